This design comes from an exercise in tuning for small area, a short achievable clock period and few clock cycles per item on the open sky130 flow, not from production work.
Only simulation tests tie the RTL to the original design; equivalence was not proved.
Runs are listed by start time; runs that overlapped did not see each other's results, and the first one shown may already differ from the original design.
Some runs may be left out. An edit can pass the tests and still lose a function that they never use.
Power figures rest on the tool's default switching activity, not on a simulated workload.

==> design.v <==
package avst_pkg;
  localparam int AVST_DATA_W  = 128;
  localparam int AVST_EMPTY_W = 4;
  localparam int AVST_CHAN_W  = 128;
  typedef struct packed {
    logic                    sop;
    logic                    eop;
    logic [AVST_DATA_W-1:0]  data;
    logic [AVST_EMPTY_W-1:0] empty;
    logic [AVST_CHAN_W-1:0]  channel;
  } avst_beat_t;
  typedef enum logic [0:0] {
    IDLE   = 1'b0,
    LOCKED = 1'b1
  } arb_state_e;
endpackage
module avst_skid_buf #(
  parameter int  BEAT_W = 2 + avst_pkg::AVST_DATA_W + avst_pkg::AVST_EMPTY_W + avst_pkg::AVST_CHAN_W,
  parameter int  IDX_W  = 2
) (
  input  logic             clk,
  input  logic             rst,
  input  logic             push_i,
  input  logic [BEAT_W-1:0] in_beat_i,
  input  logic [IDX_W-1:0] in_idx_i,
  output logic             space_o,
  output logic             out_valid_o,
  input  logic             out_ready_i,
  output logic [BEAT_W-1:0] out_beat_o,
  output logic [IDX_W-1:0] out_idx_o
);
  logic [BEAT_W-1:0] beat0_q, beat0_d, beat1_q, beat1_d;
  logic [IDX_W-1:0] idx0_q, idx0_d, idx1_q, idx1_d;
  logic [1:0]       count_q, count_d;
  logic             space_q;
  logic             pop;
  assign pop = (count_q != 2'd0) && out_ready_i;
  always_comb begin
    beat0_d = beat0_q;
    beat1_d = beat1_q;
    idx0_d  = idx0_q;
    idx1_d  = idx1_q;
    if (pop && (count_q == 2'd2)) begin
      beat0_d = beat1_q;
      idx0_d  = idx1_q;
    end
    if (push_i) begin
      if ((count_q == 2'd0) || ((count_q == 2'd1) && pop)) begin
        beat0_d = in_beat_i;
        idx0_d  = in_idx_i;
      end else begin
        beat1_d = in_beat_i;
        idx1_d  = in_idx_i;
      end
    end
    count_d = count_q + {1'b0, push_i} - {1'b0, pop};
  end
  always_ff @(posedge clk) begin
    if (rst) begin
      beat0_q <= '0;
      beat1_q <= '0;
      idx0_q  <= '0;
      idx1_q  <= '0;
      count_q <= 2'd0;
      space_q <= 1'b0;
    end else begin
      beat0_q <= beat0_d;
      beat1_q <= beat1_d;
      idx0_q  <= idx0_d;
      idx1_q  <= idx1_d;
      count_q <= count_d;
      space_q <= (count_d != 2'd2);
    end
  end
  assign space_o     = space_q;
  assign out_valid_o = (count_q != 2'd0);
  assign out_beat_o  = beat0_q;
  assign out_idx_o   = idx0_q;
endmodule
module avst_pkt_arbiter #(
  parameter int N_PORTS = 4,
  parameter int DATA_W  = avst_pkg::AVST_DATA_W,
  parameter int EMPTY_W = avst_pkg::AVST_EMPTY_W,
  parameter int CHAN_W  = avst_pkg::AVST_CHAN_W,
  parameter int IDX_W   = (N_PORTS > 1) ? $clog2(N_PORTS) : 1
) (
  input  logic                   clk,
  input  logic                   rst,
  input  logic [N_PORTS-1:0]     avst_in_valid,
  output logic [N_PORTS-1:0]     avst_in_ready,
  input  logic [N_PORTS-1:0]     avst_in_startofpacket,
  input  logic [N_PORTS-1:0]     avst_in_endofpacket,
  input  logic [N_PORTS*DATA_W-1:0]  avst_in_data,
  input  logic [N_PORTS*EMPTY_W-1:0] avst_in_empty,
  input  logic [N_PORTS*CHAN_W-1:0]  avst_in_channel,
  input  logic                   avst_out_ready,
  output logic                   avst_out_valid,
  output logic                   avst_out_startofpacket,
  output logic                   avst_out_endofpacket,
  output logic [DATA_W-1:0]      avst_out_data,
  output logic [EMPTY_W-1:0]     avst_out_empty,
  output logic [CHAN_W-1:0]      avst_out_channel,
  output logic [IDX_W-1:0]       avst_out_port,
  output logic                   sop_err
);
  typedef struct packed {
    logic               sop;
    logic               eop;
    logic [DATA_W-1:0]  data;
    logic [EMPTY_W-1:0] empty;
    logic [CHAN_W-1:0]  channel;
  } arb_beat_t;
  avst_pkg::arb_state_e state_q, state_d;
  logic [IDX_W-1:0] lock_idx_q, lock_idx_d, last_idx_q, last_idx_d;
  logic [IDX_W-1:0] pick_idx, cand_idx, sel_idx;
  logic             pick_valid, grant_en, push, space;
  logic             gap_q, sop_err_q;
  localparam int BEAT_W = 2 + DATA_W + EMPTY_W + CHAN_W;
  logic [N_PORTS*BEAT_W-1:0] port_beat;
  arb_beat_t        sel_beat, out_beat;
  for (genvar gi = 0; gi < N_PORTS; gi++) begin : g_port
    assign port_beat[gi*BEAT_W +: BEAT_W] = {avst_in_startofpacket[gi], avst_in_endofpacket[gi],
                            avst_in_data[gi*DATA_W +: DATA_W],
                            avst_in_empty[gi*EMPTY_W +: EMPTY_W],
                            avst_in_channel[gi*CHAN_W +: CHAN_W]};
    assign avst_in_ready[gi] = grant_en && (sel_idx == IDX_W'(gi));
  end
  always_comb begin
    pick_valid = 1'b0;
    pick_idx   = '0;
    cand_idx   = '0;
    for (int k = 1; k <= N_PORTS; k++) begin
      cand_idx = IDX_W'((int'(last_idx_q) + k) % N_PORTS);
      if (!pick_valid && avst_in_valid[cand_idx]) begin
        pick_valid = 1'b1;
        pick_idx   = cand_idx;
      end
    end
  end
  assign sel_idx  = (state_q == avst_pkg::LOCKED) ? lock_idx_q : pick_idx;
  assign grant_en = !rst && space && !gap_q && ((state_q == avst_pkg::LOCKED) || pick_valid);
  assign sel_beat = port_beat[sel_idx*BEAT_W +: BEAT_W];
  assign push     = grant_en && avst_in_valid[sel_idx];
  always_comb begin
    state_d    = state_q;
    lock_idx_d = lock_idx_q;
    last_idx_d = last_idx_q;
    if (push) begin
      last_idx_d = sel_idx;
      if (state_q == avst_pkg::IDLE) begin
        if (!sel_beat.eop) begin
          state_d    = avst_pkg::LOCKED;
          lock_idx_d = sel_idx;
        end
      end else if (sel_beat.eop) begin
        state_d = avst_pkg::IDLE;
      end
    end
  end
  always_ff @(posedge clk) begin
    if (rst) begin
      state_q    <= avst_pkg::IDLE;
      lock_idx_q <= '0;
      last_idx_q <= IDX_W'(N_PORTS - 1);
      gap_q      <= 1'b0;
      sop_err_q  <= 1'b0;
    end else begin
      state_q    <= state_d;
      lock_idx_q <= lock_idx_d;
      last_idx_q <= last_idx_d;
      gap_q      <= push && sel_beat.eop;
      sop_err_q  <= push && (state_q == avst_pkg::IDLE) && !sel_beat.sop;
    end
  end
  avst_skid_buf #(
    .BEAT_W (BEAT_W),
    .IDX_W  (IDX_W)
  ) u_skid (
    .clk         (clk),
    .rst         (rst),
    .push_i      (push),
    .in_beat_i   (sel_beat),
    .in_idx_i    (sel_idx),
    .space_o     (space),
    .out_valid_o (avst_out_valid),
    .out_ready_i (avst_out_ready),
    .out_beat_o  (out_beat),
    .out_idx_o   (avst_out_port)
  );
  assign avst_out_startofpacket = out_beat.sop;
  assign avst_out_endofpacket   = out_beat.eop;
  assign avst_out_data          = out_beat.data;
  assign avst_out_empty         = out_beat.empty;
  assign avst_out_channel       = out_beat.channel;
  assign sop_err                = sop_err_q;
endmodule
==> run.sh <==
#!/bin/bash
# synth_recipe.tcl (not shown) runs the flow's synth.tcl, then flattens the netlist and writes it again
# the make line also repeats each setting of config.mk as NAME=value (left out here)
make -C /OpenROAD-flow-scripts/flow DESIGN_CONFIG=/design/flow/config.mk WORK_HOME=/design/flow/orfs CLKGATE_MAP_FILE= SYNTH_SCRIPT=/design/flow/synth_recipe.tcl finish
==> config.mk <==
export PLATFORM = sky130hd
export DESIGN_NAME = avst_pkt_arbiter
export DESIGN_NICKNAME = avst_pkt_arbiter
export VERILOG_FILES = /design/flow/design.v
export SDC_FILE = /design/flow/constraint.sdc
export NUM_CORES = 4
export LEC_CHECK = 0
export CAP_MARGIN = 20
export CORE_AREA = 5 5 475 475
export DIE_AREA = 0 0 480 480
export SLEW_MARGIN = 20
==> constraint.sdc <==
create_clock -name core_clock -period 4.5 [get_ports {clk}]
set_input_delay 0.9000 -clock core_clock [delete_from_list [all_inputs] [get_ports {clk}]]
set_output_delay 0.9000 -clock core_clock [all_outputs]
set_load 0.01 [all_outputs]
==> summary.txt, run 1 <==
Floorplan
  • Starting Density: 15.0%
  • Die X: 480 um
  • Core ar.: 220000 sq um
  • Top-Level Pins: 1325
  • Std-Cell Rows: 172
  • Die Y: 480 um
  • Die ar.: 230000 sq um

Drt
  • 1st-iter DRT viols: 2625
  • Via count: 35700
  • DRC: 0
  • Drt first pass iters: 5
  • Via density: 4.26
  • Final WL: 219000 um
  • Final ANT Viol Nets: 0
  • Routed len/inst: 26.2 um

Clock tree
  • TritonCTS clock tree: done
  • Clock root buffer: clkbuf_16
  • Clk pin slew, worst setup/hold paths: 0.06 ns
  • Clock buffer depth: 3
  • # hold bufs at CTS: 0
  • Clock sinks: 538
  • Clock latency on the worst-skew pair: 0.67 ns
  • H-Tree Depth: 3
  • TritonCTS Buffers: 69

Timing
  • Achievable Freq: 0.232 GHz
  • Fin. max-slew vios: 0
  • Unrepaired setup endpoints after global routing: no
  • Endpoints failing hold: 0
  • Slew margin rel.: 33.2%
  • Final count of negative-setup-slack endpoints: 0
  • Worst-margin pin slew: 1.00 ns
  • Final total negative setup slack: 0 ns
  • Final Cycle Share: 95.6%
  • Fin crit period: 4.30 ns
  • Layout Skew: 0.0283 ns

Global route
  • Vias in the first global route: 35600
  • Total GRT Usage: 18.0%
  • Initial antenna violation count: 103
  • Largest net degree at the start of global routing: 209
  • First-pass GRT wire length: 294000 um
  • Global route total overflow: 0

Logic synthesis
  • Syn_nets: 5204
  • Register area share after synthesis: 32.6%
  • Post-synthesis cell count: 4148
  • Syn avg cell area: 7.95 sq um
  • Synth warnings: 2
  • Ranking of synthesized cells by area: dfxtp_1 33%, nand2_1 18%, mux2_4 10%
  • Mapped cell area: 33000 sq um
  • Area fraction of the dominant cell type after synthesis: 32.6%
  • Largest area contributor in the netlist: dfxtp_1
  • Yosys cell types: 49
  • Yosys reg bits: 538

Setup path
  • CP endpoint kind: output pin
  • R2R depth: 8
  • Crit. Startpoint: avst_in_valid[1]
  • Reg2reg end: u_skid.beat0_q[225]$_SDFF_PP0_
  • Crit-path max FO: 11
  • Startpoint types: input pin
  • CP Data Required Time: 3.60 ns
  • Crit Path Class: in2out
  • FF-to-FF Start: state_q$_SDFFE_PP0P_
  • Worst path arrival time: 3.40 ns
  • Setup slack, reg-to-reg: 1.24 ns
  • CP endpoint: avst_in_ready[3]

Run
  • Max-cap violations: 0

Cells and area
  • # fillers: 24000
  • Share of cells above drive strength 1: 9.65%
  • Multi-input logic area: 20200 sq um
  • Area Overhead vs Synth: 57.7%
  • Register Area: 10800 sq um
  • Total Nets Final: 6371

Pwr
  • Pwr dens: 525 nW/um^2
  • Pwr Total: 27300 uW
  • Static Leak: 0.0209 uW
  • Max IR drop VDD: 589 uV

Outcome
  • Status: finished clean

Placed design
  • I/O Buffers: 1324
  • RePlAce Congestion: 0.984
  • Dpl hpwl: 180000 um

Worst hold path
  • HP Class: reg2reg
cell usage after synthesis, drive strengths merged:
cell type	n
nand2	1563
dfxtp	538
mux2	520
clkbuf	292
a21oi	267
and3	263
nor2b	263
a311oi	260
buf	91
mux2i	12
nor3	11
nand3	9
nor2	8
a211oi	7
o21ai	7
inv	5
nand2b	5
a22oi	3
o211ai	3
or3	3
a211o	2
a21o	2
and2	2
o211a	2
a221oi	1
a22o	1
ha	1
nand3b	1
nor4	1
o21ba	1
o221ai	1
o2bb2ai	1
or2	1
xor2	1
how the worst min path moves through the flow:
| stage | from | slack (ns) | cells after the start | endpoint |
|---|---|---|---|---|
| after floorplan | u_skid.beat1_q[260]$_SDFFE_PP0P_ | 0.45 | 2 | u_skid.beat1_q[260]$_SDFFE_PP0P_ |
| after global placement | u_skid.beat1_q[261]$_SDFFE_PP0P_ | 0.47 | 2 | u_skid.beat1_q[261]$_SDFFE_PP0P_ |
| after detailed placement | u_skid.idx1_q[0]$_SDFFE_PP0P_ | 0.47 | 2 | u_skid.idx1_q[0]$_SDFFE_PP0P_ |
| after CTS | u_skid.beat1_q[260]$_SDFFE_PP0P_ | 0.49 | 2 | u_skid.beat1_q[260]$_SDFFE_PP0P_ |
| after global routing | u_skid.idx1_q[1]$_SDFFE_PP0P_ | 0.53 | 2 | u_skid.idx1_q[1]$_SDFFE_PP0P_ |
| final | u_skid.beat1_q[260]$_SDFFE_PP0P_ | 0.49 | 2 | u_skid.beat1_q[260]$_SDFFE_PP0P_ |
repair_timing:
item / 4_1_cts / 5_1_grt
resized for setup: 4 / 0
endpoints found under the setup margin: 3 / 0
setup buffers: 0 / 0
cells by family after synthesis:
kind of cell | synth area share [%]
AO/OA/AOI/OAI | 11.7
buffers and inverters | 6.35
XOR/XNOR | 0.0266
AND/OR/NAND/NOR | 28.5
multiplexers | 20.7
flip-flops | 32.6
adder cells (fa/ha/maj) | 0.0379
worst max-delay path, cell delays in order:
cell and delay [ns]:
dlygate4sd2_1 0.52, inv_1 0.14, a211oi_1 0.34, a211o_1 0.24, nand2_4 0.16, nor3_4 0.38, buf_4 0.17, clkdlybuf4s50_1 0.54
cell type report:
type | instances | area share (%)
inverters | 5 | 0.0361
well taps | 2958 | 7.11
diodes | 35 | 0.168
multi-input cells | 3222 | 38.8
repair buffers | 1479 | 28.6
clock buffers | 89 | 3.70
flip-flops and latches | 538 | 20.7
clock inverters | 35 | 0.899
stage by stage:
stage / cells / util, % / hold WS, ns / worst slack [ns] / area, sq um
final: 8361 / 23.7 / 0.486 / 0.197 / 52000
after global routing: 8348 / 23.7 / 0.528 / 0.0314 / 52000
after CTS: 8326 / 23.6 / 0.489 / 0.103 / 51900
after detailed placement: 8202 / 22.6 / 0.471 / -0.635 / 49500
after global placement: 8202 / 22.6 / 0.466 / -0.733 / 49600
after floorplan: 4148 / - / 0.453 / 1.30 / 33000
where the power goes:
part	switching [uW]	leakage, uW	internal, uW	total, uW
logic	9060	0.0153	6070	15100
registers	574	0.00435	5640	6220
clock network	2470	0.00118	3520	5980
sequential cells by signal, indices dropped and copies added, names as in the netlist:
signal	cells
u_skid.beat0_q	262
u_skid.beat1_q	262
last_idx_q	2
lock_idx_q	2
u_skid.count_q	2
u_skid.idx0_q	2
u_skid.idx1_q	2
gap_q	1
sop_err_q	1
state_q	1
u_skid.space_q	1
per-layer routing:
| metal | vias up | GRT usage [%] | wire length (um) |
|---|---|---|---|
| li1 | 16500 | - | - |
| met1 | 17100 | 21.9 | 89100 |
| met2 | 1677 | 29.4 | 101000 |
| met4 | 42 | 6.27 | 7580 |
| met3 | 315 | 6.33 | 21600 |
| met5 | - | 0 | 280 |
cells in the final DEF, fill, tap and decap left out, types with 3 or more instances in the layout:
master,Yosys,final
mux2i_1,12,12
a311oi_1,260,260
dfxtp_1,538,538
and3_1,263,261
a211oi_1,7,7
nor2_1,7,6
clkdlybuf4s50_1,0,1320
nand3_1,8,6
buf_12,22,37
o21ai_0,7,7
clkbuf_1,292,10
clkbuf_8,0,8
diode_2,0,35
nand2b_1,5,5
a21oi_1,266,266
mux2_4,230,230
clkinv_4,0,3
inv_1,5,5
nor2b_1,262,262
mux2_1,289,289
or3_1,3,3
buf_4,2,118
clkinvlp_4,0,3
clkbuf_16,0,71
clkinv_2,0,15
nand2_1,1562,1561
nor3_1,10,9
bufinv_16,0,8
Testbench counts, summed over its fixed seeds: cycles 9,172, beats 7,399.
==> run 2, diff against run 1 <==
==> design.v (replaced) <==
package avst_pkg;
  localparam int AVST_DATA_W  = 128;
  localparam int AVST_EMPTY_W = 4;
  localparam int AVST_CHAN_W  = 128;
  typedef struct packed {
    logic                    sop;
    logic                    eop;
    logic [AVST_DATA_W-1:0]  data;
    logic [AVST_EMPTY_W-1:0] empty;
    logic [AVST_CHAN_W-1:0]  channel;
  } avst_beat_t;
  typedef enum logic [0:0] {
    IDLE   = 1'b0,
    LOCKED = 1'b1
  } arb_state_e;
endpackage
module avst_skid_buf #(
  parameter int BEAT_W = 266
) (
  input  logic              clk,
  input  logic              rst,
  input  logic              push_i,
  input  logic [BEAT_W-1:0] in_beat_i,
  output logic              space_d_o,
  output logic              out_valid_o,
  input  logic              out_ready_i,
  output logic [BEAT_W-1:0] out_beat_o
);
  logic [BEAT_W-1:0] out_q, skid_q, nxt;
  logic              out_v_q, skid_v_q, out_v_d, skid_v_d, load;
  assign nxt  = skid_v_q ? skid_q : in_beat_i;
  assign load = !out_v_q || out_ready_i;
  always_comb begin
    if (load) begin
      out_v_d  = skid_v_q || push_i;
      skid_v_d = 1'b0;
    end else begin
      out_v_d  = 1'b1;
      skid_v_d = skid_v_q || push_i;
    end
    if (rst) begin
      out_v_d  = 1'b0;
      skid_v_d = 1'b0;
    end
  end
  always_ff @(posedge clk) begin
    out_v_q  <= out_v_d;
    skid_v_q <= skid_v_d;
    skid_q   <= nxt;
    if (load) out_q <= nxt;
  end
  assign space_d_o   = !skid_v_d;
  assign out_valid_o = out_v_q;
  assign out_beat_o  = out_q;
endmodule
module avst_pkt_arbiter #(
  parameter int N_PORTS = 4,
  parameter int DATA_W  = avst_pkg::AVST_DATA_W,
  parameter int EMPTY_W = avst_pkg::AVST_EMPTY_W,
  parameter int CHAN_W  = avst_pkg::AVST_CHAN_W,
  parameter int IDX_W   = (N_PORTS > 1) ? $clog2(N_PORTS) : 1
) (
  input  logic                   clk,
  input  logic                   rst,
  input  logic [N_PORTS-1:0]     avst_in_valid,
  output logic [N_PORTS-1:0]     avst_in_ready,
  input  logic [N_PORTS-1:0]     avst_in_startofpacket,
  input  logic [N_PORTS-1:0]     avst_in_endofpacket,
  input  logic [N_PORTS*DATA_W-1:0]  avst_in_data,
  input  logic [N_PORTS*EMPTY_W-1:0] avst_in_empty,
  input  logic [N_PORTS*CHAN_W-1:0]  avst_in_channel,
  input  logic                   avst_out_ready,
  output logic                   avst_out_valid,
  output logic                   avst_out_startofpacket,
  output logic                   avst_out_endofpacket,
  output logic [DATA_W-1:0]      avst_out_data,
  output logic [EMPTY_W-1:0]     avst_out_empty,
  output logic [CHAN_W-1:0]      avst_out_channel,
  output logic [IDX_W-1:0]       avst_out_port,
  output logic                   sop_err
);
  localparam int BEAT_W = 2 + DATA_W + EMPTY_W + CHAN_W + IDX_W;
  logic [N_PORTS-1:0] sel_q, sel_d, mask_q, mask_d;
  logic               locked_q, locked_d;
  logic [IDX_W-1:0]   last_q, last_d, cand;
  logic               sop_err_q, ok, push, push_sop, push_eop, space_d;
  logic [BEAT_W-1:0]  in_beat, out_beat;
  assign ok   = !rst && ((avst_in_valid & mask_q) == '0);
  assign avst_in_ready = ok ? sel_q : '0;
  assign push = ok && ((avst_in_valid & sel_q) != '0);
  always_comb begin
    in_beat  = '0;
    push_sop = 1'b0;
    push_eop = 1'b0;
    for (int i = 0; i < N_PORTS; i++) begin
      if (sel_q[i]) begin
        in_beat = in_beat | {avst_in_startofpacket[i], avst_in_endofpacket[i],
                             avst_in_data[i*DATA_W +: DATA_W],
                             avst_in_empty[i*EMPTY_W +: EMPTY_W],
                             avst_in_channel[i*CHAN_W +: CHAN_W], IDX_W'(i)};
        push_sop = push_sop | avst_in_startofpacket[i];
        push_eop = push_eop | avst_in_endofpacket[i];
      end
    end
  end
  always_comb begin
    locked_d = locked_q;
    last_d   = last_q;
    if (push) begin
      for (int i = 0; i < N_PORTS; i++) if (sel_q[i]) last_d = IDX_W'(i);
      locked_d = !push_eop;
    end
    if (rst) begin
      locked_d = 1'b0;
      last_d   = IDX_W'(N_PORTS - 1);
    end
    cand   = IDX_W'((int'(last_d) + 1) % N_PORTS);
    mask_d = '0;
    begin : scan
      logic found;
      logic [N_PORTS-1:0] ahead;
      found = 1'b0;
      ahead = '0;
      for (int k = 1; k <= N_PORTS; k++) begin
        if (!found && avst_in_valid[(int'(last_d) + k) % N_PORTS]) begin
          found  = 1'b1;
          cand   = IDX_W'((int'(last_d) + k) % N_PORTS);
          mask_d = ahead;
        end
        ahead[(int'(last_d) + k) % N_PORTS] = 1'b1;
      end
    end
    if (locked_d) begin
      cand   = last_d;
      mask_d = '0;
    end
    sel_d = '0;
    if (space_d) sel_d[cand] = 1'b1;
  end
  always_ff @(posedge clk) begin
    if (rst) begin
      sop_err_q <= 1'b0;
    end else begin
      sop_err_q <= push && !locked_q && !push_sop;
    end
    locked_q <= locked_d;
    last_q   <= last_d;
    sel_q    <= sel_d;
    mask_q   <= mask_d;
  end
  avst_skid_buf #(
    .BEAT_W (BEAT_W)
  ) u_skid (
    .clk         (clk),
    .rst         (rst),
    .push_i      (push),
    .in_beat_i   (in_beat),
    .space_d_o   (space_d),
    .out_valid_o (avst_out_valid),
    .out_ready_i (avst_out_ready),
    .out_beat_o  (out_beat)
  );
  assign {avst_out_startofpacket, avst_out_endofpacket, avst_out_data, avst_out_empty,
          avst_out_channel, avst_out_port} = out_beat;
  assign sop_err = sop_err_q;
endmodule
==> summary.txt, run 2 <==
Drt
  • Via count: 22500 (was 35700)
  • 1st-iter DRT viols: 1894 (was 2625)
  • Final WL: 191000 um (was 219000 um)
  • Via density: 3.62 (was 4.26)
  • DRC: 0 (unchanged)
  • Drt first pass iters: 5 (unchanged)
  • Final ANT Viol Nets: 0 (unchanged)
  • Routed len/inst: 30.8 um (was 26.2 um)

Setup path
  • Worst path arrival time: 4.61 ns (was 3.40 ns)
  • Setup slack, reg-to-reg: 0.82 ns (was 1.24 ns)
  • Crit Path Class: in2reg (was in2out)
  • Critical path cell sequence: clkdlybuf4s50_1 -> a222oi_1 -> nand2_2 -> or3_4 -> a221oi_4 -> inv_1 -> ha_1 -> buf_4 -> mux2_2 -> o31ai_1 -> buf_4 -> a31oi_1 -> nor3_1 (was dlygate4sd2_1 -> inv_1 -> a211oi_1 -> a211o_1 -> nand2_4 -> nor3_4 -> buf_4 -> clkdlybuf4s50_1)
  • CP endpoint kind: register (was output pin)
  • Startpoint types: input pin (unchanged)
  • FF-to-FF Start: mask_q[0]$_SDFF_PP0_ (was state_q$_SDFFE_PP0P_)
  • Reg2reg end: sel_q[2]$_SDFF_PP0_ (was u_skid.beat0_q[225]$_SDFF_PP0_)
  • CP Data Required Time: 5.06 ns (was 3.60 ns)
  • Critical Path Max Stage Delay: 0.53 ns (was 0.54 ns)
  • Crit-path max FO: 4 (was 11)
  • Worst path slowest cell: a222oi_1 (was clkdlybuf4s50_1)
  • CP dominant cell by count: buf_4
  • R2R depth: 12 (was 8)

Clock tree
  • Clk pin slew, worst setup/hold paths: 0.06 ns (about the same)
  • Clock buffer depth: 3 (unchanged)
  • TritonCTS Buffers: 70 (was 69)
  • Post-CTS Setup Inserts: 0 (unchanged)
  • Clock sinks: 542 (was 538)
  • H-Tree Depth: 3 (unchanged)
  • Clock root buffer: clkbuf_16 (unchanged)
  • # hold bufs at CTS: 0 (unchanged)
  • Clock latency on the worst-skew pair: 0.67 ns (about the same)
  • Post-CTS resize count: 0 (was 4)
  • TritonCTS clock tree: done (unchanged)

Logic synthesis
  • Post-synthesis cell count: 1845 (was 4148)
  • Most numerous cell in the Yosys netlist: a22oi_1 (was nand2_1)
  • Synth async-reset ratio: 0% (unchanged)
  • Register area share after synthesis: 59.4% (was 32.6%)
  • Area fraction of the dominant cell type after synthesis: 34.9% (was 32.6%)
  • Number of flops mapped to enable cells by yosys: 264 (was 0)
  • Syn avg cell area: 12.3 sq um (was 7.95 sq um)
  • Ranking of synthesized cells by area: edfxtp_1 35%, dfxtp_1 25%, a22oi_1 17% (was dfxtp_1 33%, nand2_1 18%, mux2_4 10%)
  • Synth warnings: 2 (unchanged)
  • Most frequent cells after synthesis: 522 x a22oi_1, 278 x dfxtp_1, 264 x edfxtp_1, 264 x mux2_2, 264 x nand2_1 (was 1562 x nand2_1, 538 x dfxtp_1, 292 x clkbuf_1, 289 x mux2_1, 266 x a21oi_1)
  • Yosys cell types: 45 (was 49)
  • Largest area contributor in the netlist: edfxtp_1 (was dfxtp_1)
  • Main flop type after synthesis: dfxtp_1 (unchanged)
  • Syn_nets: 2906 (was 5204)
  • Yosys reg bits: 542 (was 538)
  • Mapped cell area: 22700 sq um (was 33000 sq um)

Timing
  • Endpoints failing hold: 0 (unchanged)
  • Fin crit period: 4.05 ns (was 4.30 ns)
  • Setup ws final: 0.452 ns (was 0.197 ns)
  • Worst-margin pin slew: 1.05 ns (was 1.00 ns)
  • Unrepaired setup endpoints after global routing: no (unchanged)
  • Final count of negative-setup-slack endpoints: 0 (unchanged)
  • Slew margin rel.: 29.7% (was 33.2%)
  • Achievable Freq: 0.247 GHz (was 0.232 GHz)
  • Fin. max-slew vios: 0 (unchanged)
  • Layout Skew: 0.0302 ns (was 0.0283 ns)
  • Final Cycle Share: 89.9% (was 95.6%)

Cells and area
  • Fin util: 19.2% (was 23.7%)
  • Share of cells above drive strength 1: 14.5% (was 9.65%)
  • Area Overhead vs Synth: 85.8% (was 57.7%)
  • Largest regs: u_skid.out_q: 264 flops, u_skid.skid_q: 264 flops (was u_skid.beat0_q: 262 flops, u_skid.beat1_q: 262 flops)
  • Most frequent cells in the layout: 1324 x clkdlybuf4s50_1, 522 x a22oi_1, 273 x dfxtp_1 (was 1561 x nand2_1, 1320 x clkdlybuf4s50_1, 538 x dfxtp_1)
  • Total Nets Final: 4220 (was 6371)
  • Commonest non-fill, non-tap cell in the layout: clkdlybuf4s50_1 (was nand2_1)

Placed design
  • RePlAce Congestion: 0.934 (was 0.984)
  • I/O Buffers: 1324 (unchanged)
  • Dpl hpwl: 165000 um (was 180000 um)
  • Post-place setup slack: -0.207 ns (was -0.635 ns)

Outcome
  • Status: finished clean (unchanged)

Global route
  • Initial antenna violation count: 140 (was 103)
  • Vias in the first global route: 23000 (was 35600)
  • Global route total overflow: 0 (unchanged)
  • Total GRT Usage: 15.8% (was 18.0%)
  • Largest net degree at the start of global routing: 116 (was 209)
  • First-pass GRT wire length: 239000 um (was 294000 um)

Pwr
  • Psw: 10200 uW (was 12100 uW)
  • Logic pwr share: 44.8% (was 55.4%)
  • Static Leak: 0.0153 uW (was 0.0209 uW)
  • Clk network pwr share: 21.7% (was 21.9%)
  • Pwr dens: 636 nW/um^2 (was 525 nW/um^2)
  • Pint: 16600 uW (was 15200 uW)
  • Sw Share: 38.1% (was 44.3%)
  • Max IR drop VDD: 299 uV (was 589 uV)
  • Sequential power share: 33.5% (was 22.7%)

Worst hold path
  • Hold Path Origin: locked_q$_DFF_P_ (was u_skid.beat1_q[260]$_SDFFE_PP0P_)
  • HP Class: reg2reg (unchanged)
  • Hold endpoint: sop_err_q$_SDFF_PP0_ (was u_skid.beat1_q[260]$_SDFFE_PP0P_)
  • Hold path cells: 1 (was 2)

Floorplan
  • Die ar.: 230000 sq um (unchanged)
  • Top-Level Pins: 1325 (unchanged)
  • Die Y: 480 um (unchanged)
  • Die X: 480 um (unchanged)
  • Core ar.: 220000 sq um (unchanged)
  • Starting Density: 10.3% (was 15.0%)
  • Std-Cell Rows: 172 (unchanged)

Run
  • Max-cap violations: 0 (unchanged)
==> run 2: cell count changes after synthesis, moves of 262 or more <==
| cell | delta |
|---|---|
| mux2_2 | +263 |
| mux2_1 | -289 |
| and3_1 | -262 |
| a22oi_1 | +520 |
| edfxtp_1 | +264 |
| nand2_1 | -1298 |
==> run 2: layer usage <==
metal | up-vias | track usage [%] | routed length [um]
met3 | 294 | 7.76 | 23600
li1 | 9807 | - | -
met4 | 112 | 3.37 | 3600
met1 | 10900 | 17.6 | 71000
met5 | - | 0 | 715
met2 | 1344 | 27.1 | 92300
==> run 2: cell families after synthesis <==
logic type | after synthesis | share of synthesized area (%)
compound gates | 551 | 18.4
xor+xnor | 2 | 0.0772
fa+ha+maj | 6 | 0.331
buf+inv | 162 | 2.73
flops | 542 | 59.4
mux | 276 | 13.7
simple gates | 306 | 5.36
==> run 2: area by class of cell <==
cell class | instances | area [sq um]
fillers | 24100 | 178000
repair buffers | 1397 | 13900
flip-flops and latches | 542 | 13500
multi-input cells | 1141 | 8590
well taps | 2958 | 3700
clock buffers | 88 | 1900
clock inverters | 39 | 434
diodes | 33 | 82.6
inverters | 7 | 26.3
==> run 2: worst max-delay path by stage <==
stage	start	to	slack, ns	cells after the start
after detailed placement	avst_in_valid[1]	sel_q[2]$_SDFF_PP0_	-0.21	13
final	avst_in_valid[1]	sel_q[2]$_SDFF_PP0_	0.45	13
after global placement	avst_in_valid[1]	sel_q[2]$_SDFF_PP0_	-0.31	13
after floorplan	avst_in_valid[1]	sel_q[0]$_SDFF_PP0_	0.09	15
after CTS	avst_in_valid[1]	sel_q[2]$_SDFF_PP0_	0.54	13
after global routing	avst_in_valid[1]	sel_q[2]$_SDFF_PP0_	0.28	13
==> run 2: per-stage QoR <==
step	hold WS (ns)	instances	setup TNS (ns)	cell area, sq um	power (uW)
2_1_floorplan	0.397	1845	0	22700	13400
3_3_place_gp	0.415	6045	-1.39	39700	21300
3_5_place_dp	0.425	6045	-0.676	39700	21400
4_1_cts	0.438	6172	0	42100	27400
5_1_grt	0.458	6179	0	42100	28200
6_report	0.431	6205	0	42200	26800
==> run 2: critical path: cells and delay by family <==
| kind | cells | cell delay [ns] |
|---|---|---|
| mux | 1 | 0.33 |
| buf+inv | 4 | 0.85 |
| simple gates | 3 | 0.85 |
| fa+ha+maj | 1 | 0.35 |
| compound gates | 4 | 1.34 |
==> run 2: power by group through the flow <==
stage | clock network, uW | registers, uW | logic, uW
floorplan | 0 | 9410 | 3990
global placement | 0 | 9050 | 12200
detailed placement | 0 | 9090 | 12300
CTS | 6050 | 9020 | 12300
global route | 6230 | 9220 | 12700
finish | 5830 | 8980 | 12000
Testbench counts for the RTL of run 2, summed over its fixed seeds: cycles 8,437, beats 7,399.
==> run 3, diff against run 2 <==
==> design.v (replaced) <==
package avst_pkg;
  localparam int AVST_DATA_W  = 128;
  localparam int AVST_EMPTY_W = 4;
  localparam int AVST_CHAN_W  = 128;
  typedef struct packed {
    logic                    sop;
    logic                    eop;
    logic [AVST_DATA_W-1:0]  data;
    logic [AVST_EMPTY_W-1:0] empty;
    logic [AVST_CHAN_W-1:0]  channel;
  } avst_beat_t;
  typedef enum logic [0:0] {
    IDLE   = 1'b0,
    LOCKED = 1'b1
  } arb_state_e;
endpackage
module avst_skid_buf #(
  parameter int N_IN   = 4,
  parameter int BEAT_W = 266
) (
  input  logic                   clk,
  input  logic                   rst,
  input  logic                   push_i,
  input  logic [N_IN-1:0]        sel_i,
  input  logic [N_IN*BEAT_W-1:0] in_beats_i,
  output logic                   space_d_o,
  output logic                   out_valid_o,
  input  logic                   out_ready_i,
  output logic [BEAT_W-1:0]      out_beat_o
);
  logic [BEAT_W-1:0] out_q, skid_q, nxt;
  logic              out_v_q, skid_v_q, out_v_d, skid_v_d, load;
  always_comb begin
    nxt = {BEAT_W{skid_v_q}} & skid_q;
    for (int i = 0; i < N_IN; i++) nxt = nxt | ({BEAT_W{sel_i[i]}} & in_beats_i[i*BEAT_W +: BEAT_W]);
  end
  assign load = !out_v_q || out_ready_i;
  always_comb begin
    if (load) begin
      out_v_d  = skid_v_q || push_i;
      skid_v_d = 1'b0;
    end else begin
      out_v_d  = 1'b1;
      skid_v_d = skid_v_q || push_i;
    end
    if (rst) begin
      out_v_d  = 1'b0;
      skid_v_d = 1'b0;
    end
  end
  always_ff @(posedge clk) begin
    out_v_q  <= out_v_d;
    skid_v_q <= skid_v_d;
    skid_q   <= nxt;
    if (load) out_q <= nxt;
  end
  assign space_d_o   = !skid_v_d;
  assign out_valid_o = out_v_q;
  assign out_beat_o  = out_q;
endmodule
module avst_pkt_arbiter #(
  parameter int N_PORTS = 4,
  parameter int DATA_W  = avst_pkg::AVST_DATA_W,
  parameter int EMPTY_W = avst_pkg::AVST_EMPTY_W,
  parameter int CHAN_W  = avst_pkg::AVST_CHAN_W,
  parameter int IDX_W   = (N_PORTS > 1) ? $clog2(N_PORTS) : 1
) (
  input  logic                   clk,
  input  logic                   rst,
  input  logic [N_PORTS-1:0]     avst_in_valid,
  output logic [N_PORTS-1:0]     avst_in_ready,
  input  logic [N_PORTS-1:0]     avst_in_startofpacket,
  input  logic [N_PORTS-1:0]     avst_in_endofpacket,
  input  logic [N_PORTS*DATA_W-1:0]  avst_in_data,
  input  logic [N_PORTS*EMPTY_W-1:0] avst_in_empty,
  input  logic [N_PORTS*CHAN_W-1:0]  avst_in_channel,
  input  logic                   avst_out_ready,
  output logic                   avst_out_valid,
  output logic                   avst_out_startofpacket,
  output logic                   avst_out_endofpacket,
  output logic [DATA_W-1:0]      avst_out_data,
  output logic [EMPTY_W-1:0]     avst_out_empty,
  output logic [CHAN_W-1:0]      avst_out_channel,
  output logic [IDX_W-1:0]       avst_out_port,
  output logic                   sop_err
);
  localparam int BEAT_W = 2 + DATA_W + EMPTY_W + CHAN_W + IDX_W;
  logic [N_PORTS-1:0] sel_q, sel_d, mask_q, mask_d, last_q, last_d;
  logic [N_PORTS-1:0] sel_push, mask_push, sel_hold, mask_hold;
  logic [2*N_PORTS-1:0] scan_push, scan_hold;
  logic               locked_q, locked_d, sop_err_q;
  logic               ok, push, push_sop, push_eop, space_d;
  logic [N_PORTS*BEAT_W-1:0] port_beat;
  logic [BEAT_W-1:0]  out_beat;
  for (genvar gi = 0; gi < N_PORTS; gi++) begin : g_port
    assign port_beat[gi*BEAT_W +: BEAT_W] = {avst_in_startofpacket[gi], avst_in_endofpacket[gi],
                                             avst_in_data[gi*DATA_W +: DATA_W],
                                             avst_in_empty[gi*EMPTY_W +: EMPTY_W],
                                             avst_in_channel[gi*CHAN_W +: CHAN_W],
                                             IDX_W'(gi)};
  end
  assign ok            = !rst && ((avst_in_valid & mask_q) == '0);
  assign avst_in_ready = ok ? sel_q : '0;
  assign push          = ok && ((avst_in_valid & sel_q) != '0);
  assign push_sop      = (avst_in_startofpacket & sel_q) != '0;
  assign push_eop      = (avst_in_endofpacket & sel_q) != '0;
  function automatic logic [2*N_PORTS-1:0] rr_scan(input logic [N_PORTS-1:0] from,
                                                   input logic [N_PORTS-1:0] valid);
    logic [N_PORTS-1:0] win, mask, ahead;
    logic               found;
    win  = '0;
    mask = '0;
    for (int j = 0; j < N_PORTS; j++) begin
      if (from[j]) begin
        found = 1'b0;
        ahead = '0;
        for (int k = 1; k <= N_PORTS; k++) begin
          if (!found && valid[(j + k) % N_PORTS]) begin
            found = 1'b1;
            win[(j + k) % N_PORTS] = 1'b1;
            mask = mask | ahead;
          end
          ahead[(j + k) % N_PORTS] = 1'b1;
        end
        if (!found) win[(j + 1) % N_PORTS] = 1'b1;
      end
    end
    rr_scan = {win, mask};
  endfunction
  assign scan_push = rr_scan(sel_q, avst_in_valid);
  assign scan_hold = rr_scan(last_q, avst_in_valid);
  always_comb begin
    if (!push_eop) begin
      sel_push  = sel_q;
      mask_push = '0;
    end else begin
      sel_push  = scan_push[2*N_PORTS-1:N_PORTS];
      mask_push = scan_push[N_PORTS-1:0];
    end
    if (locked_q) begin
      sel_hold  = last_q;
      mask_hold = '0;
    end else begin
      sel_hold  = scan_hold[2*N_PORTS-1:N_PORTS];
      mask_hold = scan_hold[N_PORTS-1:0];
    end
    if (rst) begin
      sel_d    = N_PORTS'(1);
      mask_d   = '0;
      last_d   = N_PORTS'(1) << (N_PORTS - 1);
      locked_d = 1'b0;
    end else if (push) begin
      sel_d    = space_d ? sel_push : '0;
      mask_d   = mask_push;
      last_d   = sel_q;
      locked_d = !push_eop;
    end else begin
      sel_d    = space_d ? sel_hold : '0;
      mask_d   = mask_hold;
      last_d   = last_q;
      locked_d = locked_q;
    end
  end
  always_ff @(posedge clk) begin
    sop_err_q <= !rst && push && !locked_q && !push_sop;
    locked_q  <= locked_d;
    last_q    <= last_d;
    sel_q     <= sel_d;
    mask_q    <= mask_d;
  end
  avst_skid_buf #(
    .N_IN   (N_PORTS),
    .BEAT_W (BEAT_W)
  ) u_skid (
    .clk         (clk),
    .rst         (rst),
    .push_i      (push),
    .sel_i       (sel_q),
    .in_beats_i  (port_beat),
    .space_d_o   (space_d),
    .out_valid_o (avst_out_valid),
    .out_ready_i (avst_out_ready),
    .out_beat_o  (out_beat)
  );
  assign {avst_out_startofpacket, avst_out_endofpacket, avst_out_data, avst_out_empty,
          avst_out_channel, avst_out_port} = out_beat;
  assign sop_err = sop_err_q;
endmodule
==> flow/run.sh (new file) <==
#!/bin/bash
# The standard layout, with every port buffer made from the smallest buffer cell
# (the standard flow leaves the choice to the resizer, which picks a slow delay buffer).
set -o pipefail
export BUFFER_PORTS_ARGS="-buffer_cell sky130_fd_sc_hd__buf_1"
bash standard.sh > standard.log 2>&1
==> standard.sh (new file) <==
#!/bin/bash
# synth_recipe.tcl (not shown) runs the flow's synth.tcl, then flattens the netlist and writes it again
# the make line also repeats each setting of config.mk as NAME=value (left out here)
make -C /OpenROAD-flow-scripts/flow DESIGN_CONFIG=/design/flow/config.mk WORK_HOME=/design/flow/orfs CLKGATE_MAP_FILE= SYNTH_SCRIPT=/design/flow/synth_recipe.tcl "${@:-finish}"
--- a/config.mk
+++ b/config.mk
@@ -8,4 +8,4 @@
 export CAP_MARGIN = 20
-export CORE_AREA = 5 5 475 475
-export DIE_AREA = 0 0 480 480
+export CORE_AREA = 5 5 295 295
+export DIE_AREA = 0 0 300 300
 export SLEW_MARGIN = 20
removed: run.sh
==> summary.txt, run 3 <==
Logic synthesis
  • Number of flops mapped to enable cells by yosys: 264 (unchanged)
  • Synth async-reset ratio: 0% (unchanged)
  • Yosys reg bits: 544 (was 542)
  • Ranking of synthesized cells by area: edfxtp_1 39%, dfxtp_1 27%, a222oi_1 13% (was edfxtp_1 35%, dfxtp_1 25%, a22oi_1 17%)
  • Syn_nets: 2680 (was 2906)
  • Synth warnings: 2 (unchanged)
  • Main flop type after synthesis: dfxtp_1 (unchanged)
  • Most numerous cell in the Yosys netlist: nand2_1 (was a22oi_1)
  • Largest area contributor in the netlist: edfxtp_1 (unchanged)
  • Area fraction of the dominant cell type after synthesis: 38.8% (was 34.9%)
  • Yosys cell types: 43 (was 45)
  • Syn avg cell area: 12.6 sq um (was 12.3 sq um)
  • Most frequent cells after synthesis: 281 x nand2_1, 280 x dfxtp_1, 266 x a22oi_1, 264 x edfxtp_1, 261 x a222oi_1 (was 522 x a22oi_1, 278 x dfxtp_1, 264 x edfxtp_1, 264 x mux2_2, 264 x nand2_1)
  • Post-synthesis cell count: 1625 (was 1845)
  • Register area share after synthesis: 66.2% (was 59.4%)
  • Mapped cell area: 20400 sq um (was 22700 sq um)

Outcome
  • Failed at: I/O pin placement (3_2_place_iop)
  • Status: aborted with a tool error (was finished clean)
  • Halt Reason: [ERROR PPL-0024] Number of IO pins (1325) exceeds maximum number of available positions (1082). Increase the die perimeter from 1200.00um to 1802.00um.

Floorplan
  • Die X: 300 um (was 480 um)
  • Die Y: 300 um (was 480 um)
  • Starting Density: 24.5% (was 10.3%)
  • Std-Cell Rows: 106 (was 172)
## run 3: cell count changes after synthesis, moves of 5 or more
cell and delta:
a21oi_1 +11, a221oi_1 -5, a222oi_1 +260, a22oi_1 -256
buf_1 -22, clkbuf_1 +28, ha_1 -6, mux2_2 -264
mux2i_1 -10, nand2_1 +17, nand3_1 +5, o21ai_0 +16
## run 3: cell families after synthesis
group	after synthesis	synth area share, %
DFF	544	66.2
and+or+nand+nor	326	6.31
buffers and inverters	169	3.13
AOI/OAI and AO/OA	585	24.3
muxes	1	0.0490
Testbench counts for the RTL of run 3, summed over its fixed seeds: cycles 8,437, beats 7,399.
==> run 4, diff against run 3 <==
--- a/config.mk
+++ b/config.mk
@@ -8,4 +8,5 @@
 export CAP_MARGIN = 20
-export CORE_AREA = 5 5 295 295
-export DIE_AREA = 0 0 300 300
+export CORE_AREA = 5 5 475 475
+export DIE_AREA = 0 0 480 480
+export SETUP_SLACK_MARGIN = 2.0
 export SLEW_MARGIN = 20
==> summary.txt, run 4 <==
Clock tree
  • Clock sinks: 544
  • TritonCTS Buffers: 66
  • Clock latency on the worst-skew pair: 0.67 ns
  • # hold bufs at CTS: 0
  • H-Tree Depth: 3
  • Clock root buffer: clkbuf_16
  • Clock buffer depth: 3
  • TritonCTS clock tree: done
  • Clk pin slew, worst setup/hold paths: 0.06 ns

Floorplan
  • Starting Density: 9.31% (was 24.5%)
  • Die Y: 480 um (was 300 um)
  • Die ar.: 230000 sq um
  • Core ar.: 220000 sq um
  • Std-Cell Rows: 172 (was 106)
  • Die X: 480 um (was 300 um)
  • Top-Level Pins: 1325

Logic synthesis
  • Yosys cell types: 43 (unchanged)
  • Most numerous cell in the Yosys netlist: nand2_1 (unchanged)
  • Synth async-reset ratio: 0% (unchanged)
  • Mapped cell area: 20400 sq um (unchanged)
  • Register area share after synthesis: 66.2% (unchanged)
  • Complex-gate fraction of the synthesized area: 24.3% (unchanged)
  • Main flop type after synthesis: dfxtp_1 (unchanged)
  • Post-synthesis xor/xnor area fraction: 0% (unchanged)
  • Post-synthesis cell count: 1625 (unchanged)
  • Synth warnings: 2 (unchanged)
  • Largest area contributor in the netlist: edfxtp_1 (unchanged)
  • Yosys reg bits: 544 (unchanged)
  • Multiplexer share of the synthesized area: 0.0490% (unchanged)
  • Number of flops mapped to enable cells by yosys: 264 (unchanged)
  • Main combinational cell family by area after synthesis: compound AO/OA/AOI/OAI gates (unchanged)
  • Ranking of synthesized cells by area: edfxtp_1 39%, dfxtp_1 27%, a222oi_1 13% (unchanged)
  • Area fraction of the dominant cell type after synthesis: 38.8% (unchanged)
  • Post-synthesis simple-gate area fraction: 6.31% (unchanged)
  • Adder-cell share of the synthesized area: 0% (unchanged)
  • Syn_nets: 2680 (unchanged)
  • Most frequent cells after synthesis: 281 x nand2_1, 280 x dfxtp_1, 266 x a22oi_1, 264 x edfxtp_1, 261 x a222oi_1 (unchanged)
  • Syn avg cell area: 12.6 sq um (unchanged)

Drt
  • Final WL: 184000 um
  • Drt first pass iters: 13
  • Final ANT Viol Nets: 0
  • 1st-iter DRT viols: 2985
  • Met3 WL: 24800 um
  • Routed len/inst: 30.9 um
  • Met1 wire length: 67800 um
  • DRC: 0
  • Met2 WL: 82400 um
  • Via density: 3.75
  • Via count: 22300
  • Highest Signal Layer: met5

Cells and area
  • Non-filler cells, final: 5959
  • Commonest non-fill, non-tap cell in the layout: buf_1
  • Design Area, Final: 31900 sq um
  • Most frequent cells in the layout: 1235 x buf_1, 280 x nand2_1, 274 x dfxtp_1
  • Largest regs: u_skid.out_q: 264 flops, u_skid.skid_q: 264 flops
  • # fillers: 24900
  • Total Nets Final: 3958
  • Share of cells above drive strength 1: 8.66%
  • Area Overhead vs Synth: 56.0%
  • Fin util: 14.5%

Timing
  • Final count of negative-setup-slack endpoints: 0
  • Layout Skew: 0.0378 ns
  • Final hold slack: 0.459 ns
  • Fin crit period: 2.84 ns
  • Endpoints failing hold: 0
  • Fin. max-slew vios: 0
  • Worst-margin pin slew: 0.996 ns
  • Final Cycle Share: 63.2%
  • Slew margin rel.: 33.6%
  • Unrepaired setup endpoints after global routing: yes
  • Final total negative setup slack: 0 ns
  • Achievable Freq: 0.352 GHz

Setup path
  • Startpoint types: input pin
  • CP Data Required Time: 3.60 ns
  • Crit-path max FO: 15
  • Crit. Startpoint: avst_in_valid[0]
  • Top Family by Delay on Critical Path: buffers and inverters
  • Worst path arrival time: 1.94 ns
  • FF-to-FF Start: sel_q[0]$_SDFFE_PP1P_
  • CP endpoint kind: output pin
  • Critical path cell sequence: buf_8 -> a222oi_1 -> buf_4 -> and3_4 -> buf_6
  • WP buf/inv: 3
  • Critical Path Max Stage Delay: 0.41 ns
  • Crit Path Class: in2out
  • Worst path slowest cell: a222oi_1

Global route
  • Total GRT Usage: 15.1%
  • Initial antenna violation count: 123
  • First-pass GRT wire length: 228000 um
  • Global route total overflow: 0
  • Vias in the first global route: 22400
  • Largest net degree at the start of global routing: 112

Outcome
  • Status: finished clean (was aborted with a tool error)

Pwr
  • Static Leak: 0.0108 uW
  • Pwr dens: 590 nW/um^2
  • Max IR drop VDD: 260 uV

Placed design
  • I/O Buffers: 1324
  • RePlAce Congestion: 1.04
  • Dpl hpwl: 157000 um
  • Cell Area, Placed: 29000 sq um
  • Placed cells: 5787

Run
  • Max-cap violations: 0

Worst hold path
  • Hold Path Origin: u_skid.skid_q[263]$_DFF_P_
  • HP Class: reg2reg
run 4: cell counts after synthesis:
Identical to the previous run, type by type.
run 4: final cells by class:
class / instances / area [sq um] / share of cell area, %
multi-input cells: 912 / 6300 / 19.8
clock buffers: 92 / 1900 / 5.97
diodes: 45 / 113 / 0.353
flip-flops and latches: 544 / 13600 / 42.5
repair buffers: 1370 / 5860 / 18.4
inverters: 9 / 33.8 / 0.106
well taps: 2958 / 3700 / 11.6
clock inverters: 29 / 420 / 1.32
run 4: timing repair:
item | 4_1_cts | 5_1_grt
setup buffers | 5 | 0
gates resized for setup | 135 | 12
hold endpoints to repair | 0 | 0
pin swaps | 1 | 1
setup endpoints to repair | 83 | 10
run 4: worst reg2reg max path, cell delays in order, from the launching register on:
cell     delay (ns)
dfxtp_4        0.52
buf_12         0.28
a22oi_1        1.08
nand2_1        0.17
run 4: worst paths after layout:
path                                  to  slack (ns)  cells past startpoint
max                     avst_in_ready[0]        1.66                      5
min           u_skid.skid_q[263]$_DFF_P_        0.46                      1
max reg2reg  u_skid.out_q[137]$_DFFE_PN_        2.18                      3
min reg2reg   u_skid.skid_q[263]$_DFF_P_        0.46                      1
run 4: metrics by stage:
stage | worst slack [ns] | power, uW
2_1_floorplan | 0.616 | 9300
3_3_place_gp | 1.12 | 13100
3_5_place_dp | 1.10 | 13100
4_1_cts | 1.69 | 19300
5_1_grt | 1.63 | 19800
6_report | 1.66 | 18800
run 4: routing by layer:
layer  vias up  global-route usage, %
met3       355                   7.94
met2      1643                   24.1
met5         -                      0
met1     10900                   16.8
li1       9378                      -
met4        60                   6.33
run 4: cell families (layout without fill, tap and decap cells):
group / Yosys count / in the layout
compound gates: 585 / 585
mux: 1 / 1
other cells: 0 / 45
flops: 544 / 544
simple gates: 326 / 326
buf+inv: 169 / 1500
run 4: power breakdown:
group	switching [uW]	internal (uW)
clock network	2330	3450
registers	611	6870
logic	4150	1400
total	7100	11700
==> run 5, diff against run 4 <==
--- a/config.mk
+++ b/config.mk
@@ -10,3 +10,2 @@
 export DIE_AREA = 0 0 480 480
-export SETUP_SLACK_MARGIN = 2.0
 export SLEW_MARGIN = 20
==> summary.txt, run 5 <==
Outcome
  • Status: finished clean (unchanged)

Run
  • Max-cap violations: 0 (unchanged)

Drt
  • Via density: 3.75 (about the same)
  • Drt first pass iters: 9 (was 13)
  • 1st-iter DRT viols: 2736 (was 2985)
  • Final WL: 184000 um (about the same)
  • DRC: 0 (unchanged)
  • Routed len/inst: 30.9 um (about the same)
  • Via count: 22300 (about the same)
  • Final ANT Viol Nets: 0 (unchanged)

Floorplan
  • Core ar.: 220000 sq um (unchanged)
  • Std-Cell Rows: 172 (unchanged)
  • Top-Level Pins: 1325 (unchanged)
  • Starting Density: 9.31% (unchanged)
  • Die Y: 480 um (unchanged)
  • Die X: 480 um (unchanged)
  • Die ar.: 230000 sq um (unchanged)

Logic synthesis
  • Syn_nets: 2680 (unchanged)
  • Post-synthesis cell count: 1625 (unchanged)
  • Syn avg cell area: 12.6 sq um (unchanged)
  • Yosys reg bits: 544 (unchanged)
  • Yosys cell types: 43 (unchanged)
  • Main flop type after synthesis: dfxtp_1 (unchanged)
  • Synth async-reset ratio: 0% (unchanged)
  • Ranking of synthesized cells by area: edfxtp_1 39%, dfxtp_1 27%, a222oi_1 13% (unchanged)
  • Register area share after synthesis: 66.2% (unchanged)
  • Number of flops mapped to enable cells by yosys: 264 (unchanged)
  • Synth warnings: 2 (unchanged)
  • Area fraction of the dominant cell type after synthesis: 38.8% (unchanged)
  • Most frequent cells after synthesis: 281 x nand2_1, 280 x dfxtp_1, 266 x a22oi_1, 264 x edfxtp_1, 261 x a222oi_1 (unchanged)
  • Largest area contributor in the netlist: edfxtp_1 (unchanged)
  • Mapped cell area: 20400 sq um (unchanged)
  • Most numerous cell in the Yosys netlist: nand2_1 (unchanged)

Global route
  • Largest net degree at the start of global routing: 135 (was 112)
  • First-pass GRT wire length: 228000 um (about the same)
  • Initial antenna violation count: 87 (was 123)
  • Total GRT Usage: 15.0% (was 15.1%)
  • Global route total overflow: 0 (unchanged)
  • Vias in the first global route: 22400 (about the same)

Pwr
  • Clk network pwr share: 32.1% (was 30.7%)
  • Sequential power share: 40.7% (was 39.7%)
  • Static Leak: 0.0105 uW (was 0.0108 uW)
  • Sw Share: 38.8% (was 37.7%)
  • Psw: 7330 uW (was 7100 uW)
  • Pint: 11500 uW (was 11700 uW)
  • Pwr Total: 18900 uW (was 18800 uW)
  • Max IR drop VDD: 241 uV (was 260 uV)
  • Pwr dens: 600 nW/um^2 (was 590 nW/um^2)
  • Logic pwr share: 27.2% (was 29.5%)

Setup path
  • Reg2reg end: u_skid.out_q[225]$_DFFE_PN_ (was u_skid.out_q[137]$_DFFE_PN_)
  • CP endpoint kind: output pin (unchanged)
  • FF-to-FF Start: sel_q[2]$_SDFFE_PP0P_ (was sel_q[0]$_SDFFE_PP1P_)
  • Crit-path max FO: 15 (unchanged)
  • Worst path arrival time: 2.60 ns (was 1.94 ns)
  • Setup slack, reg-to-reg: 1.84 ns (was 2.18 ns)
  • R2R depth: 3 (unchanged)
  • CP Data Required Time: 3.60 ns (about the same)
  • Startpoint types: input pin (unchanged)
  • Crit Path Class: in2out (unchanged)

Timing
  • Final count of negative-setup-slack endpoints: 0 (unchanged)
  • Unrepaired setup endpoints after global routing: no (was yes)
  • Achievable Freq: 0.286 GHz (was 0.352 GHz)
  • Layout Skew: 0.0579 ns (was 0.0378 ns)
  • Final Cycle Share: 77.8% (was 63.2%)
  • Slew margin rel.: 20.6% (was 33.6%)
  • Fin. max-slew vios: 0 (unchanged)
  • Worst-margin pin slew: 1.19 ns (was 0.996 ns)
  • Final total negative setup slack: 0 ns (unchanged)
  • Fin crit period: 3.50 ns (was 2.84 ns)
  • Endpoints failing hold: 0 (unchanged)

Cells and area
  • Register Area: 13600 sq um (about the same)
  • Multi-input logic area: 6290 sq um (was 6300 sq um)
  • Total Nets Final: 3951 (was 3958)
  • Fin util: 14.3% (was 14.5%)
  • Area Overhead vs Synth: 53.8% (was 56.0%)
  • # fillers: 25100 (was 24900)
  • Commonest non-fill, non-tap cell in the layout: buf_1 (unchanged)
  • Share of cells above drive strength 1: 5.45% (was 8.66%)
  • Most frequent cells in the layout: 1323 x buf_1, 281 x nand2_1, 275 x dfxtp_1 (was 1235 x buf_1, 280 x nand2_1, 274 x dfxtp_1)
  • Design Area, Final: 31400 sq um (was 31900 sq um)
  • Largest regs: u_skid.out_q: 264 flops, u_skid.skid_q: 264 flops (unchanged)

Clock tree
  • TritonCTS clock tree: done (unchanged)
  • Post-CTS resize count: 0 (was 135)
  • TritonCTS Buffers: 71 (was 66)
  • H-Tree Depth: 3 (unchanged)
  • # hold bufs at CTS: 0 (unchanged)
  • Clock root buffer: clkbuf_16 (unchanged)
  • Clk pin slew, worst setup/hold paths: 0.06 ns (about the same)
  • Clock latency on the worst-skew pair: 0.71 ns (was 0.67 ns)
  • Clock buffer depth: 3 (unchanged)
  • Post-CTS Setup Inserts: 0 (was 5)
  • Clock sinks: 544 (unchanged)

Placed design
  • Cell Area, Placed: 28900 sq um (was 29000 sq um)
  • Dpl hpwl: 155000 um (was 157000 um)
  • RePlAce Congestion: 1.02 (was 1.04)
  • I/O Buffers: 1324 (unchanged)

Worst hold path
  • HP Class: in2reg (was reg2reg)
  • Hold endpoint: u_skid.skid_q[83]$_DFF_P_ (was u_skid.skid_q[263]$_DFF_P_)
  • Hold path cells: 3 (was 1)
  • Hold Path Origin: avst_in_channel[465] (was u_skid.skid_q[263]$_DFF_P_)
[run 5: cell families (layout without fill, tap and decap cells)]
family	after synthesis	after routing	synth area share, %
AO/OA/AOI/OAI	585	585	24.3
buffers and inverters	169	1499	3.13
other	0	33	0
AND/OR/NAND/NOR	326	326	6.31
flip-flops	544	544	66.2
multiplexers	1	1	0.0490
[run 5: final cells by class]
class	instances	area share [%]
inverter	9	0.107
antenna	33	0.263
multi-input combinational	912	20.0
tap	2958	11.8
clock buffer	93	6.21
timing repair buffer	1358	16.9
clock inverter	39	1.62
sequential	544	43.1
[run 5: power groups by stage]
stage / sequential (uW) / combinational (uW) / clock (uW)
6_report: 7670 / 5130 / 6060
3_5_place_dp: 7800 / 5310 / 0
5_1_grt: 7810 / 5570 / 6480
4_1_cts: 7730 / 5330 / 6300
2_1_floorplan: 7690 / 1610 / 0
3_3_place_gp: 7810 / 5270 / 0
[run 5: worst max path at each step]
stage / from / endpoint / slack [ns] / depth (start not counted)
2_1_floorplan: avst_out_ready / sel_q[1]$_SDFFE_PP0P_ / 0.61 / 6
3_3_place_gp: avst_in_valid[0] / avst_in_ready[1] / 1.13 / 4
3_5_place_dp: avst_in_valid[0] / avst_in_ready[1] / 1.06 / 4
4_1_cts: avst_in_valid[0] / avst_in_ready[1] / 1.06 / 4
5_1_grt: avst_in_valid[0] / avst_in_ready[1] / 0.94 / 4
6_report: avst_in_valid[0] / avst_in_ready[1] / 1.0 / 4
[run 5: per-stage QoR]
stage	worst slack, ns	cells	hold slack, ns
after floorplan	0.613	1625	0.419
after CTS	1.06	5913	0.320
final	0.997	5946	0.441
after global routing	0.938	5934	0.382
after detailed placement	1.06	5781	0.438
after global placement	1.13	5781	0.439
[run 5: per-layer routing]
| layer | vias to the layer above | part of all wire [%] | GRT usage [%] |
|---|---|---|---|
| li1 | 9358 | - | - |
| met1 | 11000 | 36 | 16.5 |
| met2 | 1580 | 47 | 25.0 |
| met3 | 284 | 13 | 7.38 |
| met4 | 52 | 3.4 | 5.52 |
| met5 | - | 0.34 | 0.994 |
[run 5: worst max-delay path: stages]
cell and delay [ns]:
buf_1 0.30, a222oi_1 0.78, and3_1 0.42, buf_1 0.20
==> run 6, diff against run 5 <==
--- a/design.v
+++ b/design.v
@@ -87,7 +87,8 @@
   localparam int BEAT_W = 2 + DATA_W + EMPTY_W + CHAN_W + IDX_W;
-  logic [N_PORTS-1:0] sel_q, sel_d, mask_q, mask_d, last_q, last_d;
+  logic [N_PORTS-1:0] sel_q, sel_d, mask_d, last_q, last_d;
   logic [N_PORTS-1:0] sel_push, mask_push, sel_hold, mask_hold;
   logic [2*N_PORTS-1:0] scan_push, scan_hold;
+  logic [N_PORTS*N_PORTS-1:0] pmask_q;
   logic               locked_q, locked_d, sop_err_q;
-  logic               ok, push, push_sop, push_eop, space_d;
+  logic               push, push_sop, push_eop, space_d;
   logic [N_PORTS*BEAT_W-1:0] port_beat;
@@ -101,5 +102,6 @@
   end
-  assign ok            = !rst && ((avst_in_valid & mask_q) == '0);
-  assign avst_in_ready = ok ? sel_q : '0;
-  assign push          = ok && ((avst_in_valid & sel_q) != '0);
+  for (genvar gi = 0; gi < N_PORTS; gi++) begin : g_ready
+    assign avst_in_ready[gi] = !rst && sel_q[gi] && ((avst_in_valid & pmask_q[gi*N_PORTS +: N_PORTS]) == '0);
+  end
+  assign push = (avst_in_valid & avst_in_ready) != '0;
   assign push_sop      = (avst_in_startofpacket & sel_q) != '0;
@@ -168,3 +170,4 @@
     sel_q     <= sel_d;
-    mask_q    <= mask_d;
+    for (int i = 0; i < N_PORTS; i++)
+      pmask_q[i*N_PORTS +: N_PORTS] <= sel_d[i] ? (mask_d & ~(N_PORTS'(1) << i)) : '0;
   end
--- a/config.mk
+++ b/config.mk
@@ -8,4 +8,5 @@
 export CAP_MARGIN = 20
-export CORE_AREA = 5 5 475 475
-export DIE_AREA = 0 0 480 480
+export CORE_AREA = 5 5 455 455
+export DIE_AREA = 0 0 460 460
+export SETUP_SLACK_MARGIN = 2.2
 export SLEW_MARGIN = 20
==> summary.txt, run 6 <==
Run
  • Max-cap violations: 0 (unchanged)

Logic synthesis
  • Most numerous cell in the Yosys netlist: dfxtp_1 (was nand2_1)
  • Post-synthesis cell count: 1659 (was 1625)
  • Synth warnings: 2 (unchanged)
  • Yosys reg bits: 552 (was 544)
  • Area fraction of the dominant cell type after synthesis: 38.0% (was 38.8%)
  • Main flop type after synthesis: dfxtp_1 (unchanged)
  • Ranking of synthesized cells by area: edfxtp_1 38%, dfxtp_1 28%, a222oi_1 13% (was edfxtp_1 39%, dfxtp_1 27%, a222oi_1 13%)
  • Synth async-reset ratio: 0% (unchanged)
  • Largest area contributor in the netlist: edfxtp_1 (unchanged)
  • Mapped cell area: 20900 sq um (was 20400 sq um)
  • Syn avg cell area: 12.6 sq um (about the same)
  • Most frequent cells after synthesis: 288 x dfxtp_1, 275 x nand2_1, 267 x a22oi_1, 264 x edfxtp_1, 261 x a222oi_1 (was 281 x nand2_1, 280 x dfxtp_1, 266 x a22oi_1, 264 x edfxtp_1, 261 x a222oi_1)
  • Syn_nets: 2714 (was 2680)
  • Register area share after synthesis: 65.7% (was 66.2%)
  • Number of flops mapped to enable cells by yosys: 264 (unchanged)
  • Yosys cell types: 52 (was 43)

Global route
  • First-pass GRT wire length: 204000 um (was 228000 um)
  • Global route total overflow: 0 (unchanged)
  • Initial antenna violation count: 96 (was 87)
  • Total GRT Usage: 14.3% (was 15.0%)
  • Vias in the first global route: 21700 (was 22400)
  • Largest net degree at the start of global routing: 139 (was 135)

Pwr
  • Pwr dens: 770 nW/um^2 (was 600 nW/um^2)
  • Max IR drop VDD: 440 uV (was 241 uV)
  • Static Leak: 0.0109 uW (was 0.0105 uW)

Placed design
  • Dpl hpwl: 135000 um (was 155000 um)
  • I/O Buffers: 1324 (unchanged)
  • Post-place setup slack: 1.13 ns (was 1.06 ns)
  • RePlAce Congestion: 0.966 (was 1.02)

Drt
  • Routed len/inst: 28.8 um (was 30.9 um)
  • DRC: 0 (unchanged)
  • Via count: 22400 (was 22300)
  • 1st-iter DRT viols: 3556 (was 2736)
  • Final ANT Viol Nets: 0 (unchanged)
  • Final WL: 164000 um (was 184000 um)
  • Via density: 3.94 (was 3.75)
  • Drt first pass iters: 10 (was 9)

Floorplan
  • Die Y: 460 um (was 480 um)
  • Starting Density: 10.3% (was 9.31%)
  • Die ar.: 212000 sq um (was 230000 sq um)
  • Core ar.: 202000 sq um (was 220000 sq um)
  • Std-Cell Rows: 165 (was 172)
  • Die X: 460 um (was 480 um)
  • Top-Level Pins: 1325 (unchanged)

Setup path
  • Worst path arrival time: 1.69 ns (was 2.60 ns)
  • Crit. Startpoint: avst_in_valid[2] (was avst_in_valid[0])
  • Worst path slowest cell: a22oi_2 (was a222oi_1)
  • Startpoint types: input pin (unchanged)
  • Crit-path max FO: 16 (was 15)
  • Critical path cell sequence: buf_6 -> a22oi_2 -> nand4b_1 -> inv_2 -> buf_6 (was buf_1 -> a222oi_1 -> and3_1 -> buf_1)
  • WP buf/inv: 3 (was 2)
  • Top Family by Delay on Critical Path: buffers and inverters (was compound AO/OA/AOI/OAI gates)
  • CP endpoint kind: output pin (unchanged)
  • WP depth: 5 (was 4)
  • CP Data Required Time: 3.60 ns (about the same)
  • Critical Path Max Stage Delay: 0.19 ns (was 0.78 ns)
  • CP dominant cell by count: buf_6 (was buf_1)
  • FF-to-FF Start: sel_q[3]$_DFF_P_ (was sel_q[2]$_SDFFE_PP0P_)
  • Crit Path Class: in2out (unchanged)
  • R2R depth: 5 (was 3)

Clock tree
  • Clock sinks: 552 (was 544)
  • Clk pin slew, worst setup/hold paths: 0.07 ns (was 0.06 ns)
  • Clock root buffer: clkbuf_16 (unchanged)
  • Clock buffer depth: 3 (unchanged)
  • # hold bufs at CTS: 0 (unchanged)
  • TritonCTS clock tree: done (unchanged)
  • H-Tree Depth: 2 (was 3)
  • Clock latency on the worst-skew pair: 0.69 ns (was 0.71 ns)
  • TritonCTS Buffers: 61 (was 71)

Cells and area
  • Register Area: 13700 sq um (was 13600 sq um)
  • Area Overhead vs Synth: 52.5% (was 53.8%)
  • Total Nets Final: 3975 (was 3951)
  • Multi-input logic area: 6570 sq um (was 6290 sq um)
  • Share of cells above drive strength 1: 11.2% (was 5.45%)
  • # fillers: 22900 (was 25100)
  • Most frequent cells in the layout: 1163 x buf_1, 280 x dfxtp_1, 275 x nand2_1 (was 1323 x buf_1, 281 x nand2_1, 275 x dfxtp_1)
  • Largest regs: u_skid.out_q: 264 flops, u_skid.skid_q: 264 flops, pmask_q: 12 flops (was u_skid.out_q: 264 flops, u_skid.skid_q: 264 flops)
  • Commonest non-fill, non-tap cell in the layout: buf_1 (unchanged)

Timing
  • Slew margin rel.: 25.0% (was 20.6%)
  • Setup ws final: 1.91 ns (was 0.997 ns)
  • Fin. max-slew vios: 0 (unchanged)
  • Layout Skew: 0.0407 ns (was 0.0579 ns)
  • Fin crit period: 2.59 ns (was 3.50 ns)
  • Endpoints failing hold: 0 (unchanged)
  • Final hold slack: 0.442 ns (was 0.441 ns)
  • Final Cycle Share: 57.5% (was 77.8%)
  • Final count of negative-setup-slack endpoints: 0 (unchanged)
  • Worst-margin pin slew: 1.13 ns (was 1.19 ns)
  • Unrepaired setup endpoints after global routing: yes (was no)
  • Achievable Freq: 0.386 GHz (was 0.286 GHz)

Worst hold path
  • HP Class: in2reg (unchanged)
  • Hold path cells: 3 (unchanged)
  • Hold Path Origin: avst_in_channel[219] (was avst_in_channel[465])

Outcome
  • Status: finished clean (unchanged)
==> run 6: metrics by stage <==
stage / total power, uW / cell area [sq um] / TNS (ns) / std cells / util (%)
floorplan: 13200 / 20900 / -240.17 / 1659 / -
global placement: 18700 / 28900 / 0 / 5516 / 14.3
detailed placement: 18800 / 28900 / 0 / 5516 / 14.3
CTS: 24800 / 31600 / 0 / 5643 / 15.6
global route: 25700 / 31700 / 0 / 5665 / 15.7
finish: 24500 / 31800 / 0 / 5689 / 15.7
==> run 6: final timing paths <==
check / end / slack (ns)
max: avst_in_ready[0] / 1.91
min: u_skid.skid_q[93]$_DFF_P_ / 0.44
max reg2reg: u_skid.out_q[180]$_DFFE_PN_ / 2.18
min reg2reg: u_skid.skid_q[262]$_DFF_P_ / 0.45
==> run 6: cells by family (layout without fill, tap and decap cells) <==
| family | count (synthesis) | in the layout | synth area share [%] |
|---|---|---|---|
| other | 0 | 45 | 0 |
| AOI/OAI and AO/OA | 592 | 592 | 24.4 |
| buffers and inverters | 175 | 1488 | 3.32 |
| DFF | 552 | 552 | 65.7 |
| muxes | 1 | 1 | 0.0480 |
| and+or+nand+nor | 339 | 339 | 6.63 |
==> run 6: routing by layer <==
layer	vias to the layer above	routed length [um]	global-route usage [%]
met2	1661	73000	22.8
met5	-	435	0
met1	11000	62800	17.3
met3	252	20200	5.68
met4	42	7290	5.48
li1	9453	-	-
==> run 6: final cells by class <==
cell class | instances | share of cell area (%)
multi-input cells | 932 | 20.7
clock buffers | 76 | 5.37
inverters | 12 | 0.153
repair buffers | 1361 | 18.6
diodes | 45 | 0.354
clock inverters | 39 | 1.20
flip-flops and latches | 552 | 43.1
well taps | 2672 | 10.5
==> run 6: repair_timing <==
item                                    CTS  global route
pin swaps                                 6             4
resized for setup                       319            23
endpoints found under the setup margin  313            34
gates cloned                              0             1
setup buffers                            12             0
hold endpoints to repair                  0             0
==> run 6: power breakdown <==
| part | internal [uW] | total (uW) | switching [uW] | leakage [uW] |
|---|---|---|---|---|
| combinational | 2810 | 9820 | 7010 | 0.00470 |
| sequential | 8350 | 9410 | 1070 | 0.00516 |
| clock | 2980 | 5240 | 2250 | 0.00100 |
| total | 14100 | 24500 | 10300 | 0.0109 |
==> run 6: worst min-delay path, stage by stage <==
cell     delay [ns]
buf_1          0.06
a22oi_1        0.05
nand2_1        0.08
Testbench counts for the RTL of run 6, summed over its fixed seeds: cycles 8,437, beats 7,399.
==> run 7, diff against run 6 <==
==> flow/run.sh (replaced) <==
#!/bin/bash
# The standard layout, with every port buffer made from the smallest buffer cell
# (the standard flow leaves the choice to the resizer, which picks a slow delay buffer),
# and pins allowed on every routing track so that the die can be small.
set -o pipefail
export BUFFER_PORTS_ARGS="-buffer_cell sky130_fd_sc_hd__buf_1"
export PLACE_PINS_ARGS="-min_distance 1 -min_distance_in_tracks"
bash standard.sh > standard.log 2>&1
--- a/config.mk
+++ b/config.mk
@@ -8,4 +8,6 @@
 export CAP_MARGIN = 20
-export CORE_AREA = 5 5 455 455
-export DIE_AREA = 0 0 460 460
+export CORE_AREA = 5 5 255 255
+export CTS_CLUSTER_DIAMETER = 60
+export CTS_CLUSTER_SIZE = 20
+export DIE_AREA = 0 0 260 260
 export SETUP_SLACK_MARGIN = 2.2
==> summary.txt, run 7 <==
Worst hold path
  • Hold endpoint: u_skid.skid_q[245]$_DFF_P_ (was u_skid.skid_q[93]$_DFF_P_)
  • Hold Path Origin: u_skid.skid_q[245]$_DFF_P_ (was avst_in_channel[219])
  • HP Class: reg2reg (was in2reg)
  • Hold path cells: 2 (was 3)

Drt
  • Via count: 22200 (was 22400)
  • 1st-iter DRT viols: 3798 (was 3556)
  • Via density: 5.82 (was 3.94)
  • Routed len/inst: 27.9 um (was 28.8 um)
  • Final WL: 107000 um (was 164000 um)
  • DRC: 0 (unchanged)
  • Drt first pass iters: 13 (was 10)
  • Final ANT Viol Nets: 0 (unchanged)

Global route
  • Total GRT Usage: 28.7% (was 14.3%)
  • Initial antenna violation count: 49 (was 96)
  • First-pass GRT wire length: 145000 um (was 204000 um)
  • Largest net degree at the start of global routing: 174 (was 139)
  • Global route total overflow: 0 (unchanged)
  • Vias in the first global route: 22000 (was 21700)

Logic synthesis
  • Synth async-reset ratio: 0% (unchanged)
  • Yosys cell types: 52 (unchanged)
  • Mapped cell area: 20900 sq um (unchanged)
  • Largest area contributor in the netlist: edfxtp_1 (unchanged)
  • Number of flops mapped to enable cells by yosys: 264 (unchanged)
  • Most frequent cells after synthesis: 288 x dfxtp_1, 275 x nand2_1, 267 x a22oi_1, 264 x edfxtp_1, 261 x a222oi_1 (unchanged)
  • Ranking of synthesized cells by area: edfxtp_1 38%, dfxtp_1 28%, a222oi_1 13% (unchanged)
  • Register area share after synthesis: 65.7% (unchanged)
  • Synth warnings: 2 (unchanged)
  • Yosys reg bits: 552 (unchanged)
  • Most numerous cell in the Yosys netlist: dfxtp_1 (unchanged)
  • Area fraction of the dominant cell type after synthesis: 38.0% (unchanged)
  • Syn_nets: 2714 (unchanged)
  • Post-synthesis cell count: 1659 (unchanged)
  • Main flop type after synthesis: dfxtp_1 (unchanged)
  • Syn avg cell area: 12.6 sq um (unchanged)

Cells and area
  • Area Overhead vs Synth: 36.5% (was 52.5%)
  • Largest regs: u_skid.out_q: 264 flops, u_skid.skid_q: 264 flops, pmask_q: 12 flops (unchanged)
  • # fillers: 6047 (was 22900)
  • Total Nets Final: 3964 (was 3975)
  • Most frequent cells in the layout: 1313 x buf_1, 283 x dfxtp_1, 275 x nand2_1 (was 1163 x buf_1, 280 x dfxtp_1, 275 x nand2_1)
  • Share of cells above drive strength 1: 5.06% (was 11.2%)
  • Commonest non-fill, non-tap cell in the layout: buf_1 (unchanged)
  • Fin util: 46.0% (was 15.7%)
  • Non-filler cells, final: 3820 (was 5689)

Floorplan
  • Std-Cell Rows: 91 (was 165)
  • Die ar.: 67600 sq um (was 212000 sq um)
  • Die Y: 260 um (was 460 um)
  • Starting Density: 33.7% (was 10.3%)
  • Top-Level Pins: 1325 (unchanged)
  • Die X: 260 um (was 460 um)
  • Core ar.: 61800 sq um (was 202000 sq um)

Outcome
  • Status: finished clean (unchanged)

Clock tree
  • Clock latency on the worst-skew pair: 0.59 ns (was 0.69 ns)
  • TritonCTS Buffers: 43 (was 61)
  • Clock sinks: 552 (unchanged)
  • Clock root buffer: clkbuf_16 (unchanged)
  • Clock buffer depth: 3 (unchanged)
  • H-Tree Depth: 2 (unchanged)
  • TritonCTS clock tree: done (unchanged)
  • Clk pin slew, worst setup/hold paths: 0.07 ns (about the same)

Run
  • Max-cap violations: 0 (unchanged)

Placed design
  • I/O Buffers: 1324 (unchanged)
  • Placed cells: 3678 (was 5516)
  • RePlAce Congestion: 1.01 (was 0.966)
  • Dpl hpwl: 77800 um (was 135000 um)

Setup path
  • Worst path arrival time: 1.57 ns (was 1.69 ns)
  • Reg2reg end: pmask_q[3]$_SDFF_PN0_ (was u_skid.out_q[180]$_DFFE_PN_)
  • Setup slack, reg-to-reg: 2.33 ns (was 2.18 ns)
  • Critical path cell sequence: buf_6 -> buf_6 -> nand4b_1 -> inv_2 -> buf_6 (was buf_6 -> a22oi_2 -> nand4b_1 -> inv_2 -> buf_6)
  • Worst path slowest cell: nand4b_1 (was a22oi_2)
  • R2R depth: 7 (was 5)
  • Crit-path max FO: 5 (was 16)
  • FF-to-FF Start: sel_q[1]$_DFF_P_ (was sel_q[3]$_DFF_P_)
  • WP buf/inv: 4 (was 3)
  • Top Family by Delay on Critical Path: buffers and inverters (unchanged)
  • CP endpoint kind: output pin (unchanged)
  • CP dominant cell by count: buf_6 (unchanged)
  • Critical Path Max Stage Delay: 0.22 ns (was 0.19 ns)
  • Startpoint types: input pin (unchanged)
  • Crit Path Class: in2out (unchanged)
  • CP Data Required Time: 3.60 ns (about the same)

Timing
  • Final count of negative-setup-slack endpoints: 0 (unchanged)
  • Fin. max-slew vios: 0 (unchanged)
  • Final total negative setup slack: 0 ns (unchanged)
  • Fin crit period: 2.47 ns (was 2.59 ns)
  • Achievable Freq: 0.404 GHz (was 0.386 GHz)
  • Final Cycle Share: 55.0% (was 57.5%)
  • Slew margin rel.: 22.9% (was 25.0%)
  • Worst-margin pin slew: 1.16 ns (was 1.13 ns)
  • Unrepaired setup endpoints after global routing: yes (unchanged)
  • Endpoints failing hold: 0 (unchanged)
  • Layout Skew: 0.0306 ns (was 0.0407 ns)

Pwr
  • Static Leak: 0.0101 uW (was 0.0109 uW)
  • Pwr dens: 733 nW/um^2 (was 770 nW/um^2)
  • Max IR drop VDD: 308 uV (was 440 uV)
run 7: layer usage:
layer / share of wire [%] / routed length (um) / track usage, %
met1: 34 / 36400 / 32.4
met2: 43 / 46200 / 42.7
met5: 0.15 / 165 / 0.658
met4: 7.9 / 8430 / 20.4
met3: 14 / 15400 / 13.3
run 7: tightest hold or removal path, cell delays in order (launching register included):
cell,delay (ns)
dfxtp_1,0.31
a222oi_1,0.06
nand2_1,0.07
run 7: cell families after synthesis:
group | synth area share (%)
multiplexers | 0.0480
flip-flops | 65.7
AND/OR/NAND/NOR | 6.63
AO/OA/AOI/OAI | 24.4
buffers and inverters | 3.32
run 7: layout make-up:
cell class / instances / area, sq um / share of cell area [%]
clock inverter: 26 / 323 / 1.13
tap: 837 / 1050 / 3.68
sequential: 552 / 13700 / 48.2
multi-input combinational: 933 / 6540 / 23.0
inverter: 12 / 48.8 / 0.171
antenna: 39 / 97.6 / 0.343
clock buffer: 54 / 1170 / 4.11
timing repair buffer: 1367 / 5530 / 19.4
run 7: power breakdown:
group	switching (uW)	internal (uW)
Combinational	5180	2390
Clock	2020	2060
Sequential	907	8320
Total	8100	12800
run 7: worst max-delay path by stage:
| stage | cells past startpoint | from | endpoint | slack (ns) |
|---|---|---|---|---|
| finish | 5 | rst | avst_in_ready[0] | 2.03 |
| CTS | 5 | rst | avst_in_ready[0] | 2.04 |
| detailed placement | 7 | avst_in_valid[2] | pmask_q[3]$_SDFF_PN0_ | 1.08 |
| floorplan | 2 | avst_out_ready | u_skid.out_q[0]$_DFFE_PN_ | -0.89 |
| global route | 5 | rst | avst_in_ready[0] | 1.99 |
| global placement | 6 | avst_in_valid[0] | pmask_q[3]$_SDFF_PN0_ | 1.06 |
run 7: through the flow:
step	worst slack, ns	hold WS, ns	cell area [sq um]	total power [uW]
4_1_cts	2.04	0.464	28300	20800
5_1_grt	1.99	0.486	28500	21900
6_report	2.03	0.466	28500	20900
3_5_place_dp	1.08	0.446	26500	16300
2_1_floorplan	-0.894	0.418	20900	13200
3_3_place_gp	1.06	0.431	26500	16200
run 7: timing repair:
action | in CTS | in global routing
gates resized for setup | 43 | 12
endpoints found under the setup margin | 379 | 57
pin swaps | 4 | 1
setup buffers | 21 | 0
hold buffers | 0 | 0
cloned | 0 | 1
==> run 8, diff against run 7 <==
--- a/config.mk
+++ b/config.mk
@@ -9,4 +9,2 @@
 export CORE_AREA = 5 5 255 255
-export CTS_CLUSTER_DIAMETER = 60
-export CTS_CLUSTER_SIZE = 20
 export DIE_AREA = 0 0 260 260
==> summary.txt, run 8 <==
Setup path
  • Worst path arrival time: 1.58 ns (was 1.57 ns)
  • Crit Path Class: in2out (unchanged)
  • Worst path slowest cell: and3_4 (was nand4b_1)
  • Critical path cell sequence: buf_6 -> buf_6 -> nor2b_2 -> and3_4 -> buf_6 (was buf_6 -> buf_6 -> nand4b_1 -> inv_2 -> buf_6)
  • Top Family by Delay on Critical Path: buffers and inverters (unchanged)
  • CP dominant cell by count: buf_6 (unchanged)
  • CP endpoint kind: output pin (unchanged)
  • WP buf/inv: 3 (was 4)
  • Critical Path Max Stage Delay: 0.19 ns (was 0.22 ns)
  • CP Data Required Time: 3.60 ns (about the same)
  • Crit-path max FO: 5 (unchanged)
  • Startpoint types: input pin (unchanged)
  • R2R depth: 7 (unchanged)
  • WP depth: 5 (unchanged)

Placed design
  • Placed cells: 3678 (unchanged)
  • I/O Buffers: 1324 (unchanged)
  • Dpl hpwl: 77800 um (unchanged)
  • Cell Area, Placed: 26500 sq um (unchanged)
  • RePlAce Congestion: 1.01 (unchanged)

Drt
  • Met1 wire length: 36700 um (was 36400 um)
  • DRC: 0 (unchanged)
  • Via count: 22400 (was 22200)
  • Highest Signal Layer: met5 (unchanged)
  • Met3 WL: 15300 um (was 15400 um)
  • Final WL: 107000 um (about the same)
  • Routed len/inst: 27.9 um (about the same)
  • Final ANT Viol Nets: 0 (unchanged)
  • Via density: 5.83 (was 5.82)
  • Drt first pass iters: 17 (was 13)
  • Met2 WL: 46300 um (was 46200 um)
  • 1st-iter DRT viols: 3769 (was 3798)

Clock tree
  • TritonCTS Buffers: 58 (was 43)
  • Clock latency on the worst-skew pair: 0.61 ns (was 0.59 ns)
  • Clk pin slew, worst setup/hold paths: 0.06 ns (was 0.07 ns)
  • Clock root buffer: clkbuf_16 (unchanged)
  • H-Tree Depth: 2 (unchanged)
  • # hold bufs at CTS: 0 (unchanged)
  • Clock buffer depth: 3 (unchanged)
  • TritonCTS clock tree: done (unchanged)
  • Clock sinks: 552 (unchanged)

Cells and area
  • Design Area, Final: 29000 sq um (was 28500 sq um)
  • Share of cells above drive strength 1: 5.72% (was 5.06%)
  • # fillers: 5996 (was 6047)
  • Non-filler cells, final: 3851 (was 3820)
  • Total Nets Final: 3978 (was 3964)
  • Fin util: 46.9% (was 46.0%)
  • Area Overhead vs Synth: 39.1% (was 36.5%)
  • Commonest non-fill, non-tap cell in the layout: buf_1 (unchanged)
  • Largest regs: u_skid.out_q: 264 flops, u_skid.skid_q: 264 flops, pmask_q: 12 flops (unchanged)
  • Most frequent cells in the layout: 1313 x buf_1, 283 x dfxtp_1, 275 x nand2_1 (unchanged)

Global route
  • Global route total overflow: 0 (unchanged)
  • Total GRT Usage: 28.9% (was 28.7%)
  • Largest net degree at the start of global routing: 174 (unchanged)
  • Vias in the first global route: 22100 (was 22000)
  • First-pass GRT wire length: 147000 um (was 145000 um)
  • Initial antenna violation count: 52 (was 49)

Logic synthesis
  • Mapped cell area: 20900 sq um (unchanged)
  • Post-synthesis cell count: 1659 (unchanged)
  • Most frequent cells after synthesis: 288 x dfxtp_1, 275 x nand2_1, 267 x a22oi_1, 264 x edfxtp_1, 261 x a222oi_1 (unchanged)
  • Main flop type after synthesis: dfxtp_1 (unchanged)
  • Syn avg cell area: 12.6 sq um (unchanged)
  • Area fraction of the dominant cell type after synthesis: 38.0% (unchanged)
  • Largest area contributor in the netlist: edfxtp_1 (unchanged)
  • Synth warnings: 2 (unchanged)
  • Yosys cell types: 52 (unchanged)
  • Number of flops mapped to enable cells by yosys: 264 (unchanged)
  • Most numerous cell in the Yosys netlist: dfxtp_1 (unchanged)
  • Synth async-reset ratio: 0% (unchanged)
  • Register area share after synthesis: 65.7% (unchanged)
  • Syn_nets: 2714 (unchanged)
  • Yosys reg bits: 552 (unchanged)
  • Ranking of synthesized cells by area: edfxtp_1 38%, dfxtp_1 28%, a222oi_1 13% (unchanged)

Pwr
  • Max IR drop VDD: 304 uV (was 308 uV)
  • Static Leak: 0.0104 uW (was 0.0101 uW)
  • Pwr dens: 752 nW/um^2 (was 733 nW/um^2)

Floorplan
  • Die Y: 260 um (unchanged)
  • Die ar.: 67600 sq um (unchanged)
  • Starting Density: 33.7% (unchanged)
  • Die X: 260 um (unchanged)
  • Core ar.: 61800 sq um (unchanged)
  • Top-Level Pins: 1325 (unchanged)
  • Std-Cell Rows: 91 (unchanged)

Timing
  • Fin crit period: 2.48 ns (was 2.47 ns)
  • Final count of negative-setup-slack endpoints: 0 (unchanged)
  • Endpoints failing hold: 0 (unchanged)
  • Unrepaired setup endpoints after global routing: yes (unchanged)
  • Fin. max-slew vios: 0 (unchanged)
  • Worst-margin pin slew: 0.852 ns (was 1.16 ns)
  • Layout Skew: 0.0185 ns (was 0.0306 ns)
  • Slew margin rel.: 43.2% (was 22.9%)
  • Final Cycle Share: 55.0% (about the same)
  • Achievable Freq: 0.404 GHz (about the same)

Worst hold path
  • HP Class: reg2reg (unchanged)
  • Hold path cells: 2 (unchanged)

Outcome
  • Status: finished clean (unchanged)

Run
  • Max-cap violations: 0 (unchanged)
[run 8: area by class of cell]
class | count | area [sq um] | area share, %
Timing Repair Buffer | 1366 | 5550 | 19.1
Antenna cell | 41 | 103 | 0.354
Clock inverter | 26 | 277 | 0.953
Clock buffer | 84 | 1720 | 5.94
Multi-Input combinational cell | 933 | 6540 | 22.6
Sequential cell | 552 | 13700 | 47.3
Tap cell | 837 | 1050 | 3.61
Inverter | 12 | 48.8 | 0.168
[run 8: cell families after synthesis]
logic type | count (synthesis) | share of synthesized area [%]
AOI/OAI and AO/OA | 592 | 24.4
DFF | 552 | 65.7
and+or+nand+nor | 339 | 6.63
muxes | 1 | 0.0480
buffers and inverters | 175 | 3.32
[run 8: worst paths after layout]
check | end | slack (ns) | startpoint
worst min-delay path | u_skid.skid_q[101]$_DFF_P_ | 0.46 | u_skid.skid_q[101]$_DFF_P_
worst max-delay path | avst_in_ready[2] | 2.02 | rst
worst min register to register | u_skid.skid_q[101]$_DFF_P_ | 0.46 | u_skid.skid_q[101]$_DFF_P_
worst max register to register | pmask_q[3]$_SDFF_PN0_ | 2.32 | sel_q[1]$_DFF_P_
[run 8: routing by layer]
metal / GRT usage, % / vias up
li1: - / 9452
met1: 32.5 / 10500
met2: 43.0 / 1965
met3: 13.2 / 512
met4: 21.5 / 26
met5: 1.10 / -
[run 8: worst register-to-register path: stages (launching register included)]
cell,delay [ns]
dfxtp_4,0.37
buf_12,0.14
buf_6,0.47
o21ai_0,0.21
a21oi_1,0.28
o21bai_1,0.16
a31oi_1,0.20
o21ba_1,0.28
[run 8: report_power, final]
| group | leakage [uW] | switching (uW) | internal [uW] | total [uW] |
|---|---|---|---|---|
| clock network | 0.000987 | 2040 | 2950 | 4990 |
| logic | 0.00425 | 5170 | 2400 | 7570 |
| registers | 0.00516 | 907 | 8330 | 9230 |
[run 8: stage by stage]
stage | TNS [ns] | power, uW | setup WS (ns) | hold WS (ns)
2_1_floorplan | -240.17 | 13200 | -0.894 | 0.418
3_3_place_gp | 0 | 16200 | 1.06 | 0.431
3_5_place_dp | 0 | 16300 | 1.08 | 0.446
4_1_cts | 0 | 21700 | 2.04 | 0.464
5_1_grt | 0 | 22800 | 1.99 | 0.480
6_report | 0 | 21800 | 2.02 | 0.464
[run 8: timing repair]
action	CTS	global route
cloned	0	1
setup endpoints to repair	379	70
setup buffers	19	0
resized for setup	43	12
pin swaps	4	1
==> run 9, diff against run 8 <==
--- a/config.mk
+++ b/config.mk
@@ -9,2 +9,4 @@
 export CORE_AREA = 5 5 255 255
+export CTS_CLUSTER_DIAMETER = 70
+export CTS_CLUSTER_SIZE = 25
 export DIE_AREA = 0 0 260 260
==> summary.txt, run 9 <==
Logic synthesis
  • Main flop type after synthesis: dfxtp_1 (unchanged)
  • Area fraction of the dominant cell type after synthesis: 38.0% (unchanged)
  • Most numerous cell in the Yosys netlist: dfxtp_1 (unchanged)
  • Largest area contributor in the netlist: edfxtp_1 (unchanged)
  • Yosys cell types: 52 (unchanged)
  • Synth warnings: 2 (unchanged)
  • Syn avg cell area: 12.6 sq um (unchanged)
  • Most frequent cells after synthesis: 288 x dfxtp_1, 275 x nand2_1, 267 x a22oi_1, 264 x edfxtp_1, 261 x a222oi_1 (unchanged)
  • Number of flops mapped to enable cells by yosys: 264 (unchanged)
  • Yosys reg bits: 552 (unchanged)
  • Ranking of synthesized cells by area: edfxtp_1 38%, dfxtp_1 28%, a222oi_1 13% (unchanged)
  • Register area share after synthesis: 65.7% (unchanged)
  • Post-synthesis cell count: 1659 (unchanged)
  • Mapped cell area: 20900 sq um (unchanged)
  • Syn_nets: 2714 (unchanged)
  • Synth async-reset ratio: 0% (unchanged)

Pwr
  • Pwr Total: 20500 uW (was 21800 uW)
  • Static Leak: 0.0100 uW (was 0.0104 uW)
  • Max IR drop VDD: 291 uV (was 304 uV)
  • Pwr dens: 725 nW/um^2 (was 752 nW/um^2)

Setup path
  • Crit Path Class: in2out (unchanged)
  • Worst path arrival time: 1.58 ns (about the same)
  • Startpoint types: input pin (unchanged)
  • FF-to-FF Start: sel_q[3]$_DFF_P_ (was sel_q[1]$_DFF_P_)
  • CP dominant cell by count: buf_6 (unchanged)
  • Reg2reg end: pmask_q[9]$_SDFF_PN0_ (was pmask_q[3]$_SDFF_PN0_)
  • CP endpoint kind: output pin (unchanged)
  • R2R depth: 7 (unchanged)
  • Critical path cell sequence: buf_6 -> buf_6 -> nand4b_1 -> inv_2 -> buf_6 (was buf_6 -> buf_6 -> nor2b_2 -> and3_4 -> buf_6)
  • Critical Path Max Stage Delay: 0.22 ns (was 0.19 ns)
  • CP Data Required Time: 3.60 ns (about the same)
  • Worst path slowest cell: nand4b_1 (was and3_4)
  • Setup slack, reg-to-reg: 2.32 ns (about the same)
  • Crit-path max FO: 5 (unchanged)

Drt
  • Final WL: 106000 um (was 107000 um)
  • 1st-iter DRT viols: 3900 (was 3769)
  • Via density: 5.86 (was 5.83)
  • Final ANT Viol Nets: 0 (unchanged)
  • Via count: 22300 (was 22400)
  • Drt first pass iters: 13 (was 17)
  • Routed len/inst: 28.0 um (was 27.9 um)
  • DRC: 0 (unchanged)

Global route
  • Global route total overflow: 0 (unchanged)
  • Vias in the first global route: 22000 (was 22100)
  • First-pass GRT wire length: 146000 um (was 147000 um)
  • Total GRT Usage: 28.7% (was 28.9%)
  • Initial antenna violation count: 46 (was 52)
  • Largest net degree at the start of global routing: 174 (unchanged)

Placed design
  • Cell Area, Placed: 26500 sq um (unchanged)
  • Dpl hpwl: 77800 um (unchanged)
  • I/O Buffers: 1324 (unchanged)
  • Post-place setup slack: 1.08 ns (unchanged)
  • RePlAce Congestion: 1.01 (unchanged)

Clock tree
  • TritonCTS clock tree: done (unchanged)
  • H-Tree Depth: 2 (unchanged)
  • Clk pin slew, worst setup/hold paths: 0.07 ns (was 0.06 ns)
  • Clock sinks: 552 (unchanged)
  • Clock root buffer: clkbuf_16 (unchanged)
  • TritonCTS Buffers: 37 (was 58)
  • # hold bufs at CTS: 0 (unchanged)
  • Clock latency on the worst-skew pair: 0.59 ns (was 0.61 ns)
  • Clock buffer depth: 3 (unchanged)

Timing
  • Unrepaired setup endpoints after global routing: yes (unchanged)
  • Setup ws final: 2.02 ns (about the same)
  • Final Cycle Share: 55.1% (was 55.0%)
  • Final hold slack: 0.467 ns (was 0.464 ns)
  • Achievable Freq: 0.403 GHz (was 0.404 GHz)
  • Slew margin rel.: 21.3% (was 43.2%)
  • Fin crit period: 2.48 ns (about the same)
  • Final count of negative-setup-slack endpoints: 0 (unchanged)
  • Worst-margin pin slew: 1.18 ns (was 0.852 ns)
  • Layout Skew: 0.0297 ns (was 0.0185 ns)
  • Endpoints failing hold: 0 (unchanged)
  • Fin. max-slew vios: 0 (unchanged)

Worst hold path
  • Hold Path Origin: u_skid.skid_q[262]$_DFF_P_ (was u_skid.skid_q[101]$_DFF_P_)
  • HP Class: reg2reg (unchanged)
  • Hold endpoint: u_skid.skid_q[262]$_DFF_P_ (was u_skid.skid_q[101]$_DFF_P_)
  • Hold path cells: 2 (unchanged)

Cells and area
  • Most frequent cells in the layout: 1313 x buf_1, 283 x dfxtp_1, 275 x nand2_1 (unchanged)
  • # fillers: 6058 (was 5996)
  • Design Area, Final: 28300 sq um (was 29000 sq um)
  • Multi-input logic area: 6540 sq um (unchanged)
  • Largest regs: u_skid.out_q: 264 flops, u_skid.skid_q: 264 flops, pmask_q: 12 flops (unchanged)
  • Commonest non-fill, non-tap cell in the layout: buf_1 (unchanged)
  • Total Nets Final: 3958 (was 3978)
  • Share of cells above drive strength 1: 4.78% (was 5.72%)
  • Register Area: 13700 sq um (unchanged)
  • Area Overhead vs Synth: 35.6% (was 39.1%)

Outcome
  • Status: finished clean (unchanged)

Floorplan
  • Core ar.: 61800 sq um (unchanged)
  • Die Y: 260 um (unchanged)
  • Die X: 260 um (unchanged)
  • Std-Cell Rows: 91 (unchanged)
  • Top-Level Pins: 1325 (unchanged)
  • Starting Density: 33.7% (unchanged)
  • Die ar.: 67600 sq um (unchanged)

Run
  • Max-cap violations: 0 (unchanged)
## run 9: cell types whose count changed in the layout (fill, tap and decap cells not counted), moves of 2 or more
cell	before	now
inv_16	0	3
clkinv_1	5	1
clkinv_4	3	0
clkbuf_1	12	3
clkinv_2	9	3
bufinv_16	5	0
inv_8	1	3
clkinv_16	0	3
buf_4	21	24
clkinv_8	0	6
clkbuf_16	61	37
diode_2	41	35
clkbuf_8	11	2
## run 9: how the worst max path moves through the flow
stage / start / end / slack (ns)
6_report: rst / avst_in_ready[0] / 2.02
5_1_grt: rst / avst_in_ready[0] / 1.99
4_1_cts: rst / avst_in_ready[0] / 2.04
3_5_place_dp: avst_in_valid[2] / pmask_q[3]$_SDFF_PN0_ / 1.08
3_3_place_gp: avst_in_valid[0] / pmask_q[3]$_SDFF_PN0_ / 1.06
2_1_floorplan: avst_out_ready / u_skid.out_q[0]$_DFFE_PN_ / -0.89
## run 9: through the flow
| stage | util, % | cells | setup TNS, ns |
|---|---|---|---|
| 6_report | 45.7 | 3802 | 0 |
| 5_1_grt | 45.7 | 3795 | 0 |
| 4_1_cts | 45.5 | 3765 | 0 |
| 3_5_place_dp | 42.8 | 3678 | 0 |
| 3_3_place_gp | 42.8 | 3678 | 0 |
| 2_1_floorplan | - | 1659 | -240.17 |
## run 9: timing repair
| action | 4_1_cts | 5_1_grt |
|---|---|---|
| gates cloned | 0 | 1 |
| pin swaps | 4 | 1 |
| setup buffers | 21 | 0 |
| resized for setup | 43 | 12 |
| hold endpoints to repair | 0 | 0 |
| setup endpoints to repair | 378 | 87 |
## run 9: cells by family after synthesis
group / after synthesis / share of synthesized area [%]
compound gates: 592 / 24.4
flops: 552 / 65.7
mux: 1 / 0.0480
simple gates: 339 / 6.63
buf+inv: 175 / 3.32
## run 9: worst max-delay path: cells and delay by family
family / cells / cell delay (ns)
buffers and inverters: 4 / 0.45
and+or+nand+nor: 1 / 0.22
## run 9: metal layers
layer | part of all wire, % | GRT usage [%]
met1 | 34 | 32.6
met2 | 43 | 42.8
met3 | 15 | 13.2
met4 | 8.2 | 20.5
met5 | 0.15 | 0.146
## run 9: cell type report
cell class | instances | share of cell area, %
Timing Repair Buffer | 1367 | 19.5
Clock buffer | 42 | 3.41
Clock inverter | 24 | 1.24
Tap cell | 837 | 3.70
Sequential cell | 552 | 48.5
Multi-Input combinational cell | 933 | 23.1
Inverter | 12 | 0.173
Antenna cell | 35 | 0.310
## run 9: power breakdown
group	leakage, uW	total, uW	internal (uW)	switching [uW]
combinational	0.00424	7560	2390	5170
clock	0.000632	3720	1700	2020
sequential	0.00516	9220	8310	906
total	0.0100	20500	12400	8100

==> what the ideal ports hide <==
In the flow no input, the clock included, has a driving cell. The finished layouts below were timed again as built, in two steps.
Step 1: set_driving_cell puts a clkbuf_16 on clk and a buf_2 on each other input, an assumption about the parent block.
Step 2 times the ports against the registers' clock, not the clock port: input delays grow and output delays shrink by t, the midpoint of the rising clock arrivals with the driver on.
a / b / c = no drivers / after step 1 / after step 2; a / b = the first two.
| run | t (ns) | setup slack, ns | latest minus earliest clock arrival (ns) |
|---|---|---|---|
| run 1 | 0.734 | 0.197 / 0.100 / 0.100 | 0.033 / 0.034 |
| run 2 | 0.726 | 0.452 / 0.485 / -0.241 | 0.038 / 0.038 |
| run 4 | 0.712 | 1.655 / 1.598 / 1.598 | 0.043 / 0.043 |
| run 5 | 0.746 | 0.997 / 0.969 / 0.969 | 0.059 / 0.059 |
| run 6 | 0.732 | 1.910 / 1.738 / 1.524 | 0.041 / 0.041 |
| run 7 | 0.631 | 2.027 / 1.961 / 1.716 | 0.032 / 0.032 |
| run 8 | 0.661 | 2.023 / 1.962 / 1.697 | 0.018 / 0.019 |
| run 9 | 0.633 | 2.020 / 1.922 / 1.640 | 0.038 / 0.038 |
With both steps, setup timing fails in run 2, where it was met with ideal ports. The setup slack of run 2, which loses most, moves by +0.033 ns with the drivers and by -0.693 ns with both steps.
